This is an optimization exercise on Yosys and OpenROAD, whose aim is small area, not a production implementation.
In this exercise RTL edits were held to simulation tests only and were not proved equivalent to the original.
Order is by start time. A run may have started before the one above it ended, and the first run may already hold edits.
Not every run is shown, and edits may drop behaviour that the tests do not exercise.

===== flow/constraint.sdc =====
create_clock -name core_clock -period 8.0 [get_ports {clk}]
set_input_delay 1.6000 -clock core_clock [delete_from_list [all_inputs] [get_ports {clk}]]
set_output_delay 1.6000 -clock core_clock [all_outputs]
set_load 0.01 [all_outputs]

===== flow/config.mk =====
export PLATFORM = sky130hd
export DESIGN_NAME = qspi_cmd_router
export DESIGN_NICKNAME = qspi_cmd_router
export VERILOG_FILES = /design/flow/design.v
export SDC_FILE = /design/flow/constraint.sdc
export NUM_CORES = 4
export LEC_CHECK = 0
export CAP_MARGIN = 20
export CORE_MARGIN = 2
export CORE_UTILIZATION = 40
export SLEW_MARGIN = 20

===== flow/design.v =====
module qspi_cmd_router #(
  parameter int          NUM_RAMS      = 2,
  parameter logic [23:0] JEDEC_ID      = 24'hC22018,
  parameter int          WBUF_DEPTH    = 32,
  parameter bit          ADDR4_DEFAULT = 1'b0,
  parameter int          FAST_DUMMY    = 8
) (
  input  logic                clk,
  input  logic                reset,
  input  logic                spi_clk,
  input  logic                spi_cs,
  input  logic                spi_di,
  output logic                spi_do,
  output logic                spi_do_enable,
  output logic [NUM_RAMS-1:0] ram_cs,
  input  logic [NUM_RAMS-1:0] ram_di,
  output logic [7:0]          cmd_out,
  output logic [31:0]         addr_out,
  output logic [11:0]         len_out,
  output logic                cmd_strobe,
  output logic [7:0]          sr,
  input  logic [7:0]          sr_in,
  input  logic                sr_in_strobe,
  output logic [7:0]          wbuf_data,
  output logic                wbuf_valid,
  input  logic                wbuf_ready,
  output logic                wbuf_overflow,
  output logic                addr4
);
  localparam int SEL_W = (NUM_RAMS > 1) ? $clog2(NUM_RAMS) : 1;
  localparam int WB_AW = (WBUF_DEPTH > 1) ? $clog2(WBUF_DEPTH) : 1;
  localparam logic [NUM_RAMS-1:0] RAM_ONE  = NUM_RAMS'(1);
  localparam logic [WB_AW:0]      FULL_CNT = WBUF_DEPTH[WB_AW:0];
  typedef enum logic [2:0] {
    S_IDLE, S_CMD, S_ADDR, S_DUMMY, S_TX, S_RX, S_IGNORE
  } state_t;
  typedef enum logic [1:0] {TX_RAM, TX_ID, TX_SR} tx_src_t;
  logic [2:0] r_sclk_pipe;
  logic [2:0] r_cs_pipe;
  logic [1:0] r_di_pipe;
  state_t        r_state;
  tx_src_t       r_tx_src;
  logic [2:0]    r_bit_cnt;
  logic [6:0]    r_shift;
  logic [5:0]    r_addr_cnt;
  logic [31:0]   r_addr;
  logic          r_addr_done;
  logic [7:0]    r_dummy_cnt;
  logic [1:0]    r_tx_idx;
  logic [7:0]    r_tx_shift;
  logic [7:0]    r_opcode;
  logic          r_op_done;
  logic          r_wel_at_op;
  logic [11:0]   r_len;
  logic [SEL_W-1:0] r_sel;
  logic          r_spi_do;
  logic          r_spi_do_en;
  logic [NUM_RAMS-1:0] r_ram_cs;
  logic [7:0]    r_sr;
  logic          r_addr4;
  logic [7:0]    r_cmd_out;
  logic [31:0]   r_addr_out;
  logic [11:0]   r_len_out;
  logic          r_cmd_strobe;
  logic          r_push;
  logic [7:0]    r_push_data;
  logic          r_ovf_clr;
  logic [7:0]       r_mem [WBUF_DEPTH];
  logic [WB_AW-1:0] r_wr_ptr;
  logic [WB_AW-1:0] r_rd_ptr;
  logic [WB_AW:0]   r_count;
  logic             r_overflow;
  logic             w_sclk_rise;
  logic             w_sclk_fall;
  logic             w_cs_rise;
  logic             w_cs_fall;
  logic             w_cs_high;
  logic             w_di;
  logic [7:0]       w_byte_next;
  logic             w_byte_done;
  logic [5:0]       w_addr_msb;
  logic [4:0]       w_addr_idx;
  logic [31:0]      w_addr_next;
  logic [SEL_W-1:0] w_sel_next;
  logic [7:0]       w_tx_byte;
  logic [11:0]      w_len_inc;
  logic             w_is_read_op;
  logic             w_reportable;
  logic             w_pop;
  logic             w_full;
  logic             w_accept;
  assign w_sclk_rise  = r_sclk_pipe[1] & ~r_sclk_pipe[2];
  assign w_sclk_fall  = ~r_sclk_pipe[1] & r_sclk_pipe[2];
  assign w_cs_rise    = r_cs_pipe[1] & ~r_cs_pipe[2];
  assign w_cs_fall    = ~r_cs_pipe[1] & r_cs_pipe[2];
  assign w_cs_high    = r_cs_pipe[1];
  assign w_di         = r_di_pipe[1];
  assign w_byte_next  = {r_shift, w_di};
  assign w_byte_done  = (r_bit_cnt == 3'd7);
  assign w_addr_msb   = r_addr4 ? 6'd31 : 6'd23;
  assign w_addr_idx   = w_addr_msb[4:0] - r_addr_cnt[4:0];
  assign w_len_inc    = (r_len == 12'hFFF) ? r_len : r_len + 12'd1;
  assign w_is_read_op = (r_opcode == 8'h03) || (r_opcode == 8'h0B);
  assign w_reportable = r_op_done && (r_opcode != 8'h9F) && (r_opcode != 8'h05) &&
                        (r_opcode != 8'h06) && (r_opcode != 8'h04);
  always_comb begin
    w_addr_next = r_addr;
    w_addr_next[w_addr_idx] = w_di;
  end
  always_comb begin
    w_sel_next = r_addr4 ? w_addr_next[31 -: SEL_W] : w_addr_next[23 -: SEL_W];
    if (NUM_RAMS == 1) w_sel_next = '0;
  end
  always_comb begin
    w_tx_byte = 8'h00;
    if (r_tx_src == TX_SR) begin
      w_tx_byte = r_sr;
    end else begin
      case (r_tx_idx)
        2'd0:    w_tx_byte = JEDEC_ID[23:16];
        2'd1:    w_tx_byte = JEDEC_ID[15:8];
        2'd2:    w_tx_byte = JEDEC_ID[7:0];
        default: w_tx_byte = 8'h00;
      endcase
    end
  end
  always_ff @(posedge clk) begin
    if (reset) begin
      r_sclk_pipe <= '0;
      r_cs_pipe   <= '0;
      r_di_pipe   <= '0;
    end else begin
      r_sclk_pipe <= {r_sclk_pipe[1:0], spi_clk};
      r_cs_pipe   <= {r_cs_pipe[1:0], spi_cs};
      r_di_pipe   <= {r_di_pipe[0], spi_di};
    end
  end
  always_ff @(posedge clk) begin
    if (reset) begin
      r_state      <= S_IDLE;
      r_tx_src     <= TX_RAM;
      r_bit_cnt    <= '0;
      r_shift      <= '0;
      r_addr_cnt   <= '0;
      r_addr       <= '0;
      r_addr_done  <= 1'b0;
      r_dummy_cnt  <= '0;
      r_tx_idx     <= '0;
      r_tx_shift   <= '0;
      r_opcode     <= '0;
      r_op_done    <= 1'b0;
      r_wel_at_op  <= 1'b0;
      r_len        <= '0;
      r_sel        <= '0;
      r_spi_do     <= 1'b0;
      r_spi_do_en  <= 1'b0;
      r_ram_cs     <= '1;
      r_sr         <= '0;
      r_addr4      <= ADDR4_DEFAULT;
      r_cmd_out    <= '0;
      r_addr_out   <= '0;
      r_len_out    <= '0;
      r_cmd_strobe <= 1'b0;
      r_push       <= 1'b0;
      r_push_data  <= '0;
      r_ovf_clr    <= 1'b0;
    end else begin
      r_cmd_strobe <= 1'b0;
      r_push       <= 1'b0;
      r_ovf_clr    <= 1'b0;
      if (w_cs_high) begin
        r_state     <= S_IDLE;
        r_ram_cs    <= '1;
        r_spi_do    <= 1'b0;
        r_spi_do_en <= 1'b0;
        if (w_cs_rise && r_state != S_IDLE) begin
          if (w_reportable) begin
            r_cmd_strobe <= 1'b1;
            r_cmd_out    <= r_opcode;
            r_addr_out   <= r_addr_done ? r_addr : 32'h0;
            r_len_out    <= r_len;
          end
          if (r_op_done && r_wel_at_op && r_addr_done &&
              (r_opcode == 8'h02 || r_opcode == 8'h20)) begin
            r_sr[0] <= 1'b1;
            r_sr[1] <= 1'b0;
          end
        end
      end else if (r_state == S_IDLE) begin
        if (w_cs_fall) begin
          r_state     <= S_CMD;
          r_tx_src    <= TX_RAM;
          r_bit_cnt   <= '0;
          r_addr_cnt  <= '0;
          r_addr      <= '0;
          r_addr_done <= 1'b0;
          r_dummy_cnt <= '0;
          r_tx_idx    <= '0;
          r_op_done   <= 1'b0;
          r_len       <= '0;
          r_ram_cs    <= '0;
        end
      end else begin
        if (w_sclk_rise) begin
          r_shift   <= w_byte_next[6:0];
          r_bit_cnt <= r_bit_cnt + 3'd1;
          if (w_byte_done) r_len <= w_len_inc;
          case (r_state)
            S_CMD: begin
              if (w_byte_done) begin
                r_opcode    <= w_byte_next;
                r_op_done   <= 1'b1;
                r_wel_at_op <= r_sr[1];
                r_ram_cs    <= '1;
                r_state     <= S_IGNORE;
                case (w_byte_next)
                  8'h9F: begin
                    r_state     <= S_TX;
                    r_tx_src    <= TX_ID;
                    r_spi_do_en <= 1'b1;
                  end
                  8'h05: begin
                    r_state     <= S_TX;
                    r_tx_src    <= TX_SR;
                    r_spi_do_en <= 1'b1;
                  end
                  8'h06: r_sr[1] <= 1'b1;
                  8'h04: r_sr[1] <= 1'b0;
                  8'hB7: r_addr4 <= 1'b1;
                  8'hE9: r_addr4 <= 1'b0;
                  8'h03, 8'h0B: begin
                    r_state  <= S_ADDR;
                    r_ram_cs <= '0;
                  end
                  8'h02: begin
                    r_state <= S_ADDR;
                    if (r_sr[1]) r_ovf_clr <= 1'b1;
                  end
                  8'h20: r_state <= S_ADDR;
                  default: ;
                endcase
              end
            end
            S_ADDR: begin
              r_addr     <= w_addr_next;
              r_addr_cnt <= r_addr_cnt + 6'd1;
              if (r_addr_cnt == 6'd7 && w_is_read_op) begin
                r_sel    <= w_sel_next;
                r_ram_cs <= ~(RAM_ONE << w_sel_next);
              end
              if (r_addr_cnt == w_addr_msb) begin
                r_addr_done <= 1'b1;
                case (r_opcode)
                  8'h03: begin
                    r_state     <= S_TX;
                    r_tx_src    <= TX_RAM;
                    r_spi_do_en <= 1'b1;
                  end
                  8'h0B: begin
                    r_tx_src <= TX_RAM;
                    if (FAST_DUMMY == 0) begin
                      r_state     <= S_TX;
                      r_spi_do_en <= 1'b1;
                    end else begin
                      r_state <= S_DUMMY;
                    end
                  end
                  8'h02:   r_state <= S_RX;
                  default: r_state <= S_IGNORE;
                endcase
              end
            end
            S_DUMMY: begin
              r_dummy_cnt <= r_dummy_cnt + 8'd1;
              if (r_dummy_cnt == 8'(FAST_DUMMY - 1)) begin
                r_state     <= S_TX;
                r_spi_do_en <= 1'b1;
              end
            end
            S_TX: begin
              if (w_byte_done && r_tx_idx != 2'd3) r_tx_idx <= r_tx_idx + 2'd1;
            end
            S_RX: begin
              if (w_byte_done && r_wel_at_op) begin
                r_push      <= 1'b1;
                r_push_data <= w_byte_next;
              end
            end
            default: ;
          endcase
        end
        if (w_sclk_fall && r_state == S_TX && r_tx_src != TX_RAM) begin
          if (r_bit_cnt == 3'd0) begin
            r_spi_do   <= w_tx_byte[7];
            r_tx_shift <= {w_tx_byte[6:0], 1'b0};
          end else begin
            r_spi_do   <= r_tx_shift[7];
            r_tx_shift <= {r_tx_shift[6:0], 1'b0};
          end
        end
        if (r_state == S_TX && r_tx_src == TX_RAM) r_spi_do <= ram_di[r_sel];
      end
      if (sr_in_strobe) r_sr <= sr_in;
    end
  end
  assign w_pop    = wbuf_ready && (r_count != '0);
  assign w_full   = (r_count == FULL_CNT);
  assign w_accept = r_push && (!w_full || w_pop);
  always_ff @(posedge clk) begin
    if (reset) begin
      r_wr_ptr   <= '0;
      r_rd_ptr   <= '0;
      r_count    <= '0;
      r_overflow <= 1'b0;
    end else begin
      if (w_accept) r_wr_ptr <= r_wr_ptr + 1'b1;
      if (w_pop)    r_rd_ptr <= r_rd_ptr + 1'b1;
      case ({w_accept, w_pop})
        2'b10:   r_count <= r_count + 1'b1;
        2'b01:   r_count <= r_count - 1'b1;
        default: r_count <= r_count;
      endcase
      if (r_ovf_clr)                r_overflow <= 1'b0;
      else if (r_push && !w_accept) r_overflow <= 1'b1;
    end
  end
  always_ff @(posedge clk) begin
    if (!reset && w_accept) r_mem[r_wr_ptr] <= r_push_data;
  end
  assign spi_do        = r_spi_do;
  assign spi_do_enable = r_spi_do_en;
  assign ram_cs        = r_ram_cs;
  assign cmd_out       = r_cmd_out;
  assign addr_out      = r_addr_out;
  assign len_out       = r_len_out;
  assign cmd_strobe    = r_cmd_strobe;
  assign sr            = r_sr;
  assign addr4         = r_addr4;
  assign wbuf_data     = r_mem[r_rd_ptr];
  assign wbuf_valid    = (r_count != '0);
  assign wbuf_overflow = r_overflow;
endmodule

===== flow/run.sh =====
#!/bin/bash
# synth_recipe.tcl (not shown) runs the flow's synth.tcl, then flattens the netlist and writes it again
# the make line also repeats each setting of config.mk as NAME=value (left out here)
make -C /OpenROAD-flow-scripts/flow DESIGN_CONFIG=/design/flow/config.mk WORK_HOME=/design/flow/orfs CLKGATE_MAP_FILE= SYNTH_SCRIPT=/design/flow/synth_recipe.tcl finish

==> flow_summary.yaml, run 1 <==
global_route:
  grt-busiest-layer: "met2"
  antenna_found_initial: 1
  met3_usage_pct: 2.74
  track_usage_pct: 18.0
  grt_pass1_vias: 11703
  grt-ovfl-total: 0
  grt_pass1_wl_mm: 68.9
  use_met2_pct: 29.4
  grt_use_met1_pct: 24.7
  grt_max_degree: 65
die:
  die_h_um: 222
  ios: 93
  rows: 79
  die_x_um: 222
  core_area_um2: 46800
  die_area_um2: 49400
  start_util_pct: 40.7
timing:
  fin_crit_sh_pct: 68.6
  max_freq_mhz: 182
  rsz0062_at_grt: "false"
  maxSlewHeadroom_pct: 23.5
  min_period_ps: 5490
  slew_viol_final: 0
  hold_viol: 0
  worst_pin_slew_ps: 1150
  setup_viol: 0
  final.setup.tns_ps: 0
  fin_worst_skew_ps: 18.9
setup_path:
  crit_family: "multiplexers"
  endpoint_kind: "output port"
  cp_max_fo: 39
  cp_slowest_stage_delay_ps: 870
  critPathBufInv: 2
  arrival_ps: 3890
  path_cells: "buf_4 -> mux4_2 -> mux4_2 -> mux2_2 -> clkdlybuf4s50_1"
  crit_slowest_cell: "dfxtp_4"
  cp_common_cell: "mux4_2"
  crit_type: "reg -> out"
  rr_startpoint: "r_state[1]"
  start_kind: "flop"
  required_ps: 6400
route:
  viasPerCell: 5.56
  dr.pass1.iters: 5
  vias: 11791
  wl_mm: 44.5
  ant_nets: 0
  initialDrtViolationCount: 1091
  drc: 0
  wire_per_inst_um: 21.0
synth:
  yosysTopAreaCell: "edfxtp_1"
  syn-cell-area_um2: 19000
  yosysMostFrequentCell: "edfxtp_1"
  avgSynthCellArea_um2: 13.4
  ys_dominant_reg_cell: "edfxtp_1"
  ys_seq_area_share_pct: 61.4
  async_flop_share_pct: 0
  yosysWarnings: 1
  synth_top_area_share_pct: 40.4
  ys_seq_elements: 456
  syn_nets: 1457
  ys_top_cells_by_count: "edfxtp_1 (256), dfxtp_1 (200), nor2_1 (160)"
  synth.distinct_cells: 86
  synth.area.top_cells: "edfxtp_1 (40%), dfxtp_1 (21%), mux4_2 (9.5%)"
  synthCells: 1417
  synth_edf_count: 256
place:
  place_area_um2: 20400
  gp_congestion: 0.830
  hpwl_mm: 28.5
  numPortBuffers: 92
run_status:
  outcome: "complete, no violations"
cells_and_area:
  fill_cells: 4056
  n_antenna_cell: 0
  drive_above_1_share_pct: 14.0
  syn_to_final_growth_pct: 15.4
  final_area_um2: 22000
  nets: 1515
clocking:
  h-tree-depth: 2
  cts_made_buffers: 46
  cts.sinks: 456
  cts.repair.resized: 0
  clock_path_buffers: 3
  ctsHoldBuffers: 0
  clk_latency_ps: 580
  cts_setup_buffers: 0
  clkTransAtPathRegs_ps: 60
  tritoncts: "built"
  clock-root-buffer: "clkbuf_16"
hold_path:
  min_from: "r_ovf_clr"
  hold_path.class: "reg -> reg"
job:
  cap_viol_max_count: 0
[metal layers]
| layer | up-vias | wire length (µm) |
|---|---|---|
| met3 | 74 | 2380 |
| met2 | 324 | 21500 |
| met4 | 2 | 1060 |
| met5 | - | 14 |
| met1 | 5901 | 19600 |
| li1 | 5490 | - |
[through the flow]
step	worst slack, ps	hold WS [ps]	util, %	std cells
final	2510	392	47.0	2119
after global routing	2240	410	47.0	2119
after CTS	2360	396	46.9	2117
after detailed placement	2990	386	43.7	2032
after global placement	3060	378	43.7	2032
after floorplan	4330	373	-	1417
[placed cells by master (no fill, tap or decap), types with 18 or more instances in the layout]
cell,synthesis,routed
nand2_1,82,82
a22o_1,34,34
a21oi_1,47,46
clkbuf_16,0,47
dfxtp_1,200,192
ha_1,22,22
nand3_1,33,33
clkdlybuf4s50_1,0,91
edfxtp_1,256,256
nor2_1,160,156
nand4_1,19,19
mux2i_1,67,67
mux4_2,80,80
inv_1,27,27
nor2b_1,18,18
[worst register-to-register path, stage by stage (launching register included)]
cell and delay [ps]:
dfxtp_1 790, or3_1 590, mux2i_1 630, buf_4 280
and4_1 230, nor3b_2 520, a22o_1 230
[final cells by class]
| class | instances | area (µm²) | area share (%) |
|---|---|---|---|
| Sequential cell | 456 | 11700 | 53.3 |
| Multi-Input combinational cell | 840 | 6900 | 31.4 |
| Clock buffer | 69 | 1350 | 6.14 |
| Timing Repair Buffer | 104 | 1010 | 4.59 |
| Tap cell | 607 | 759 | 3.46 |
| Clock inverter | 16 | 156 | 0.712 |
| Inverter | 27 | 101 | 0.461 |
[registers in the layout, indices dropped and copies added, names as in the netlist, 8 cells and up, named ones only]
name         count
r_mem          256
r_addr          32
r_addr_out      32
r_len           12
r_len_out       12
r_cmd_out        8
r_dummy_cnt      8
r_opcode         8
r_push_data      8
r_sr             8
[final timing paths]
path | to | slack [ps] | depth (start not counted)
setup / recovery | wbuf_data[2] | 2510 | 5
hold / removal | r_overflow | 390 | 1
setup reg to reg | r_addr[1] | 4670 | 6
hold reg to reg | r_overflow | 390 | 1
[logic make-up after synthesis]
logic type      Yosys count  synth area share (%)
compound gates          217                  8.85
xor+xnor                 25                  1.19
fa+ha+maj                23                  1.55
buf+inv                 121                  2.58
flops                   456                  61.4
mux                     158                  13.7
simple gates            417                  10.7
Power of run 1 is not shown: the default activity estimate is doubtful for this run.
==> inputs of run 2 (changes only) <==
==> flow/design.v (replaced) <==
module qspi_cmd_router (
  input  logic        clk,
  input  logic        reset,
  input  logic        spi_clk,
  input  logic        spi_cs,
  input  logic        spi_di,
  output logic        spi_do,
  output logic        spi_do_enable,
  output logic [1:0]  ram_cs,
  input  logic [1:0]  ram_di,
  output logic [7:0]  cmd_out,
  output logic [31:0] addr_out,
  output logic [11:0] len_out,
  output logic        cmd_strobe,
  output logic [7:0]  sr,
  input  logic [7:0]  sr_in,
  input  logic        sr_in_strobe,
  output logic [7:0]  wbuf_data,
  output logic        wbuf_valid,
  input  logic        wbuf_ready,
  output logic        wbuf_overflow,
  output logic        addr4
);
  localparam logic [2:0] S_IDLE   = 3'd0;
  localparam logic [2:0] S_CMD    = 3'd1;
  localparam logic [2:0] S_ADDR   = 3'd2;
  localparam logic [2:0] S_DUMMY  = 3'd3;
  localparam logic [2:0] S_TX     = 3'd4;
  localparam logic [2:0] S_RX     = 3'd5;
  localparam logic [2:0] S_IGNORE = 3'd6;
  logic [2:0]  r_sclk_pipe;
  logic [2:0]  r_cs_pipe;
  logic [1:0]  r_di_pipe;
  logic [2:0]  r_state;
  logic [2:0]  r_bit_cnt;
  logic [6:0]  r_shift;       
  logic [31:0] r_addr;        
  logic        r_addr_done;
  logic [7:0]  r_opcode;
  logic        r_op_done;
  logic        r_wel_at_op;
  logic [11:0] r_len;
  logic        r_spi_do;
  logic        r_spi_do_en;
  logic [1:0]  r_ram_cs;
  logic [7:0]  r_sr;
  logic        r_addr4;
  logic [7:0]  r_cmd_out;
  logic [31:0] r_addr_out;
  logic [11:0] r_len_out;
  logic        r_cmd_strobe;
  logic        r_push;
  logic [7:0]  r_push_data;
  logic        r_ovf_clr;
  logic [7:0]  r_ring [32];
  logic [5:0]  r_wp;
  logic [5:0]  r_rp;
  logic        r_pend;
  logic        r_overflow;
  logic        w_sclk_rise;
  logic        w_sclk_fall;
  logic        w_cs_rise;
  logic        w_cs_fall;
  logic        w_cs_high;
  logic        w_di;
  logic [7:0]  w_byte_next;
  logic        w_byte_done;
  logic        w_addr_last;
  logic        w_local_tx;
  logic [7:0]  w_tx_byte;
  logic [11:0] w_len_inc;
  logic        w_reportable;
  logic        w_pop;
  logic        w_full;
  logic        w_accept;
  logic        w_valid;
  logic        w_wr_now;
  logic        w_wr_pend;
  logic        w_wr0;
  logic        w_wr16;
  logic [7:0]  w_ring_l0 [16];
  logic [7:0]  w_ring_l1 [8];
  logic [7:0]  w_ring_l2 [4];
  logic [7:0]  w_ring_l3 [2];
  logic [7:0]  w_ring_q;
  assign w_sclk_rise  = r_sclk_pipe[1] & ~r_sclk_pipe[2];
  assign w_sclk_fall  = ~r_sclk_pipe[1] & r_sclk_pipe[2];
  assign w_cs_rise    = r_cs_pipe[1] & ~r_cs_pipe[2];
  assign w_cs_fall    = ~r_cs_pipe[1] & r_cs_pipe[2];
  assign w_cs_high    = r_cs_pipe[1];
  assign w_di         = r_di_pipe[1];
  assign w_byte_next  = {r_shift, w_di};
  assign w_byte_done  = (r_bit_cnt == 3'd7);
  assign w_addr_last  = r_addr4 ? r_len[2] : (r_len[1] & r_len[0]);
  assign w_len_inc    = (r_len == 12'hFFF) ? r_len : r_len + 12'd1;
  assign w_local_tx   = r_opcode[7] | r_opcode[2];
  assign w_reportable = r_op_done && (r_opcode != 8'h9F) && (r_opcode != 8'h05) &&
                        (r_opcode != 8'h06) && (r_opcode != 8'h04);
  always_comb begin
    w_tx_byte = 8'h00;
    if (!r_opcode[7]) begin
      w_tx_byte = r_sr;
    end else if (r_len[11:2] == '0) begin
      case (r_len[1:0])
        2'd1:    w_tx_byte = 8'hC2;
        2'd2:    w_tx_byte = 8'h20;
        2'd3:    w_tx_byte = 8'h18;
        default: w_tx_byte = 8'h00;
      endcase
    end
  end
  always_ff @(posedge clk) begin
    if (reset) begin
      r_sclk_pipe <= '0;
      r_cs_pipe   <= '0;
      r_di_pipe   <= '0;
    end else begin
      r_sclk_pipe <= {r_sclk_pipe[1:0], spi_clk};
      r_cs_pipe   <= {r_cs_pipe[1:0], spi_cs};
      r_di_pipe   <= {r_di_pipe[0], spi_di};
    end
  end
  always_ff @(posedge clk) begin
    if (r_state == S_ADDR && w_sclk_rise && !w_cs_high) r_addr <= {r_addr[30:0], w_di};
    if (r_state == S_RX && w_sclk_rise && !w_cs_high && w_byte_done) r_push_data <= w_byte_next;
  end
  always_ff @(posedge clk) begin
    if (reset) begin
      r_state      <= S_IDLE;
      r_bit_cnt    <= '0;
      r_shift      <= '0;
      r_addr_done  <= 1'b0;
      r_opcode     <= '0;
      r_op_done    <= 1'b0;
      r_wel_at_op  <= 1'b0;
      r_len        <= '0;
      r_spi_do     <= 1'b0;
      r_spi_do_en  <= 1'b0;
      r_ram_cs     <= '1;
      r_sr         <= '0;
      r_addr4      <= 1'b0;
      r_cmd_out    <= '0;
      r_addr_out   <= '0;
      r_len_out    <= '0;
      r_cmd_strobe <= 1'b0;
      r_push       <= 1'b0;
      r_ovf_clr    <= 1'b0;
    end else begin
      r_cmd_strobe <= 1'b0;
      r_push       <= 1'b0;
      r_ovf_clr    <= 1'b0;
      if (w_cs_high) begin
        r_state     <= S_IDLE;
        r_ram_cs    <= '1;
        r_spi_do    <= 1'b0;
        r_spi_do_en <= 1'b0;
        if (w_cs_rise && r_state != S_IDLE) begin
          if (w_reportable) begin
            r_cmd_strobe <= 1'b1;
            r_cmd_out    <= r_opcode;
            r_addr_out   <= r_addr_done ? {r_addr4 ? r_addr[31:24] : 8'h00, r_addr[23:0]} : 32'h0;
            r_len_out    <= r_len;
          end
          if (r_op_done && r_wel_at_op && r_addr_done && !r_opcode[0]) begin
            r_sr[0] <= 1'b1;
            r_sr[1] <= 1'b0;
          end
        end
      end else if (r_state == S_IDLE) begin
        if (w_cs_fall) begin
          r_state     <= S_CMD;
          r_bit_cnt   <= '0;
          r_addr_done <= 1'b0;
          r_op_done   <= 1'b0;
          r_len       <= '0;
          r_ram_cs    <= '0;
        end
      end else begin
        if (w_sclk_rise) begin
          if (!(r_state == S_TX && w_local_tx)) r_shift <= w_byte_next[6:0];
          r_bit_cnt <= r_bit_cnt + 3'd1;
          if (w_byte_done) r_len <= w_len_inc;
          case (r_state)
            S_CMD: begin
              if (w_byte_done) begin
                r_opcode    <= w_byte_next;
                r_op_done   <= 1'b1;
                r_wel_at_op <= r_sr[1];
                r_ram_cs    <= '1;
                r_state     <= S_IGNORE;
                case (w_byte_next)
                  8'h9F, 8'h05: begin
                    r_state     <= S_TX;
                    r_spi_do_en <= 1'b1;
                  end
                  8'h06: r_sr[1] <= 1'b1;
                  8'h04: r_sr[1] <= 1'b0;
                  8'hB7: r_addr4 <= 1'b1;
                  8'hE9: r_addr4 <= 1'b0;
                  8'h03, 8'h0B: begin
                    r_state  <= S_ADDR;
                    r_ram_cs <= '0;
                  end
                  8'h02: begin
                    r_state <= S_ADDR;
                    if (r_sr[1]) r_ovf_clr <= 1'b1;
                  end
                  8'h20: r_state <= S_ADDR;
                  default: ;
                endcase
              end
            end
            S_ADDR: begin
              if (w_byte_done && r_len[0] && !r_len[1] && r_opcode[0])
                r_ram_cs <= r_addr[6] ? 2'b01 : 2'b10;
              if (w_byte_done && w_addr_last) begin
                r_addr_done <= 1'b1;
                if (r_opcode[0]) begin
                  if (r_opcode[3]) begin
                    r_state <= S_DUMMY;
                  end else begin
                    r_state     <= S_TX;
                    r_spi_do_en <= 1'b1;
                  end
                end else begin
                  r_state <= r_opcode[1] ? S_RX : S_IGNORE;
                end
              end
            end
            S_DUMMY: begin
              if (w_byte_done) begin
                r_state     <= S_TX;
                r_spi_do_en <= 1'b1;
              end
            end
            S_RX: begin
              if (w_byte_done && r_wel_at_op) r_push <= 1'b1;
            end
            default: ;
          endcase
        end
        if (w_sclk_fall && r_state == S_TX && w_local_tx) begin
          if (r_bit_cnt == 3'd0) begin
            r_spi_do <= w_tx_byte[7];
            r_shift  <= w_tx_byte[6:0];
          end else begin
            r_spi_do <= r_shift[6];
            r_shift  <= {r_shift[5:0], 1'b0};
          end
        end
        if (r_state == S_TX && !w_local_tx) r_spi_do <= r_ram_cs[0] ? ram_di[1] : ram_di[0];
      end
      if (sr_in_strobe) r_sr <= sr_in;
    end
  end
  assign w_valid  = (r_wp != r_rp);
  assign w_full   = (r_wp[5] != r_rp[5]) && (r_wp[4:0] == r_rp[4:0]);
  assign w_pop    = wbuf_ready && w_valid;
  assign w_accept = r_push && (!w_full || w_pop);
  assign w_wr_now  = w_accept && (r_wp[3:0] == 4'hF);
  assign w_wr_pend = r_pend && (r_wp[3:0] == 4'h0);
  assign w_wr0     = (w_wr_now && r_wp[4]) || (w_wr_pend && !r_wp[4]);
  assign w_wr16    = (w_wr_now && !r_wp[4]) || (w_wr_pend && r_wp[4]);
  always_ff @(posedge clk) begin
    if (reset) begin
      r_wp       <= '0;
      r_rp       <= '0;
      r_pend     <= 1'b0;
      r_overflow <= 1'b0;
    end else begin
      r_wp <= r_wp + (w_accept ? 6'd2 : 6'd1);
      r_rp <= r_rp + (w_pop ? 6'd2 : 6'd1);
      if (w_accept && !w_wr_now) r_pend <= 1'b1;
      else if (w_wr_pend)        r_pend <= 1'b0;
      if (r_ovf_clr)                r_overflow <= 1'b0;
      else if (r_push && !w_accept) r_overflow <= 1'b1;
    end
  end
  always_ff @(posedge clk) begin
    for (int i = 1; i < 32; i++) begin
      if (i != 16) r_ring[i] <= r_ring[i-1];
    end
    r_ring[0]  <= w_wr0  ? r_push_data : r_ring[31];
    r_ring[16] <= w_wr16 ? r_push_data : r_ring[15];
  end
  always_comb begin
    for (int i = 0; i < 16; i++) w_ring_l0[i] = r_rp[0] ? r_ring[2*i+1] : r_ring[2*i];
    for (int i = 0; i < 8; i++)  w_ring_l1[i] = r_rp[1] ? w_ring_l0[2*i+1] : w_ring_l0[2*i];
    for (int i = 0; i < 4; i++)  w_ring_l2[i] = r_rp[2] ? w_ring_l1[2*i+1] : w_ring_l1[2*i];
    for (int i = 0; i < 2; i++)  w_ring_l3[i] = r_rp[3] ? w_ring_l2[2*i+1] : w_ring_l2[2*i];
    w_ring_q = r_rp[4] ? w_ring_l3[1] : w_ring_l3[0];
  end
  assign spi_do        = r_spi_do;
  assign spi_do_enable = r_spi_do_en;
  assign ram_cs        = r_ram_cs;
  assign cmd_out       = r_cmd_out;
  assign addr_out      = r_addr_out;
  assign len_out       = r_len_out;
  assign cmd_strobe    = r_cmd_strobe;
  assign sr            = r_sr;
  assign addr4         = r_addr4;
  assign wbuf_data     = (r_pend && (r_wp[4:0] == r_rp[4:0] + 5'd1)) ? r_push_data : w_ring_q;
  assign wbuf_valid    = w_valid;
  assign wbuf_overflow = r_overflow;
endmodule
==> run 2 against run 1 <==
Net effect: area after synthesis down 23%; highest routed layer is now met4; still clean; sequential cell count is 34 lower; clock-buffer cell count down 8; cell area shrank 21%; wire length fell by 27%; global-route usage is 0.86 points lower; via count down 20%; critical path depth is 2 higher; worst setup slack worse by 150 ps; final cell count fell by 15%; core utilization is 0.98 points higher.
==> flow_summary.yaml, run 2 <==
setup_path:
  cp_slowest_stage_delay_ps: 680
  cp_max_fo: 31
  crit_start: "r_rp[1]"
  critPathBufInv: 2
  arrival_ps: 4030
  start_kind: "flop"
  crit_slowest_cell: "dfxtp_1"
  cp.depth: 7
  crit_type: "reg -> out"
  required_ps: 6400
  rr_startpoint: "r_rp[1]"
  endpoint_kind: "output port"
  path_cells: "buf_4 -> ha_1 -> nand3b_1 -> a221o_1 -> a21oi_2 -> mux2_2 -> clkdlybuf4s50_1"
  r2r_slack_ps: 4850
  crit_family: "buffers and inverters"
  r2r_cells: 11
cells_and_area:
  largest_reg_flops: 256
  drive_above_1_share_pct: 12.7
  regMostFlops: "r_ring"
  multi_input_area_um2: 5270
  n_antenna_cell: 0
  fin_util_pct: 48.0
  final_cell_count_no_fill: 1795
  reg_top3: "r_ring x256, r_addr x32, r_addr_out x32"
  layout_common_cells: "dfxtp_1 (381), clkdlybuf4s50_1 (91), nand2_1 (84), mux2i_1 (84), a21oi_1 (83)"
  syn_to_final_growth_pct: 19.2
  nets: 1324
  register_area_um2: 8850
  final_common_cell: "dfxtp_1"
  fill_cells: 3300
synth:
  yosysWarnings: 6
  avgSynthCellArea_um2: 11.9
  synth_fa_ha_area_share_pct: 1.30
  post_synth_and_or_nand_nor_area_fraction_pct: 10.5
  ys_seq_area_share_pct: 60.5
  synth-compound-area-share_pct: 9.77
  yosysMostFrequentCell: "dfxtp_1"
  synth_edf_count: 40
  synth.distinct_cells: 75
  syn_nets: 1257
  synthMuxAreaShare_pct: 12.8
  ys_dominant_reg_cell: "dfxtp_1"
  ys_seq_elements: 422
  ys_top_cells_by_count: "dfxtp_1 (382), mux2i_1 (84), nand2_1 (84)"
  synthCells: 1226
  synth_xor_area_share_pct: 1.44
  async_flop_share_pct: 0
  synth_comb_area_leader: "multiplexers"
  synth.area.top_cells: "dfxtp_1 (52%), edfxtp_1 (8.2%), mux2i_1 (5.7%)"
  yosysTopAreaCell: "dfxtp_1"
  synth_top_area_share_pct: 52.2
  syn-cell-area_um2: 14600
global_route:
  met3_usage_pct: 4.23
  grt_max_degree: 83
  grt-ovfl-total: 0
  grt_pass1_wl_mm: 52.5
  use_met2_pct: 26.5
  grt_pass1_vias: 9630
  grt-busiest-layer: "met2"
  track_usage_pct: 17.1
  antenna_found_initial: 0
  grt_use_met1_pct: 23.8
route:
  viasPerCell: 5.23
  drc: 0
  vias: 9393
  initialDrtViolationCount: 447
  ant_nets: 0
  dr.pass1.iters: 5
  wl_mm: 32.3
  wire_per_inst_um: 18.0
place:
  pre_cts_slack_ps: 2760
  dp.cells: 1714
  hpwl_mm: 19.7
  numPortBuffers: 92
  gp_congestion: 0.810
timing:
  max_freq_mhz: 178
  hold_viol: 0
  slew_viol_final: 0
  fin_crit_sh_pct: 70.4
  setup_viol: 0
  fin_ws_ps: 2370
  worst_pin_slew_ps: 1080
  final.setup.tns_ps: 0
  min_period_ps: 5630
  maxSlewHeadroom_pct: 28.0
  fin_worst_skew_ps: 14.0
  rsz0062_at_grt: "false"
die:
  die_area_um2: 38100
  rows: 70
  core_area_um2: 36300
  die_x_um: 195
  start_util_pct: 40.3
  ios: 93
  die_h_um: 195
clocking:
  h-tree-depth: 2
  clock-root-buffer: "clkbuf_16"
  clkTransAtPathRegs_ps: 60
  cts_setup_buffers: 0
  cts.repair.resized: 0
  clock_path_buffers: 3
  cts_made_buffers: 44
  tritoncts: "built"
  clk_latency_ps: 560
  cts.sinks: 422
  ctsHoldBuffers: 0
hold_path:
  hold_path.class: "reg -> reg"
  min_from: "r_ring[4][5]"
  holdPathStages: 0
job:
  cap_viol_max_count: 0
run_status:
  outcome: "complete, no violations"
run 2: path summary, 6_finish.rpt:
check	endpoint
worst max-delay path	wbuf_data[5]
worst min-delay path	r_ring[5][5]
worst max register to register	r_rp[4]
worst min register to register	r_ring[5][5]
run 2: routing by layer:
layer / up-vias / wire length [µm]
met1: 4588 / 15600
met5: - / 0
met2: 196 / 14400
met4: 0 / 595
met3: 48 / 1760
li1: 4561 / -
run 2: cell type report:
class | count | share of cell area, %
Sequential cell | 422 | 50.7
Timing Repair Buffer | 105 | 6.05
Multi-Input combinational cell | 690 | 30.2
Clock inverter | 19 | 1.70
Inverter | 30 | 0.674
Tap cell | 468 | 3.36
Clock buffer | 61 | 7.25
run 2: metrics by stage:
stage / cell area [µm²] / hold slack, ps
final: 17400 / 341
after global placement: 15800 / 329
after global routing: 17400 / 348
after floorplan: 14600 / 326
after CTS: 17400 / 335
after detailed placement: 15900 / 332
run 2: worst register-to-register path: stages, from the launching register on:
cell,delay (ps)
dfxtp_1,680
buf_4,470
xor2_1,130
nor2_1,110
and3_4,220
nand2_1,90
nand2_1,160
ha_1,190
inv_1,70
fa_1,440
or3_1,370
a21oi_1,150
run 2: cells by family (layout without fill, tap and decap cells):
logic type      Yosys count  after routing
simple gates            299            299
xor+xnor                 24             24
mux                     141            141
compound gates          212            212
buf+inv                 114            215
flops                   422            422
fa+ha+maj                14             14
Power of run 2 is not shown: the default activity estimate is doubtful for this run.
==> inputs of run 3 (changes only) <==
--- a/flow/design.v
+++ b/flow/design.v
@@ -38,5 +38,4 @@
   logic        r_addr_done;
   logic [7:0]  r_opcode;
-  logic        r_op_done;
   logic        r_wel_at_op;
   logic [11:0] r_len;
@@ -64,4 +63,12 @@
   logic        w_cs_high;
   logic        w_di;
+  logic        w_run;
+  logic        w_start;
+  logic        w_rise;
+  logic        w_op_end;
+  logic        w_in_cmd;
+  logic        w_in_addr;
+  logic        w_in_tx;
+  logic        w_in_rx;
   logic [7:0]  w_byte_next;
   logic        w_byte_done;
@@ -70,4 +77,5 @@
   logic [7:0]  w_tx_byte;
   logic [11:0] w_len_inc;
+  logic        w_end;
   logic        w_reportable;
   logic        w_pop;
@@ -90,10 +98,19 @@
   assign w_cs_high    = r_cs_pipe[1];
   assign w_di         = r_di_pipe[1];
+  assign w_run        = !w_cs_high && (r_state != S_IDLE);
+  assign w_start      = !w_cs_high && (r_state == S_IDLE) && w_cs_fall;
+  assign w_rise       = w_run && w_sclk_rise;
+  assign w_in_cmd     = (r_state == S_CMD);
+  assign w_in_addr    = (r_state == S_ADDR);
+  assign w_in_tx      = (r_state == S_TX);
+  assign w_in_rx      = (r_state == S_RX);
   assign w_byte_next  = {r_shift, w_di};
   assign w_byte_done  = (r_bit_cnt == 3'd7);
+  assign w_op_end     = w_rise && w_in_cmd && w_byte_done;
   assign w_addr_last  = r_addr4 ? r_len[2] : (r_len[1] & r_len[0]);
   assign w_len_inc    = (r_len == 12'hFFF) ? r_len : r_len + 12'd1;
   assign w_local_tx   = r_opcode[7] | r_opcode[2];
-  assign w_reportable = r_op_done && (r_opcode != 8'h9F) && (r_opcode != 8'h05) &&
+  assign w_end        = w_cs_rise && (r_state != S_IDLE) && (r_state != S_CMD);
+  assign w_reportable = (r_opcode != 8'h9F) && (r_opcode != 8'h05) &&
                         (r_opcode != 8'h06) && (r_opcode != 8'h04);
   always_comb begin
@@ -111,28 +128,37 @@
   end
   always_ff @(posedge clk) begin
-    if (reset) begin
-      r_sclk_pipe <= '0;
-      r_cs_pipe   <= '0;
-      r_di_pipe   <= '0;
-    end else begin
-      r_sclk_pipe <= {r_sclk_pipe[1:0], spi_clk};
-      r_cs_pipe   <= {r_cs_pipe[1:0], spi_cs};
-      r_di_pipe   <= {r_di_pipe[0], spi_di};
-    end
+    if (reset) r_cs_pipe <= '0;
+    else       r_cs_pipe <= {r_cs_pipe[1:0], spi_cs};
   end
   always_ff @(posedge clk) begin
-    if (r_state == S_ADDR && w_sclk_rise && !w_cs_high) r_addr <= {r_addr[30:0], w_di};
-    if (r_state == S_RX && w_sclk_rise && !w_cs_high && w_byte_done) r_push_data <= w_byte_next;
+    r_sclk_pipe <= {r_sclk_pipe[1:0], spi_clk};
+    r_di_pipe   <= {r_di_pipe[0], spi_di};
+    r_ovf_clr   <= w_op_end && (w_byte_next == 8'h02) && r_sr[1];
+    if (w_start) begin
+      r_bit_cnt   <= '0;
+      r_len       <= '0;
+      r_addr_done <= 1'b0;
+    end else if (w_rise) begin
+      r_bit_cnt <= r_bit_cnt + 3'd1;
+      if (w_byte_done) r_len <= w_len_inc;
+      if (w_in_addr && w_byte_done && w_addr_last) r_addr_done <= 1'b1;
+    end
+    if (w_rise) begin
+      if (!(w_in_tx && w_local_tx)) r_shift <= w_byte_next[6:0];
+      if (w_in_cmd && w_byte_done) begin
+        r_opcode    <= w_byte_next;
+        r_wel_at_op <= r_sr[1];
+      end
+      if (w_in_addr) r_addr <= {r_addr[30:0], w_di};
+      if (w_in_rx && w_byte_done) r_push_data <= w_byte_next;
+    end
+    if (w_run && w_sclk_fall && w_in_tx && w_local_tx) begin
+      if (r_bit_cnt == 3'd0) r_shift <= w_tx_byte[6:0];
+      else                   r_shift <= {r_shift[5:0], 1'b0};
+    end
   end
   always_ff @(posedge clk) begin
     if (reset) begin
       r_state      <= S_IDLE;
-      r_bit_cnt    <= '0;
-      r_shift      <= '0;
-      r_addr_done  <= 1'b0;
-      r_opcode     <= '0;
-      r_op_done    <= 1'b0;
-      r_wel_at_op  <= 1'b0;
-      r_len        <= '0;
       r_spi_do     <= 1'b0;
       r_spi_do_en  <= 1'b0;
@@ -145,9 +171,7 @@
       r_cmd_strobe <= 1'b0;
       r_push       <= 1'b0;
-      r_ovf_clr    <= 1'b0;
     end else begin
       r_cmd_strobe <= 1'b0;
       r_push       <= 1'b0;
-      r_ovf_clr    <= 1'b0;
       if (w_cs_high) begin
         r_state     <= S_IDLE;
@@ -155,5 +179,5 @@
         r_spi_do    <= 1'b0;
         r_spi_do_en <= 1'b0;
-        if (w_cs_rise && r_state != S_IDLE) begin
+        if (w_end) begin
           if (w_reportable) begin
             r_cmd_strobe <= 1'b1;
@@ -162,5 +186,5 @@
             r_len_out    <= r_len;
           end
-          if (r_op_done && r_wel_at_op && r_addr_done && !r_opcode[0]) begin
+          if (r_wel_at_op && r_addr_done && !r_opcode[0]) begin
             r_sr[0] <= 1'b1;
             r_sr[1] <= 1'b0;
@@ -169,24 +193,14 @@
       end else if (r_state == S_IDLE) begin
         if (w_cs_fall) begin
-          r_state     <= S_CMD;
-          r_bit_cnt   <= '0;
-          r_addr_done <= 1'b0;
-          r_op_done   <= 1'b0;
-          r_len       <= '0;
-          r_ram_cs    <= '0;
+          r_state  <= S_CMD;
+          r_ram_cs <= '0;
         end
       end else begin
         if (w_sclk_rise) begin
-          if (!(r_state == S_TX && w_local_tx)) r_shift <= w_byte_next[6:0];
-          r_bit_cnt <= r_bit_cnt + 3'd1;
-          if (w_byte_done) r_len <= w_len_inc;
           case (r_state)
             S_CMD: begin
               if (w_byte_done) begin
-                r_opcode    <= w_byte_next;
-                r_op_done   <= 1'b1;
-                r_wel_at_op <= r_sr[1];
-                r_ram_cs    <= '1;
-                r_state     <= S_IGNORE;
+                r_ram_cs <= '1;
+                r_state  <= S_IGNORE;
                 case (w_byte_next)
                   8'h9F, 8'h05: begin
@@ -202,9 +216,5 @@
                     r_ram_cs <= '0;
                   end
-                  8'h02: begin
-                    r_state <= S_ADDR;
-                    if (r_sr[1]) r_ovf_clr <= 1'b1;
-                  end
-                  8'h20: r_state <= S_ADDR;
+                  8'h02, 8'h20: r_state <= S_ADDR;
                   default: ;
                 endcase
@@ -215,5 +225,4 @@
                 r_ram_cs <= r_addr[6] ? 2'b01 : 2'b10;
               if (w_byte_done && w_addr_last) begin
-                r_addr_done <= 1'b1;
                 if (r_opcode[0]) begin
                   if (r_opcode[3]) begin
@@ -240,14 +249,10 @@
           endcase
         end
-        if (w_sclk_fall && r_state == S_TX && w_local_tx) begin
-          if (r_bit_cnt == 3'd0) begin
-            r_spi_do <= w_tx_byte[7];
-            r_shift  <= w_tx_byte[6:0];
-          end else begin
-            r_spi_do <= r_shift[6];
-            r_shift  <= {r_shift[5:0], 1'b0};
-          end
+        if (w_in_tx) begin
+          if (!w_local_tx)
+            r_spi_do <= r_ram_cs[0] ? ram_di[1] : ram_di[0];
+          else if (w_sclk_fall)
+            r_spi_do <= (r_bit_cnt == 3'd0) ? w_tx_byte[7] : r_shift[6];
         end
-        if (r_state == S_TX && !w_local_tx) r_spi_do <= r_ram_cs[0] ? ram_di[1] : ram_di[0];
       end
       if (sr_in_strobe) r_sr <= sr_in;
==> run 3 against run 2 <==
Net effect: largest cell class unchanged; sequential share of layout area is 2.6 points higher; sequential cell count decreased by 1; clock skew increased by 7.3 ps; register-to-register slack lost 240 ps; cell area decreased by 3.4%; wire length is 3.8% lower; maximum frequency up 1.8%; non-clock buffer count decreased by 2; critical path depth decreased by 1; die area decreased by 3.5%; first-iteration DRC count rose by 11%; critical endpoint is now wbuf_data[2]; worst hold slack worse by 15 ps.
==> flow_summary.yaml, run 3 <==
global_route:
  grt_use_met1_pct: 23.6
  antenna_found_initial: 0
  grt_pass1_vias: 8937
  track_usage_pct: 17.3
  met3_usage_pct: 4.99
  use_met2_pct: 26.2
  grt-busiest-layer: "met2"
  grt-ovfl-total: 0
  grt_pass1_wl_mm: 49.7
  grt_max_degree: 54
cells_and_area:
  nets: 1234
  layout_common_cells: "dfxtp_1 (363), nand2_1 (103), clkdlybuf4s50_1 (91)"
  syn_to_final_growth_pct: 19.4
  n_antenna_cell: 0
  drive_above_1_share_pct: 14.9
  fill_cells: 3067
  final_common_cell: "dfxtp_1"
  largest_reg_flops: 256
  regMostFlops: "r_ring"
  reg_top3: "r_ring x256, r_addr x32, r_addr_out x32"
synth:
  ys_seq_area_share_pct: 63.7
  ys_top_cells_by_count: "dfxtp_1 (365), nand2_1 (103), a21oi_1 (69)"
  synthCells: 1122
  ys_seq_elements: 421
  synth.area.top_cells: "dfxtp_1 (52%), edfxtp_1 (12%), mux4_2 (9.3%)"
  yosysMostFrequentCell: "dfxtp_1"
  syn_nets: 1153
  avgSynthCellArea_um2: 12.6
  synth.distinct_cells: 55
  yosysTopAreaCell: "dfxtp_1"
  async_flop_share_pct: 0
  synth_edf_count: 56
  syn-cell-area_um2: 14100
  yosysWarnings: 6
  ys_dominant_reg_cell: "dfxtp_1"
  synth_top_area_share_pct: 51.7
timing:
  max_freq_mhz: 181
  setup_viol: 0
  final.setup.tns_ps: 0
  fin_worst_skew_ps: 21.3
  maxSlewHeadroom_pct: 34.9
  hold_viol: 0
  min_period_ps: 5530
  rsz0062_at_grt: "false"
  fin_crit_sh_pct: 69.2
  slew_viol_final: 0
  worst_pin_slew_ps: 977
route:
  drc: 0
  dr.pass1.iters: 6
  viasPerCell: 5.20
  wl_mm: 31.1
  initialDrtViolationCount: 495
  vias: 8770
  ant_nets: 0
  wire_per_inst_um: 18.4
setup_path:
  endpoint_kind: "output port"
  crit_type: "reg -> out"
  start_kind: "flop"
  cp_max_fo: 44
  arrival_ps: 3930
  required_ps: 6400
clocking:
  cts.sinks: 421
  clock-root-buffer: "clkbuf_16"
  tritoncts: "built"
  cts.repair.resized: 0
  ctsHoldBuffers: 0
  h-tree-depth: 2
  cts_made_buffers: 42
  clk_latency_ps: 550
  cts_setup_buffers: 0
  clock_path_buffers: 3
  clkTransAtPathRegs_ps: 60
die:
  core_area_um2: 34600
  die_h_um: 192
  start_util_pct: 40.8
  rows: 68
  ios: 93
  die_x_um: 192
  die_area_um2: 36800
place:
  numPortBuffers: 92
  gp_congestion: 0.804
  hpwl_mm: 19.6
job:
  cap_viol_max_count: 0
run_status:
  outcome: "complete, no violations"
hold_path:
  hold_path.class: "reg -> reg"
run 3: final cells by class:
cell class              count  area [µm²]  area share, %
clock buffers              57        1220           7.25
clock inverters            17         176           1.05
inverters                  17        63.8          0.379
multi-input cells         618        4830           28.7
flip-flops and latches    421        8990           53.4
well taps                 455         569           3.38
repair buffers            103         998           5.92
run 3: worst max-delay path: stages, from the launching register on:
cell and delay (ps):
dfxtp_4 720, buf_4 720, mux4_2 360, o22a_1 140
o21ai_0 110, o41ai_1 640, clkdlybuf4s50_1 650
run 3: kinds of logic after synthesis:
logic type | synth area share [%]
AO/OA/AOI/OAI | 7.62
XOR/XNOR | 1.67
adder cells (fa/ha/maj) | 1.35
buffers and inverters | 2.36
flip-flops | 63.7
multiplexers | 12.8
AND/OR/NAND/NOR | 10.5
run 3: layer usage:
layer	wire length (µm)	vias up	part of all wire [%]
li1	-	4214	-
met3	1980	57	6.4
met4	840	0	2.7
met1	14500	4295	47
met5	0	-	0
met2	13800	204	44
run 3: worst paths after layout:
path	from	end	slack, ps	cells past startpoint
worst max-delay path	r_rp[0]	wbuf_data[2]	2470	6
worst min-delay path	r_sclk_pipe[0]	r_sclk_pipe[1]	330	0
worst max register to register	r_rp[2]	r_wp[4]	4610	9
worst min register to register	r_sclk_pipe[0]	r_sclk_pipe[1]	330	0
run 3: per-stage QoR:
step	util, %	cell area, µm²	instances	worst slack, ps	hold slack [ps]
after floorplan	-	14100	1122	4240	310
after global placement	44.6	15400	1614	2950	317
after detailed placement	44.6	15500	1614	2960	312
after CTS	48.7	16800	1688	2360	327
after global routing	48.7	16900	1688	2190	338
final	48.7	16900	1688	2470	326
Power of run 3 is not shown: the default activity estimate is doubtful for this run.
==> inputs of run 4 (changes only) <==
--- a/flow/config.mk
+++ b/flow/config.mk
@@ -9,3 +9,5 @@
 export CORE_MARGIN = 2
 export CORE_UTILIZATION = 40
+export CTS_BUF_LIST = sky130_fd_sc_hd__clkbuf_4
+export CTS_CLUSTER_SIZE = 20
 export SLEW_MARGIN = 20
==> run 4 against run 3 <==
Net effect: largest cell class unchanged; maximum frequency decreased by 3.1%; still clean; critical path type unchanged; sequential cell count did not move; clock skew increased by 23 ps; register-to-register slack is essentially flat; wire length increased by 1.9%; area after synthesis unchanged.
==> flow_summary.yaml, run 4 <==
run_status:
  outcome: "complete, no violations"
cells_and_area:
  regMostFlops: "r_ring"
  nets: 1296
  final_cell_count_no_fill: 1803
  syn_to_final_growth_pct: 18.9
  drive_above_1_share_pct: 21.2
  layout_common_cells: "dfxtp_1 (363), clkbuf_4 (160), nand2_1 (103)"
  reg_top3: "r_ring x256, r_addr x32, r_addr_out x32"
  final_common_cell: "dfxtp_1"
  largest_reg_flops: 256
route:
  wl_mm: 31.7
  wire_per_inst_um: 17.6
  viasPerCell: 5.09
  initialDrtViolationCount: 487
  dr.pass1.iters: 5
  drc: 0
  ant_nets: 0
  vias: 9182
clocking:
  clock-root-buffer: "clkbuf_4"
  tritoncts: "built"
  clkTransAtPathRegs_ps: 70
  cts_setup_buffers: 0
  ctsHoldBuffers: 0
  h-tree-depth: 3
  clock_path_buffers: 3
  cts.repair.resized: 0
  clk_latency_ps: 760
  cts_made_buffers: 104
  cts.sinks: 421
timing:
  hold_viol: 0
  min_period_ps: 5710
  fin_worst_skew_ps: 44.6
  maxSlewHeadroom_pct: 35.2
  worst_pin_slew_ps: 972
  setup_viol: 0
  slew_viol_final: 0
  max_freq_mhz: 175
  rsz0062_at_grt: "false"
  final.setup.tns_ps: 0
  fin_crit_sh_pct: 71.4
synth:
  avgSynthCellArea_um2: 12.6
  synth_comb_area_leader: "multiplexers"
  synth.area.top_cells: "dfxtp_1 (52%), edfxtp_1 (12%), mux4_2 (9.3%)"
  ys_seq_area_share_pct: 63.7
  synth_edf_count: 56
  yosysTopAreaCell: "dfxtp_1"
  yosysMostFrequentCell: "dfxtp_1"
  ys_top_cells_by_count: "dfxtp_1 (365), nand2_1 (103), a21oi_1 (69)"
  synth_xor_area_share_pct: 1.67
  async_flop_share_pct: 0
  syn-cell-area_um2: 14100
  post_synth_and_or_nand_nor_area_fraction_pct: 10.5
  ys_seq_elements: 421
  synth_fa_ha_area_share_pct: 1.35
  synth_top_area_share_pct: 51.7
  synth.distinct_cells: 55
  syn_nets: 1153
  synthMuxAreaShare_pct: 12.8
  ys_dominant_reg_cell: "dfxtp_1"
  yosysWarnings: 6
  synth-compound-area-share_pct: 7.62
  synthCells: 1122
setup_path:
  endpoint_kind: "output port"
  start_kind: "flop"
  crit_type: "reg -> out"
  required_ps: 6400
  cp_max_fo: 27
  r2r_cells: 9
  arrival_ps: 4110
hold_path:
  holdPathStages: 0
  hold_path.class: "reg -> reg"
global_route:
  antenna_found_initial: 1
  grt_pass1_vias: 9508
  grt-ovfl-total: 0
  grt_pass1_wl_mm: 50.8
  grt_max_degree: 54
  track_usage_pct: 17.7
die:
  ios: 93
  rows: 68
  start_util_pct: 40.8
  die_area_um2: 36800
  die_h_um: 192
  core_area_um2: 34600
  die_x_um: 192
place:
  hpwl_mm: 19.6
  numPortBuffers: 92
  gp_congestion: 0.804
  dp.cells: 1614
job:
  cap_viol_max_count: 0
[run 4: cell counts after synthesis]
Identical to the previous run, type by type.
[run 4: critical path, stage by stage, from the launching register on]
cell	delay (ps)
dfxtp_1	610
buf_4	390
xor2_1	320
xor2_1	110
a31o_2	310
and2_1	320
o41ai_1	670
clkdlybuf4s50_1	650
[run 4: per-stage QoR]
| step | hold slack (ps) | area, µm² | worst slack [ps] | utilization, % |
|---|---|---|---|---|
| floorplan | 310 | 14100 | 4240 | - |
| global placement | 317 | 15400 | 2950 | 44.6 |
| detailed placement | 312 | 15500 | 2960 | 44.6 |
| CTS | 318 | 16800 | 2140 | 48.5 |
| global route | 332 | 16800 | 1940 | 48.5 |
| finish | 315 | 16800 | 2290 | 48.5 |
[run 4: cell type report]
class	count	area, µm²
repair buffers	103	998
multi-input cells	618	4830
fillers	3143	17800
flip-flops and latches	421	8990
clock inverters	28	134
clock buffers	160	1200
diodes	1	2.50
well taps	455	569
inverters	17	63.8
[run 4: kinds of logic (layout without fill, tap and decap cells)]
| family | Yosys count | in the layout |
|---|---|---|
| multiplexers | 104 | 104 |
| flip-flops | 421 | 421 |
| adder cells (fa/ha/maj) | 14 | 14 |
| other | 0 | 1 |
| AND/OR/NAND/NOR | 307 | 307 |
| AO/OA/AOI/OAI | 166 | 166 |
| buffers and inverters | 83 | 308 |
| XOR/XNOR | 27 | 27 |
[run 4: metal layers]
metal	GRT usage [%]	vias up	part of all wire, %
li1	-	4404	-
met1	23.4	4487	47
met2	26.4	229	44
met3	6.08	62	6.7
met4	7.07	0	2.3
met5	0	-	0
[run 4: final timing paths]
kind	slack (ps)	endpoint	startpoint
hold / removal	320	r_ring[11][2]	r_ring[10][2]
setup / recovery	2290	wbuf_data[2]	r_rp[3]
setup reg to reg	4600	r_wp[4]	r_rp[2]
hold reg to reg	320	r_ring[11][2]	r_ring[10][2]
Power of run 4 is not shown: the default activity estimate is doubtful for this run.
==> inputs of run 5 (changes only) <==
--- a/flow/config.mk
+++ b/flow/config.mk
@@ -8,6 +8,4 @@
 export CAP_MARGIN = 20
 export CORE_MARGIN = 2
-export CORE_UTILIZATION = 40
-export CTS_BUF_LIST = sky130_fd_sc_hd__clkbuf_4
-export CTS_CLUSTER_SIZE = 20
+export CORE_UTILIZATION = 70
 export SLEW_MARGIN = 20
==> run 5 against run 4 <==
Net effect: worst setup slack improved by 170 ps; worst hold slack better by 11 ps; first-iteration DRC count grew 52%; critical path depth is the same; core utilization up 36 points; synthesized cell count unchanged; clock-buffer cell count decreased by 109; critical path type unchanged; highest routed layer unchanged.
==> flow_summary.yaml, run 5 <==
synth:
  synth_edf_count: 56
  synthCells: 1122
  yosysTopAreaCell: "dfxtp_1"
  avgSynthCellArea_um2: 12.6
  synth_top_area_share_pct: 51.7
  ys_seq_area_share_pct: 63.7
  ys_top_cells_by_count: "dfxtp_1 (365), nand2_1 (103), a21oi_1 (69)"
  synth.area.top_cells: "dfxtp_1 (52%), edfxtp_1 (12%), mux4_2 (9.3%)"
  ys_dominant_reg_cell: "dfxtp_1"
  syn-cell-area_um2: 14100
  yosysMostFrequentCell: "dfxtp_1"
  syn_nets: 1153
  synth.distinct_cells: 55
  async_flop_share_pct: 0
  ys_seq_elements: 421
  yosysWarnings: 6
clocking:
  cts.repair.resized: 0
  clk_latency_ps: 530
  tritoncts: "built"
  cts.sinks: 421
  ctsHoldBuffers: 0
  cts_setup_buffers: 0
  h-tree-depth: 2
  cts_made_buffers: 40
  clock_path_buffers: 3
  clkTransAtPathRegs_ps: 60
  clock-root-buffer: "clkbuf_16"
timing:
  min_period_ps: 5540
  fin_ws_ps: 2460
  fin_crit_sh_pct: 69.2
  fin_worst_skew_ps: 18.2
  rsz0062_at_grt: "false"
  final.setup.tns_ps: 0
  maxSlewHeadroom_pct: 41.2
  slew_viol_final: 0
  hold_viol: 0
  setup_viol: 0
  max_freq_mhz: 181
  worst_pin_slew_ps: 882
global_route:
  grt_pass1_wl_mm: 49.9
  grt-ovfl-total: 0
  grt_pass1_vias: 9408
  grt_max_degree: 83
  track_usage_pct: 29.2
  antenna_found_initial: 0
route:
  top_layer_used: "met4"
  viasPerCell: 6.07
  wl_met2_mm: 15.1
  wl_mm: 30.9
  drc: 0
  vias: 9091
  wl_met1_mm: 12.9
  dr.pass1.iters: 5
  initialDrtViolationCount: 739
  wl_met3_mm: 2.06
  wire_per_inst_um: 20.6
  ant_nets: 0
cells_and_area:
  n_antenna_cell: 0
  largest_reg_flops: 256
  multi_input_area_um2: 4830
  register_area_um2: 8990
  final_area_um2: 16600
  nets: 1232
  reg_top3: "r_ring x256, r_addr x32, r_addr_out x32"
  drive_above_1_share_pct: 14.7
  regMostFlops: "r_ring"
  syn_to_final_growth_pct: 17.8
  layout_common_cells: "dfxtp_1 (363), nand2_1 (103), clkdlybuf4s50_1 (91)"
  final_common_cell: "dfxtp_1"
  fill_cells: 1040
place:
  hpwl_mm: 18.3
  gp_congestion: 0.904
  numPortBuffers: 92
  place_area_um2: 15200
  pre_cts_slack_ps: 2930
setup_path:
  rr_startpoint: "r_rp[2]"
  arrival_ps: 3940
  required_ps: 6400
  endpoint_kind: "output port"
  cp_max_fo: 42
  r2r-end: "r_rp[4]"
  r2r_cells: 11
  r2r_slack_ps: 4400
  start_kind: "flop"
  crit_type: "reg -> out"
hold_path:
  holdPathStages: 0
  hold_path.class: "reg -> reg"
  min_from: "r_di_pipe[0]"
  holdPathEnd: "r_di_pipe[1]"
job:
  cap_viol_max_count: 0
die:
  die_area_um2: 21300
  rows: 51
  start_util_pct: 71.8
  die_x_um: 146
  die_h_um: 146
  ios: 93
  core_area_um2: 19700
run_status:
  outcome: "complete, no violations"
==> run 5: critical path, stage by stage (launching register included) <==
cell             delay (ps)
dfxtp_4                 730
buf_4                   710
mux4_2                  600
mux2_2                  280
a21o_1                  170
o21ai_0                 220
o21ai_0                 160
clkdlybuf4s50_1         520
==> run 5: how the worst max path moves through the flow <==
| stage | from | slack (ps) | to |
|---|---|---|---|
| floorplan | r_rp[1] | 4240 | wbuf_data[6] |
| global placement | r_rp[0] | 3040 | wbuf_data[4] |
| detailed placement | r_rp[0] | 2930 | wbuf_data[4] |
| CTS | r_rp[0] | 2360 | wbuf_data[4] |
| global route | r_rp[0] | 2130 | wbuf_data[4] |
| finish | r_rp[0] | 2460 | wbuf_data[4] |
==> run 5: metal layers <==
metal  up-vias  GRT usage, %
met5         -             0
li1       4204             -
met3        71          6.53
met2       306          48.8
met4         0          10.7
met1      4510          37.8
==> run 5: area by class of cell <==
type | count | area share [%]
sequential | 421 | 54.1
multi-input combinational | 618 | 29.1
clock buffer | 51 | 6.76
timing repair buffer | 103 | 6.03
tap | 265 | 1.99
clock inverter | 23 | 1.69
inverter | 17 | 0.384
==> run 5: cells by family after synthesis <==
group           share of synthesized area [%]
simple gates                             10.5
mux                                      12.8
fa+ha+maj                                1.35
buf+inv                                  2.36
xor+xnor                                 1.67
compound gates                           7.62
flops                                    63.7
==> run 5: through the flow <==
step	util (%)	cells	hold WS (ps)
floorplan	-	1122	310
global placement	77.3	1423	310
detailed placement	77.4	1424	312
CTS	84.5	1498	326
global route	84.6	1498	328
finish	84.6	1498	326
Power of run 5 is not shown: the default activity estimate is doubtful for this run.
==> inputs of run 6 (changes only) <==
--- a/flow/config.mk
+++ b/flow/config.mk
@@ -8,4 +8,7 @@
 export CAP_MARGIN = 20
 export CORE_MARGIN = 2
-export CORE_UTILIZATION = 70
+export CORE_UTILIZATION = 40
+export CTS_BUF_LIST = sky130_fd_sc_hd__clkbuf_16
+export CTS_CLUSTER_DIAMETER = 80
+export CTS_CLUSTER_SIZE = 30
 export SLEW_MARGIN = 20
==> run 6 against run 5 <==
Net effect: via count is 5.6% lower; sequential share of layout area is 2.2 points higher; non-clock buffer count stayed put; first-iteration DRC count is 21% lower; worst setup slack better by 44 ps; synthesized cell count stayed put.
==> flow_summary.yaml, run 6 <==
cells_and_area:
  nets: 1210
  largest_reg_flops: 256
  reg_top3: "r_ring x256, r_addr x32, r_addr_out x32"
  multi_input_area_um2: 4830
  final_area_um2: 16000
  regMostFlops: "r_ring"
  syn_to_final_growth_pct: 13.2
  final_common_cell: "dfxtp_1"
  n_antenna_cell: 0
  drive_above_1_share_pct: 12.1
  register_area_um2: 8990
  fill_cells: 3146
  layout_common_cells: "dfxtp_1 (363), nand2_1 (103), clkdlybuf4s50_1 (91)"
route:
  wl_mm: 30.2
  viasPerCell: 5.23
  drc: 0
  ant_nets: 0
  vias: 8578
  initialDrtViolationCount: 586
  dr.pass1.iters: 7
  wire_per_inst_um: 18.4
global_route:
  grt-ovfl-total: 0
  grt_max_degree: 54
  antenna_found_initial: 0
  grt_pass1_vias: 8627
  grt_pass1_wl_mm: 48.4
  track_usage_pct: 16.6
die:
  die_h_um: 192
  ios: 93
  die_area_um2: 36800
  start_util_pct: 40.8
  die_x_um: 192
  rows: 68
  core_area_um2: 34600
synth:
  synthCells: 1122
  ys_seq_area_share_pct: 63.7
  synth.area.top_cells: "dfxtp_1 (52%), edfxtp_1 (12%), mux4_2 (9.3%)"
  ys_seq_elements: 421
  syn-cell-area_um2: 14100
  synth_edf_count: 56
  yosysTopAreaCell: "dfxtp_1"
  syn_nets: 1153
  ys_top_cells_by_count: "dfxtp_1 (365), nand2_1 (103), a21oi_1 (69)"
  yosysMostFrequentCell: "dfxtp_1"
  yosysWarnings: 6
  synth.distinct_cells: 55
  ys_dominant_reg_cell: "dfxtp_1"
  async_flop_share_pct: 0
  synth_top_area_share_pct: 51.7
  avgSynthCellArea_um2: 12.6
timing:
  hold_viol: 0
  fin_worst_skew_ps: 17.9
  fin_crit_sh_pct: 68.7
  final.setup.tns_ps: 0
  min_period_ps: 5490
  worst_pin_slew_ps: 947
  maxSlewHeadroom_pct: 36.9
  whs_ps: 336
  setup_viol: 0
  fin_ws_ps: 2510
  max_freq_mhz: 182
  slew_viol_final: 0
  rsz0062_at_grt: "false"
job:
  cap_viol_max_count: 0
hold_path:
  min_from: "r_sclk_pipe[0]"
  holdPathEnd: "r_sclk_pipe[1]"
  holdPathStages: 0
  hold_path.class: "reg -> reg"
place:
  numPortBuffers: 92
  pre_cts_slack_ps: 2960
  hpwl_mm: 19.6
  gp_congestion: 0.804
  place_area_um2: 15500
setup_path:
  cp_slowest_stage_delay_ps: 740
  start_kind: "flop"
  required_ps: 6400
  path_cells: "buf_4 -> mux4_2 -> o22a_1 -> o21ai_0 -> o41ai_1 -> clkdlybuf4s50_1"
  crit_start: "r_rp[0]"
  r2r_cells: 9
  r2r-end: "r_wp[4]"
  cp_max_fo: 44
  r2r_slack_ps: 4580
  endpoint_kind: "output port"
  crit_slowest_cell: "dfxtp_4"
  crit_type: "reg -> out"
  rr_startpoint: "r_rp[2]"
  arrival_ps: 3890
clocking:
  h-tree-depth: 1
  ctsHoldBuffers: 0
  clock-root-buffer: "clkbuf_16"
  cts.repair.resized: 0
  cts_setup_buffers: 0
  tritoncts: "built"
  cts_made_buffers: 18
  clk_latency_ps: 530
  cts.sinks: 421
  clkTransAtPathRegs_ps: 110
  clock_path_buffers: 3
run_status:
  outcome: "complete, no violations"
[run 6: cell types whose count changed in the layout (fill, tap and decap cells not counted), moves of 2 or more]
cell	before	now
bufinv_16	6	0
clkbuf_1	5	0
clkbuf_16	42	19
clkbuf_8	4	0
clkinv_1	7	0
clkinv_2	5	1
clkinvlp_4	3	1
inv_1	16	19
[run 6: area by class of cell]
class / count / area share (%)
clock buffers: 19 / 2.97
clock inverters: 8 / 0.329
inverters: 17 / 0.399
multi-input cells: 618 / 30.2
flip-flops and latches: 421 / 56.3
well taps: 455 / 3.56
repair buffers: 103 / 6.25
[run 6: worst max path at each step]
stage                               to  cells past startpoint  slack [ps]
after floorplan           wbuf_data[6]                      8        4240
after global placement    wbuf_data[2]                      6        2950
after detailed placement  wbuf_data[2]                      6        2960
after CTS                 wbuf_data[2]                      6        2380
after global routing      wbuf_data[2]                      6        2160
final                     wbuf_data[2]                      6        2510
[run 6: cell families after synthesis]
group	synth area share [%]
flops	63.7
simple gates	10.5
compound gates	7.62
mux	12.8
buf+inv	2.36
xor+xnor	1.67
fa+ha+maj	1.35
[run 6: per-layer routing]
metal	wire length (µm)	vias to the layer above	share of wire [%]	global-route usage (%)
met2	13400	168	44	25.7
met4	568	0	1.9	3.64
met3	1760	38	5.8	4.20
met5	0	-	0	0
met1	14500	4240	48	23.6
li1	-	4132	-	-
[run 6: critical path: cells and delay by family (launching register included)]
kind / cells / cell delay (ps)
buffers and inverters: 2 / 1370
AO/OA/AOI/OAI: 3 / 860
flip-flops: 1 / 740
multiplexers: 1 / 360
[run 6: through the flow]
stage	cells	utilization, %
detailed placement	1614	44.6
floorplan	1122	-
CTS	1641	46.1
finish	1641	46.2
global placement	1614	44.6
global route	1641	46.2
Power of run 6 is not shown: the default activity estimate is doubtful for this run.
==> inputs of run 7 (changes only) <==
--- a/flow/config.mk
+++ b/flow/config.mk
@@ -9,6 +9,6 @@
 export CORE_MARGIN = 2
 export CORE_UTILIZATION = 40
-export CTS_BUF_LIST = sky130_fd_sc_hd__clkbuf_16
-export CTS_CLUSTER_DIAMETER = 80
-export CTS_CLUSTER_SIZE = 30
+export CTS_BUF_LIST = sky130_fd_sc_hd__clkbuf_8
+export CTS_CLUSTER_DIAMETER = 60
+export CTS_CLUSTER_SIZE = 18
 export SLEW_MARGIN = 20
==> run 7 against run 6 <==
Net effect: first-iteration DRC count down 13%; global-route usage up 0.24 points; area after synthesis unchanged; critical path depth unchanged; still clean on timing, DRC and antenna; register-to-register slack better by 30 ps; die area unchanged; clock-buffer cell count up 17; via count up 0.73%.
==> flow_summary.yaml, run 7 <==
global_route:
  grt_pass1_wl_mm: 48.8
  grt_max_degree: 54
  grt-ovfl-total: 0
  grt_pass1_vias: 8819
  track_usage_pct: 16.9
  antenna_found_initial: 0
timing:
  final.setup.tns_ps: 0
  rsz0062_at_grt: "false"
  min_period_ps: 5530
  fin_worst_skew_ps: 29.7
  fin_crit_sh_pct: 69.1
  hold_viol: 0
  max_freq_mhz: 181
  slew_viol_final: 0
  fin_ws_ps: 2470
  setup_viol: 0
  maxSlewHeadroom_pct: 35.9
  worst_pin_slew_ps: 961
synth:
  synth_fa_ha_area_share_pct: 1.35
  syn-cell-area_um2: 14100
  synth.area.top_cells: "dfxtp_1 (52%), edfxtp_1 (12%), mux4_2 (9.3%)"
  ys_top_cells_by_count: "dfxtp_1 (365), nand2_1 (103), a21oi_1 (69)"
  yosysWarnings: 6
  post_synth_and_or_nand_nor_area_fraction_pct: 10.5
  yosysTopAreaCell: "dfxtp_1"
  async_flop_share_pct: 0
  synthMuxAreaShare_pct: 12.8
  synth-compound-area-share_pct: 7.62
  synth_comb_area_leader: "multiplexers"
  ys_seq_elements: 421
  ys_dominant_reg_cell: "dfxtp_1"
  avgSynthCellArea_um2: 12.6
  ys_seq_area_share_pct: 63.7
  synth_xor_area_share_pct: 1.67
  synthCells: 1122
  yosysMostFrequentCell: "dfxtp_1"
  synth.distinct_cells: 55
  synth_edf_count: 56
  synth_top_area_share_pct: 51.7
  syn_nets: 1153
setup_path:
  start_kind: "flop"
  cp_max_fo: 44
  arrival_ps: 3930
  crit_start: "r_rp[0]"
  crit_type: "reg -> out"
  rr_startpoint: "r_rp[2]"
  required_ps: 6400
  endpoint_kind: "output port"
cells_and_area:
  n_antenna_cell: 0
  reg_top3: "r_ring x256, r_addr x32, r_addr_out x32"
  layout_common_cells: "dfxtp_1 (363), nand2_1 (103), clkdlybuf4s50_1 (91)"
  regMostFlops: "r_ring"
  final_common_cell: "dfxtp_1"
  nets: 1226
  drive_above_1_share_pct: 13.9
  syn_to_final_growth_pct: 13.9
  largest_reg_flops: 256
die:
  core_area_um2: 34600
  start_util_pct: 40.8
  die_area_um2: 36800
  ios: 93
  die_x_um: 192
  rows: 68
  die_h_um: 192
route:
  dr.pass1.iters: 5
  wl_mm: 30.5
  wire_per_inst_um: 18.3
  initialDrtViolationCount: 508
  viasPerCell: 5.18
  vias: 8641
  ant_nets: 0
  drc: 0
place:
  gp_congestion: 0.804
  pre_cts_slack_ps: 2960
  numPortBuffers: 92
  hpwl_mm: 19.6
job:
  cap_viol_max_count: 0
clocking:
  cts_made_buffers: 34
  cts_setup_buffers: 0
  ctsHoldBuffers: 0
  clock_path_buffers: 3
  cts.repair.resized: 0
  tritoncts: "built"
  clk_latency_ps: 560
  clock-root-buffer: "clkbuf_8"
  h-tree-depth: 2
  clkTransAtPathRegs_ps: 110
  cts.sinks: 421
hold_path:
  hold_path.class: "reg -> reg"
  min_from: "r_ring[22][3]"
run_status:
  outcome: "complete, no violations"
[run 7: cell counts after synthesis]
Identical to the previous run, type by type.
[run 7: routing by layer]
metal / GRT usage [%] / share of wire, %
met1: 23.7 / 47
met2: 25.6 / 44
met3: 4.39 / 6.5
met4: 5.09 / 2.4
met5: 0 / 0
[run 7: final cells by class]
class	count	area, µm²
fill	3144	18500
sequential	421	8990
multi-input combinational	618	4830
timing repair buffer	103	998
tap	455	569
clock buffer	36	495
clock inverter	17	136
inverter	17	63.8
[run 7: final timing paths]
kind | to | slack (ps) | cells after the start
worst max-delay path | wbuf_data[2] | 2470 | 6
worst min-delay path | r_ring[23][3] | 330 | 0
worst max register to register | r_wp[4] | 4610 | 9
worst min register to register | r_ring[23][3] | 330 | 0
[run 7: worst max-delay path: stages (launching register included)]
cell	delay, ps
dfxtp_4	740
buf_4	720
mux4_2	360
o22a_1	140
o21ai_0	110
o41ai_1	630
clkdlybuf4s50_1	650
[run 7: cell families (layout without fill, tap and decap cells)]
| family | after synthesis | after routing |
|---|---|---|
| AND/OR/NAND/NOR | 307 | 307 |
| buffers and inverters | 83 | 173 |
| adder cells (fa/ha/maj) | 14 | 14 |
| XOR/XNOR | 27 | 27 |
| AO/OA/AOI/OAI | 166 | 166 |
| flip-flops | 421 | 421 |
| multiplexers | 104 | 104 |
[run 7: metrics by stage]
stage               utilization, %  area (µm²)  hold WS [ps]  std cells
floorplan                        -       14100           310       1122
global placement              44.6       15400           317       1614
detailed placement            44.6       15500           312       1614
CTS                           46.4       16100           325       1667
global route                  46.5       16100           331       1667
finish                        46.5       16100           330       1667
Power of run 7 is not shown: the default activity estimate is doubtful for this run.
==> inputs of run 8 (changes only) <==
==> flow/flow/run.sh (new file) <==
#!/bin/bash
# Own layout flow:
#  1. the standard synthesis (standard.sh synth), unchanged;
#  2. the combinational logic between the registers is re-mapped for area with
#     yosys/abc (remap.ys, remap.abc); the registers are kept as synthesis made
#     them (same instances, names and cell types). If that step fails or changes
#     the registers, the standard netlist is used as it is;
#  3. the standard layout (standard.sh finish) of that netlist, with the
#     port buffers made from sky130_fd_sc_hd__buf_1 cells.
# Each tool's full output goes to a log file in this folder.
set -uo pipefail
here=$(pwd)
res=$here/orfs/results/$FLOW_PLATFORM/qspi_cmd_router/base
lib=$FLOW_HOME/platforms/$FLOW_PLATFORM/lib/sky130_fd_sc_hd__tt_025C_1v80.lib

bash standard.sh synth > $here/log_1_synth.txt 2>&1 || { echo "standard synthesis failed"; exit 1; }

cp $res/1_2_yosys.v $here/standard_netlist.v
sed -e "s#{LIB}#$lib#g" -e "s#{IN}#$here/standard_netlist.v#" -e "s#{TOP}#$FLOW_TOP#g" \
    -e "s#{ABC}#$here/flow/remap.abc#" -e "s#{DONTUSE}#$(cat $here/flow/dont_use.txt)#" \
    -e "s#{STAT}#$here/remap_stat.txt#" -e "s#{OUT}#$here/remapped_netlist.v#" \
    $here/flow/remap.ys > $here/remap_run.ys
yosys -s $here/remap_run.ys > $here/log_2_remap.txt 2>&1
ok=$?
regs() { grep -oE '^\s*sky130_fd_sc_hd__(df|edf|sdf|dl)[a-z0-9_]+\s+[^ (]+' "$1" | awk '{print $1, $2}' | sort; }
if [[ $ok -eq 0 && -s $here/remapped_netlist.v ]] && \
   [[ "$(regs $here/standard_netlist.v)" == "$(regs $here/remapped_netlist.v)" ]] && \
   [[ $(regs $here/standard_netlist.v | wc -l) -gt 0 ]]; then
  echo "remap: registers unchanged, using the re-mapped netlist" | tee -a $here/log_2_remap.txt
  cp $here/remapped_netlist.v $res/1_2_yosys.v
  rm -f $res/1_synth.odb $res/1_synth.sdc
else
  echo "remap: failed or registers differ, keeping the standard netlist" | tee -a $here/log_2_remap.txt
fi

bash standard.sh BUFFER_PORTS_ARGS="-buffer_cell sky130_fd_sc_hd__buf_1" finish > $here/log_3_layout.txt 2>&1 \
  || { echo "layout failed"; tail -30 $here/log_3_layout.txt; exit 1; }
==> flow/flow/dont_use.txt (new file) <==
-dont_use sky130_fd_sc_hd__lpflow_bleeder_1 -dont_use sky130_fd_sc_hd__lpflow_clkbufkapwr_1 -dont_use sky130_fd_sc_hd__lpflow_clkbufkapwr_16 -dont_use sky130_fd_sc_hd__lpflow_clkbufkapwr_2 -dont_use sky130_fd_sc_hd__lpflow_clkbufkapwr_4 -dont_use sky130_fd_sc_hd__lpflow_clkbufkapwr_8 -dont_use sky130_fd_sc_hd__lpflow_clkinvkapwr_1 -dont_use sky130_fd_sc_hd__lpflow_clkinvkapwr_16 -dont_use sky130_fd_sc_hd__lpflow_clkinvkapwr_2 -dont_use sky130_fd_sc_hd__lpflow_clkinvkapwr_4 -dont_use sky130_fd_sc_hd__lpflow_clkinvkapwr_8 -dont_use sky130_fd_sc_hd__lpflow_decapkapwr_12 -dont_use sky130_fd_sc_hd__lpflow_decapkapwr_3 -dont_use sky130_fd_sc_hd__lpflow_decapkapwr_4 -dont_use sky130_fd_sc_hd__lpflow_decapkapwr_6 -dont_use sky130_fd_sc_hd__lpflow_decapkapwr_8 -dont_use sky130_fd_sc_hd__lpflow_inputiso0n_1 -dont_use sky130_fd_sc_hd__lpflow_inputiso0p_1 -dont_use sky130_fd_sc_hd__lpflow_inputiso1n_1 -dont_use sky130_fd_sc_hd__lpflow_inputiso1p_1 -dont_use sky130_fd_sc_hd__lpflow_inputisolatch_1 -dont_use sky130_fd_sc_hd__lpflow_isobufsrc_1 -dont_use sky130_fd_sc_hd__lpflow_isobufsrc_16 -dont_use sky130_fd_sc_hd__lpflow_isobufsrc_2 -dont_use sky130_fd_sc_hd__lpflow_isobufsrc_4 -dont_use sky130_fd_sc_hd__lpflow_isobufsrc_8 -dont_use sky130_fd_sc_hd__lpflow_isobufsrckapwr_16 -dont_use sky130_fd_sc_hd__lpflow_lsbuf_lh_hl_isowell_tap_1 -dont_use sky130_fd_sc_hd__lpflow_lsbuf_lh_hl_isowell_tap_2 -dont_use sky130_fd_sc_hd__lpflow_lsbuf_lh_hl_isowell_tap_4 -dont_use sky130_fd_sc_hd__lpflow_lsbuf_lh_isowell_4 -dont_use sky130_fd_sc_hd__lpflow_lsbuf_lh_isowell_tap_1 -dont_use sky130_fd_sc_hd__lpflow_lsbuf_lh_isowell_tap_2 -dont_use sky130_fd_sc_hd__lpflow_lsbuf_lh_isowell_tap_4 -dont_use sky130_fd_sc_hd__probe_p_8 -dont_use sky130_fd_sc_hd__probec_p_8 
==> flow/flow/remap.abc (new file) <==
strash
&get -n
&fraig -x
&deepsyn -T 60
&dch -f
&nf -R 1000
&put
==> flow/flow/remap.ys (new file) <==
# Re-map the combinational logic of the standard synthesis netlist for area.
# Every register instance (name, cell type, connections) is kept as it is.
read_liberty -ignore_miss_func {LIB}
read_verilog {IN}
hierarchy -top {TOP}
setattr -mod -set keep_hierarchy 1 sky130_fd_sc_hd__df* sky130_fd_sc_hd__edf* sky130_fd_sc_hd__sdf* sky130_fd_sc_hd__dl*
flatten
rename -hide w:*.*
opt_clean -purge
techmap
opt -fast
abc -script {ABC} -liberty {LIB} {DONTUSE}
opt_clean -purge
hilomap -singleton -hicell sky130_fd_sc_hd__conb_1 HI -locell sky130_fd_sc_hd__conb_1 LO
splitnets
opt_clean -purge
insbuf -buf sky130_fd_sc_hd__buf_4 A X
tee -o {STAT} stat -liberty {LIB}
select {TOP}
write_verilog -noattr -nohex -nodec -selected {OUT}
==> flow/standard.sh (new file) <==
#!/bin/bash
# synth_recipe.tcl (not shown) runs the flow's synth.tcl, then flattens the netlist and writes it again
# the make line also repeats each setting of config.mk as NAME=value (left out here)
make -C /OpenROAD-flow-scripts/flow DESIGN_CONFIG=/design/flow/config.mk WORK_HOME=/design/flow/orfs CLKGATE_MAP_FILE= SYNTH_SCRIPT=/design/flow/synth_recipe.tcl "${@:-finish}"
--- a/flow/config.mk
+++ b/flow/config.mk
@@ -9,6 +9,6 @@
 export CORE_MARGIN = 2
 export CORE_UTILIZATION = 40
-export CTS_BUF_LIST = sky130_fd_sc_hd__clkbuf_8
+export CTS_BUF_LIST = sky130_fd_sc_hd__clkbuf_16
 export CTS_CLUSTER_DIAMETER = 60
-export CTS_CLUSTER_SIZE = 18
+export CTS_CLUSTER_SIZE = 26
 export SLEW_MARGIN = 20
removed: flow/run.sh
==> run 8 against run 7 <==
Net effect: non-clock buffer count fell by 1; via count shrank 1.2%; worst hold slack improved by 1.7 ps; critical path depth increased by 2; die area is 11% lower; first-iteration DRC count rose by 52%; sequential cell count stayed put; clock skew is 5.9 ps lower; still clean; clock-buffer cell count decreased by 9; sequential share of layout area grew 6.3 points; maximum frequency is 6.4% higher; final cell count down 7.1%.
==> flow_summary.yaml, run 8 <==
hold_path:
  holdPathEnd: "r_di_pipe[1]"
  min_from: "r_di_pipe[0]"
  holdPathStages: 0
  hold_path.class: "reg -> reg"
clocking:
  clk_latency_ps: 560
  h-tree-depth: 1
  clkTransAtPathRegs_ps: 80
  ctsHoldBuffers: 0
  cts_setup_buffers: 0
  cts.repair.resized: 0
  cts_made_buffers: 27
  clock-root-buffer: "clkbuf_16"
  tritoncts: "built"
  cts.sinks: 421
  clock_path_buffers: 3
synth:
  avgSynthCellArea_um2: 12.6
  yosysWarnings: 6
  syn-cell-area_um2: 12600
  syn_nets: 1020
  synthCells: 1003
setup_path:
  r2r_cells: 11
  arrival_ps: 3600
  required_ps: 6400
  crit_family: "compound AO/OA/AOI/OAI gates"
  r2r_slack_ps: 4040
  rr_startpoint: "r_rp[4]"
  crit_slowest_cell: "dfxtp_1"
  cp_max_fo: 59
  endpoint_kind: "output port"
  cp_slowest_stage_delay_ps: 590
  crit_type: "reg -> out"
  start_kind: "flop"
  path_cells: "and2_2 -> buf_4 -> nor2_1 -> a2111oi_0 -> o221ai_2 -> o21ai_0 -> o21a_1 -> buf_1"
  critPathBufInv: 2
  r2r-end: "r_ring[0][4]"
route:
  top_layer_used: "met4"
  wl_met2_mm: 12.5
  initialDrtViolationCount: 772
  ant_nets: 0
  wl_met3_mm: 2.07
  drc: 0
  wl_mm: 28.5
  viasPerCell: 5.51
  vias: 8541
  wl_met1_mm: 13.4
  dr.pass1.iters: 5
  wire_per_inst_um: 18.4
die:
  start_util_pct: 40.9
  die_x_um: 181
  rows: 64
  die_h_um: 181
  die_area_um2: 32900
  ios: 93
  core_area_um2: 30800
global_route:
  grt_pass1_wl_mm: 45.2
  grt_max_degree: 60
  track_usage_pct: 16.9
  grt-ovfl-total: 0
  antenna_found_initial: 0
  grt_pass1_vias: 8096
cells_and_area:
  drive_above_1_share_pct: 5.46
  largest_reg_flops: 256
  nets: 1151
  final_common_cell: "dfxtp_1"
  reg_top3: "r_ring x256, r_addr x32, r_addr_out x32"
  layout_common_cells: "dfxtp_1 (365), a21oi_1 (92), buf_1 (92)"
  n_antenna_cell: 0
  regMostFlops: "r_ring"
  syn_to_final_growth_pct: 14.7
  fin_util_pct: 46.9
timing:
  final.setup.tns_ps: 0
  whs_ps: 332
  rsz0062_at_grt: "false"
  hold_viol: 0
  setup_viol: 0
  fin_worst_skew_ps: 23.8
  slew_viol_final: 0
  worst_pin_slew_ps: 1010
  min_period_ps: 5200
  max_freq_mhz: 192
  maxSlewHeadroom_pct: 32.6
  fin_crit_sh_pct: 65.0
run_status:
  outcome: "complete, no violations"
place:
  gp_congestion: 0.789
  numPortBuffers: 92
  hpwl_mm: 17.6
job:
  cap_viol_max_count: 0
run 8: routing by layer:
layer  global-route usage [%]  vias to the layer above
li1                         -                     4100
met1                     24.3                     4121
met2                     26.2                      285
met3                     3.55                       35
met4                     3.84                        0
met5                        0                        -
run 8: worst max path at each step:
stage	from	to	slack, ps	cells after the start
final	r_rp[1]	wbuf_data[2]	2800	8
after global routing	r_rp[1]	wbuf_data[2]	2490	8
after CTS	r_rp[1]	wbuf_data[2]	2720	8
after detailed placement	r_rp[1]	wbuf_data[2]	3370	8
after global placement	r_rp[1]	wbuf_data[2]	3460	8
after floorplan	r_rp[0]	wbuf_data[1]	2930	10
run 8: final cells by class:
| class | count | area [µm²] |
|---|---|---|
| clock inverters | 21 | 219 |
| clock buffers | 27 | 676 |
| inverters | 17 | 63.8 |
| well taps | 396 | 495 |
| multi-input cells | 565 | 3590 |
| repair buffers | 102 | 420 |
| flip-flops and latches | 421 | 8990 |
| fillers | 2790 | 16400 |
run 8: metrics by stage:
step	std cells	instance area [µm²]	setup WS, ps
floorplan	1003	12600	2930
global placement	1501	13600	3460
detailed placement	1501	13600	3370
CTS	1549	14500	2720
global route	1549	14500	2490
finish	1549	14500	2800
run 8: worst register-to-register path, stage by stage, from the launching register on:
cell and delay [ps]:
dfxtp_1 760, xor2_1 200, a21oi_1 270, o2111ai_1 170, nor3_1 320, nor2b_1 150
or2_0 280, and3_1 230, and2_0 240, nand2_1 160, o32a_1 660, mux2_1 400
Power of run 8 is not shown: the default activity estimate is doubtful for this run.
==> inputs of run 9 (changes only) <==
==> flow/run.sh (new file) <==
#!/bin/bash
# synth_recipe.tcl (not shown) runs the flow's synth.tcl, then flattens the netlist and writes it again
# the make line also repeats each setting of config.mk as NAME=value (left out here)
make -C /OpenROAD-flow-scripts/flow DESIGN_CONFIG=/design/flow/config.mk WORK_HOME=/design/flow/orfs CLKGATE_MAP_FILE= SYNTH_SCRIPT=/design/flow/synth_recipe.tcl finish
removed: flow/flow/run.sh
removed: flow/flow/dont_use.txt
removed: flow/flow/remap.abc
removed: flow/flow/remap.ys
removed: flow/standard.sh
==> run 9 against run 8 <==
Net effect: clock skew shrank 9.3 ps; register-to-register slack gained 540 ps; cell area grew 14%; critical path depth shrank 1; final cell count grew 7.8%; clock-buffer cell count grew 4; worst setup slack lost 360 ps; worst hold slack lost 18 ps; area after synthesis grew 12%; first-iteration DRC count shrank 35%; critical path type unchanged.
==> flow_summary.yaml, run 9 <==
global_route:
  grt_pass1_wl_mm: 48.9
  track_usage_pct: 16.8
  grt-ovfl-total: 0
  grt_pass1_vias: 8760
  antenna_found_initial: 0
  grt_max_degree: 54
setup_path:
  start_kind: "flop"
  required_ps: 6400
  cp_max_fo: 27
  crit_type: "reg -> out"
  r2r_slack_ps: 4580
  endpoint_kind: "output port"
  cp_slowest_stage_delay_ps: 690
  crit_slowest_cell: "o41ai_1"
  cp_common_cell: "xor2_1"
  arrival_ps: 3960
  path_cells: "buf_4 -> xor2_1 -> xor2_1 -> a31o_2 -> and2_1 -> o41ai_1 -> clkdlybuf4s50_1"
route:
  wl_mm: 30.5
  wire_per_inst_um: 18.3
  ant_nets: 0
  drc: 0
  initialDrtViolationCount: 499
  vias: 8670
  dr.pass1.iters: 4
  viasPerCell: 5.19
clocking:
  clk_latency_ps: 580
  tritoncts: "built"
  clock_path_buffers: 3
  cts_made_buffers: 30
  clkTransAtPathRegs_ps: 90
  clock-root-buffer: "clkbuf_16"
  cts_setup_buffers: 0
  cts.sinks: 421
  h-tree-depth: 1
  ctsHoldBuffers: 0
  cts.repair.resized: 0
synth:
  synth_top_area_share_pct: 51.7
  async_flop_share_pct: 0
  ys_seq_area_share_pct: 63.7
  yosysMostFrequentCell: "dfxtp_1"
  syn-cell-area_um2: 14100
  ys_dominant_reg_cell: "dfxtp_1"
  synth_edf_count: 56
  synth.distinct_cells: 55
  yosysTopAreaCell: "dfxtp_1"
  synth.area.top_cells: "dfxtp_1 (52%), edfxtp_1 (12%), mux4_2 (9.3%)"
  synth_comb_area_leader: "multiplexers"
  ys_seq_elements: 421
  synth_fa_ha_area_share_pct: 1.35
  synthMuxAreaShare_pct: 12.8
  avgSynthCellArea_um2: 12.6
  post_synth_and_or_nand_nor_area_fraction_pct: 10.5
  yosysWarnings: 6
  synth_xor_area_share_pct: 1.67
  synth-compound-area-share_pct: 7.62
  syn_nets: 1153
  ys_top_cells_by_count: "dfxtp_1 (365), nand2_1 (103), a21oi_1 (69)"
  synthCells: 1122
hold_path:
  hold_path.class: "reg -> reg"
timing:
  rsz0062_at_grt: "false"
  fin_crit_sh_pct: 69.5
  final.setup.tns_ps: 0
  hold_viol: 0
  fin_worst_skew_ps: 14.5
  slew_viol_final: 0
  min_period_ps: 5560
  max_freq_mhz: 180
  fin_ws_ps: 2440
  setup_viol: 0
  maxSlewHeadroom_pct: 35.5
  worst_pin_slew_ps: 967
cells_and_area:
  reg_top3: "r_ring x256, r_addr x32, r_addr_out x32"
  layout_common_cells: "dfxtp_1 (363), nand2_1 (103), clkdlybuf4s50_1 (91)"
  syn_to_final_growth_pct: 16.6
  largest_reg_flops: 256
  final_common_cell: "dfxtp_1"
  final_area_um2: 16500
  n_antenna_cell: 0
  regMostFlops: "r_ring"
  fill_cells: 3100
  drive_above_1_share_pct: 14.1
  nets: 1222
place:
  pre_cts_slack_ps: 2960
  numPortBuffers: 92
  place_area_um2: 15500
  hpwl_mm: 19.6
  gp_congestion: 0.804
die:
  rows: 68
  start_util_pct: 40.8
  die_h_um: 192
  ios: 93
  core_area_um2: 34600
  die_area_um2: 36800
  die_x_um: 192
run_status:
  outcome: "complete, no violations"
job:
  cap_viol_max_count: 0
## run 9: routing by layer
layer	vias to the layer above	GRT usage (%)	routed length [µm]
met1	4247	23.7	14500
met2	194	25.7	13400
met3	48	4.29	1890
met5	-	0	0
met4	0	4.59	716
li1	4181	-	-
## run 9: worst paths after layout
check                     from           end  depth (start not counted)
setup reg to reg       r_rp[2]       r_wp[4]                          9
hold reg to reg   r_di_pipe[0]  r_di_pipe[1]                          0
setup / recovery       r_rp[3]  wbuf_data[2]                          7
hold / removal    r_di_pipe[0]  r_di_pipe[1]                          0
## run 9: cells by family after synthesis
family | Yosys count
and+or+nand+nor | 307
DFF | 421
buffers and inverters | 83
xor gates and xnor gates | 27
muxes | 104
AOI/OAI and AO/OA | 166
adders and majority gates | 14
## run 9: area by class of cell
type	instances	area (µm²)	area share [%]
flip-flops and latches	421	8990	54.6
well taps	455	569	3.46
clock inverters	25	225	1.37
inverters	17	63.8	0.388
clock buffers	31	776	4.71
repair buffers	103	998	6.07
multi-input cells	618	4830	29.4
## run 9: metrics by stage
stage | cells | hold slack (ps) | utilization (%)
CTS | 1670 | 329 | 47.5
global route | 1670 | 338 | 47.5
finish | 1670 | 313 | 47.5
detailed placement | 1614 | 312 | 44.6
global placement | 1614 | 317 | 44.6
floorplan | 1122 | 310 | -
## run 9: critical path: cells and delay by family (launching register included)
kind | cells | cell delay, ps
AOI/OAI and AO/OA | 2 | 990
xor gates and xnor gates | 2 | 430
buffers and inverters | 2 | 1040
DFF | 1 | 600
and+or+nand+nor | 1 | 310
Power of run 9 is not shown: the default activity estimate is doubtful for this run.
==> inputs of run 10 (changes only) <==
==> flow/flow/run.sh (new file) <==
#!/bin/bash
# Own layout flow:
#  1. the standard synthesis (standard.sh synth), unchanged;
#  2. the combinational logic between the registers is re-mapped for area with
#     yosys/abc (remap.ys, remap.abc: abc's &deepsyn, four random seeds in
#     parallel, the smallest result is kept). The registers are kept as
#     synthesis made them (same instances, names and cell types); if the step
#     fails or changes the registers, the standard netlist is used as it is;
#  3. the standard layout (standard.sh finish) of that netlist, with the
#     port buffers made from sky130_fd_sc_hd__buf_1 cells and a clock tree of
#     sky130_fd_sc_hd__clkbuf_4 cells over clusters of at most 10 registers,
#     without dummy loads.
# Each tool's full output goes to a log file in this folder.
set -uo pipefail
here=$(pwd)
res=$here/orfs/results/$FLOW_PLATFORM/qspi_cmd_router/base
lib=$FLOW_HOME/platforms/$FLOW_PLATFORM/lib/sky130_fd_sc_hd__tt_025C_1v80.lib
T=150

bash standard.sh synth > $here/log_1_synth.txt 2>&1 || { echo "standard synthesis failed"; exit 1; }
cp $res/1_2_yosys.v $here/standard_netlist.v

regs() { grep -oE '^\s*sky130_fd_sc_hd__(df|edf|sdf|dl)[a-z0-9_]+\s+[^ (]+' "$1" | awk '{print $1, $2}' | sort; }
regs $here/standard_netlist.v > $here/standard_regs.txt

best=""; best_area=""
for s in 1 2 3 4; do
  sed -e "s#{T}#$T#" -e "s#{S}#$s#" $here/flow/remap.abc > $here/remap_$s.abc
  sed -e "s#{LIB}#$lib#g" -e "s#{IN}#$here/standard_netlist.v#" -e "s#{TOP}#$FLOW_TOP#g" \
      -e "s#{ABC}#$here/remap_$s.abc#" -e "s#{DONTUSE}#$(cat $here/flow/dont_use.txt)#" \
      -e "s#{STAT}#$here/remap_stat_$s.txt#" -e "s#{OUT}#$here/remapped_netlist_$s.v#" \
      $here/flow/remap.ys > $here/remap_run_$s.ys
  yosys -s $here/remap_run_$s.ys > $here/log_2_remap_$s.txt 2>&1 &
done
wait
for s in 1 2 3 4; do
  f=$here/remapped_netlist_$s.v
  [[ -s $f ]] || continue
  [[ -s $here/standard_regs.txt ]] || continue
  regs $f | cmp -s - $here/standard_regs.txt || { echo "seed $s: registers differ"; continue; }
  a=$(grep "top module" $here/remap_stat_$s.txt | awk '{print $NF}')
  [[ -n "$a" ]] || continue
  echo "seed $s: area $a"
  if [[ -z "$best_area" ]] || awk "BEGIN{exit !($a < $best_area)}"; then best=$f; best_area=$a; fi
done > $here/log_2_remap_choice.txt
if [[ -n "$best" ]]; then
  echo "using $best ($best_area)" >> $here/log_2_remap_choice.txt
  cp $best $res/1_2_yosys.v
  rm -f $res/1_synth.odb $res/1_synth.sdc
else
  echo "remap failed, keeping the standard netlist" >> $here/log_2_remap_choice.txt
fi

cts="-sink_clustering_enable -repair_clock_nets -sink_clustering_size 10 -sink_clustering_max_diameter 40 -buf_list sky130_fd_sc_hd__clkbuf_4 -dont_use_dummy_load"
bash standard.sh BUFFER_PORTS_ARGS="-buffer_cell sky130_fd_sc_hd__buf_1" CTS_ARGS="$cts" finish > $here/log_3_layout.txt 2>&1 \
  || { echo "layout failed"; tail -30 $here/log_3_layout.txt; exit 1; }
==> flow/flow/dont_use.txt (new file) <==
-dont_use sky130_fd_sc_hd__lpflow_bleeder_1 -dont_use sky130_fd_sc_hd__lpflow_clkbufkapwr_1 -dont_use sky130_fd_sc_hd__lpflow_clkbufkapwr_16 -dont_use sky130_fd_sc_hd__lpflow_clkbufkapwr_2 -dont_use sky130_fd_sc_hd__lpflow_clkbufkapwr_4 -dont_use sky130_fd_sc_hd__lpflow_clkbufkapwr_8 -dont_use sky130_fd_sc_hd__lpflow_clkinvkapwr_1 -dont_use sky130_fd_sc_hd__lpflow_clkinvkapwr_16 -dont_use sky130_fd_sc_hd__lpflow_clkinvkapwr_2 -dont_use sky130_fd_sc_hd__lpflow_clkinvkapwr_4 -dont_use sky130_fd_sc_hd__lpflow_clkinvkapwr_8 -dont_use sky130_fd_sc_hd__lpflow_decapkapwr_12 -dont_use sky130_fd_sc_hd__lpflow_decapkapwr_3 -dont_use sky130_fd_sc_hd__lpflow_decapkapwr_4 -dont_use sky130_fd_sc_hd__lpflow_decapkapwr_6 -dont_use sky130_fd_sc_hd__lpflow_decapkapwr_8 -dont_use sky130_fd_sc_hd__lpflow_inputiso0n_1 -dont_use sky130_fd_sc_hd__lpflow_inputiso0p_1 -dont_use sky130_fd_sc_hd__lpflow_inputiso1n_1 -dont_use sky130_fd_sc_hd__lpflow_inputiso1p_1 -dont_use sky130_fd_sc_hd__lpflow_inputisolatch_1 -dont_use sky130_fd_sc_hd__lpflow_isobufsrc_1 -dont_use sky130_fd_sc_hd__lpflow_isobufsrc_16 -dont_use sky130_fd_sc_hd__lpflow_isobufsrc_2 -dont_use sky130_fd_sc_hd__lpflow_isobufsrc_4 -dont_use sky130_fd_sc_hd__lpflow_isobufsrc_8 -dont_use sky130_fd_sc_hd__lpflow_isobufsrckapwr_16 -dont_use sky130_fd_sc_hd__lpflow_lsbuf_lh_hl_isowell_tap_1 -dont_use sky130_fd_sc_hd__lpflow_lsbuf_lh_hl_isowell_tap_2 -dont_use sky130_fd_sc_hd__lpflow_lsbuf_lh_hl_isowell_tap_4 -dont_use sky130_fd_sc_hd__lpflow_lsbuf_lh_isowell_4 -dont_use sky130_fd_sc_hd__lpflow_lsbuf_lh_isowell_tap_1 -dont_use sky130_fd_sc_hd__lpflow_lsbuf_lh_isowell_tap_2 -dont_use sky130_fd_sc_hd__lpflow_lsbuf_lh_isowell_tap_4 -dont_use sky130_fd_sc_hd__probe_p_8 -dont_use sky130_fd_sc_hd__probec_p_8 
==> flow/flow/remap.abc (new file) <==
strash
&get -n
&fraig -x
&deepsyn -T {T} -S {S}
&dch -f
&nf -R 1000
&put
==> flow/flow/remap.ys (new file) <==
# Re-map the combinational logic of the standard synthesis netlist for area.
# Every register instance (name, cell type, connections) is kept as it is.
read_liberty -ignore_miss_func {LIB}
read_verilog {IN}
hierarchy -top {TOP}
setattr -mod -set keep_hierarchy 1 sky130_fd_sc_hd__df* sky130_fd_sc_hd__edf* sky130_fd_sc_hd__sdf* sky130_fd_sc_hd__dl*
flatten
rename -hide w:*.*
opt_clean -purge
techmap
opt -fast
abc -script {ABC} -liberty {LIB} {DONTUSE}
opt_clean -purge
hilomap -singleton -hicell sky130_fd_sc_hd__conb_1 HI -locell sky130_fd_sc_hd__conb_1 LO
splitnets
opt_clean -purge
insbuf -buf sky130_fd_sc_hd__buf_4 A X
tee -o {STAT} stat -liberty {LIB}
select {TOP}
write_verilog -noattr -nohex -nodec -selected {OUT}
==> flow/standard.sh (new file) <==
#!/bin/bash
# synth_recipe.tcl (not shown) runs the flow's synth.tcl, then flattens the netlist and writes it again
# the make line also repeats each setting of config.mk as NAME=value (left out here)
make -C /OpenROAD-flow-scripts/flow DESIGN_CONFIG=/design/flow/config.mk WORK_HOME=/design/flow/orfs CLKGATE_MAP_FILE= SYNTH_SCRIPT=/design/flow/synth_recipe.tcl "${@:-finish}"
--- a/flow/config.mk
+++ b/flow/config.mk
@@ -9,6 +9,3 @@
 export CORE_MARGIN = 2
 export CORE_UTILIZATION = 40
-export CTS_BUF_LIST = sky130_fd_sc_hd__clkbuf_16
-export CTS_CLUSTER_DIAMETER = 60
-export CTS_CLUSTER_SIZE = 26
 export SLEW_MARGIN = 20
removed: flow/run.sh
==> run 10 against run 9 <==
Net effect: still clean; core utilization down 2.2 points; via count down 1.4%; worst setup slack better by 200 ps; clock-buffer cell count up 22; clock skew up 110 ps; cell area down 15%; non-clock buffer count up 1; register-to-register slack better by 50 ps; area after synthesis down 11%.
==> flow_summary.yaml, run 10 <==
hold_path:
  holdPathStages: 0
  min_from: "r_ring[21][3]"
  holdPathEnd: "r_ring[22][3]"
  hold_path.class: "reg -> reg"
die:
  ios: 93
  die_h_um: 181
  die_x_um: 181
  start_util_pct: 40.9
  core_area_um2: 30700
  die_area_um2: 32800
  rows: 64
cells_and_area:
  syn_to_final_growth_pct: 11.0
  nets: 1168
  layout_common_cells: "dfxtp_1 (365), a21oi_1 (99), nand2_1 (94)"
  regMostFlops: "r_ring"
  final_common_cell: "dfxtp_1"
  reg_top3: "r_ring x256, r_addr x32, r_addr_out x32"
  multi_input_area_um2: 3590
  register_area_um2: 8990
  drive_above_1_share_pct: 6.44
  largest_reg_flops: 256
  fill_cells: 2898
synth:
  avgSynthCellArea_um2: 12.7
  yosysWarnings: 6
  synthCells: 992
  syn-cell-area_um2: 12600
  syn_nets: 1009
global_route:
  grt-ovfl-total: 0
  antenna_found_initial: 1
  grt_max_degree: 62
  track_usage_pct: 17.1
  grt_pass1_wl_mm: 45.1
  grt_pass1_vias: 8323
timing:
  maxSlewHeadroom_pct: 34.7
  max_freq_mhz: 187
  fin_worst_skew_ps: 129
  rsz0062_at_grt: "false"
  worst_pin_slew_ps: 978
  final.setup.tns_ps: 0
  min_period_ps: 5360
  hold_viol: 0
  fin_crit_sh_pct: 67.0
  setup_viol: 0
  slew_viol_final: 0
clocking:
  cts.repair.resized: 0
  h-tree-depth: 2
  ctsHoldBuffers: 0
  cts_made_buffers: 53
  cts.sinks: 421
  clk_latency_ps: 730
  clock-root-buffer: "clkbuf_4"
  clock_path_buffers: 3
  clkTransAtPathRegs_ps: 100
  tritoncts: "built"
  cts_setup_buffers: 0
setup_path:
  endpoint_kind: "output port"
  r2r_cells: 14
  r2r_slack_ps: 4630
  arrival_ps: 3760
  r2r-end: "r_ring[0][6]"
  required_ps: 6400
  cp_max_fo: 31
  crit_type: "reg -> out"
  start_kind: "flop"
  rr_startpoint: "r_rp[3]"
job:
  cap_viol_max_count: 0
route:
  drc: 0
  wl_mm: 28.5
  initialDrtViolationCount: 794
  dr.pass1.iters: 7
  wire_per_inst_um: 18.4
  viasPerCell: 5.53
  ant_nets: 0
  vias: 8546
place:
  hpwl_mm: 17.2
  gp_congestion: 0.813
  numPortBuffers: 92
run_status:
  outcome: "complete, no violations"
run 10: changes by cell type in the layout (fill, tap and decap cells not counted), moves of 30 or more:
cell | before | now
clkdlybuf4s50_1 | 91 | 0
a21oi_1 | 69 | 99
mux2_2 | 33 | 0
mux4_2 | 58 | 0
clkbuf_16 | 31 | 0
buf_1 | 0 | 92
nand3_1 | 48 | 16
a222oi_1 | 0 | 47
clkbuf_4 | 0 | 53
a22o_1 | 0 | 60
run 10: worst max-delay path: stages, from the launching register on:
cell	delay, ps
dfxtp_1	630
nor2b_4	780
buf_4	480
a22oi_1	120
nand2_1	110
a21oi_1	40
a21oi_1	160
nand3_1	90
a31oi_1	160
nand4_1	100
o21ai_0	240
buf_1	190
run 10: layout make-up:
cell class | instances | share of cell area [%]
Sequential cell | 421 | 64.5
Clock buffer | 53 | 2.85
Inverter | 8 | 0.215
Tap cell | 396 | 3.55
Antenna cell | 1 | 0.0179
Multi-Input combinational cell | 563 | 25.8
Timing Repair Buffer | 104 | 3.12
run 10: how the worst max path moves through the flow:
| stage | from | endpoint | slack [ps] |
|---|---|---|---|
| finish | r_rp[1] | wbuf_data[7] | 2640 |
| floorplan | r_rp[1] | wbuf_data[5] | 1680 |
| global placement | r_rp[1] | wbuf_data[7] | 3360 |
| global route | r_rp[1] | wbuf_data[7] | 2380 |
| detailed placement | r_rp[1] | wbuf_data[7] | 3330 |
| CTS | r_rp[1] | wbuf_data[7] | 2600 |
run 10: per-layer routing:
| metal | global-route usage (%) | vias up | part of all wire [%] |
|---|---|---|---|
| met1 | 22.9 | 4132 | 46 |
| li1 | - | 4101 | - |
| met4 | 6.44 | 0 | 2.9 |
| met2 | 27.4 | 245 | 45 |
| met3 | 3.49 | 68 | 5.6 |
| met5 | 0 | - | 0 |
run 10: stage by stage:
stage	util, %	hold WS, ps	setup WS, ps	cells	instance area [µm²]
3_5_place_dp	44.0	314	3330	1492	13500
5_1_grt	45.3	240	2380	1546	13900
3_3_place_gp	44.0	315	3360	1492	13500
2_1_floorplan	-	310	1680	992	12600
4_1_cts	45.3	240	2600	1545	13900
6_report	45.3	252	2640	1546	13900
Power of run 10 is not shown: the default activity estimate is doubtful for this run.
==> inputs of run 11 (changes only) <==
--- a/flow/design.v
+++ b/flow/design.v
@@ -53,6 +53,7 @@
   logic        r_ovf_clr;
   logic [7:0]  r_ring [32];
-  logic [5:0]  r_wp;
-  logic [5:0]  r_rp;
+  logic [4:0]  r_rp;
+  logic [5:0]  r_count;
+  logic [4:0]  w_wp;
   logic        r_pend;
   logic        r_overflow;
@@ -259,21 +260,27 @@
     end
   end
-  assign w_valid  = (r_wp != r_rp);
-  assign w_full   = (r_wp[5] != r_rp[5]) && (r_wp[4:0] == r_rp[4:0]);
+  assign w_wp     = r_rp + r_count[4:0];
+  assign w_valid  = (r_count != '0);
+  assign w_full   = r_count[5];
   assign w_pop    = wbuf_ready && w_valid;
   assign w_accept = r_push && (!w_full || w_pop);
-  assign w_wr_now  = w_accept && (r_wp[3:0] == 4'hF);
-  assign w_wr_pend = r_pend && (r_wp[3:0] == 4'h0);
-  assign w_wr0     = (w_wr_now && r_wp[4]) || (w_wr_pend && !r_wp[4]);
-  assign w_wr16    = (w_wr_now && !r_wp[4]) || (w_wr_pend && r_wp[4]);
+  assign w_wr_now  = w_accept && (w_wp[3:0] == 4'hF);
+  assign w_wr_pend = r_pend && (w_wp[3:0] == 4'h0);
+  assign w_wr0     = (w_wr_now && w_wp[4]) || (w_wr_pend && !w_wp[4]);
+  assign w_wr16    = (w_wr_now && !w_wp[4]) || (w_wr_pend && w_wp[4]);
+  always_ff @(posedge clk) begin
+    r_rp <= r_rp + (w_pop ? 5'd2 : 5'd1);
+  end
   always_ff @(posedge clk) begin
     if (reset) begin
-      r_wp       <= '0;
-      r_rp       <= '0;
+      r_count    <= '0;
       r_pend     <= 1'b0;
       r_overflow <= 1'b0;
     end else begin
-      r_wp <= r_wp + (w_accept ? 6'd2 : 6'd1);
-      r_rp <= r_rp + (w_pop ? 6'd2 : 6'd1);
+      case ({w_accept, w_pop})
+        2'b10:   r_count <= r_count + 6'd1;
+        2'b01:   r_count <= r_count - 6'd1;
+        default: r_count <= r_count;
+      endcase
       if (w_accept && !w_wr_now) r_pend <= 1'b1;
       else if (w_wr_pend)        r_pend <= 1'b0;
@@ -305,5 +312,5 @@
   assign sr            = r_sr;
   assign addr4         = r_addr4;
-  assign wbuf_data     = (r_pend && (r_wp[4:0] == r_rp[4:0] + 5'd1)) ? r_push_data : w_ring_q;
+  assign wbuf_data     = (r_pend && (r_count == 6'd1)) ? r_push_data : w_ring_q;
   assign wbuf_valid    = w_valid;
   assign wbuf_overflow = r_overflow;
--- a/flow/flow/run.sh
+++ b/flow/flow/run.sh
@@ -16,5 +16,5 @@
 res=$here/orfs/results/$FLOW_PLATFORM/qspi_cmd_router/base
 lib=$FLOW_HOME/platforms/$FLOW_PLATFORM/lib/sky130_fd_sc_hd__tt_025C_1v80.lib
-T=150
+T=200
 
 bash standard.sh synth > $here/log_1_synth.txt 2>&1 || { echo "standard synthesis failed"; exit 1; }
==> run 11 against run 10 <==
Net effect: clock skew decreased by 12 ps; synthesized cell count decreased by 0.20%; cell area decreased by 0.37%; worst hold slack got worse by 17 ps; final cell count increased by 0.13%; register-to-register slack improved by 270 ps; critical path depth decreased by 1; via count decreased by 0.90%; worst setup slack improved by 440 ps; sequential share of layout area increased by 0.094 points; area after synthesis decreased by 0.37%; critical path type unchanged.
==> flow_summary.yaml, run 11 <==
run_status:
  outcome: "complete, no violations"
cells_and_area:
  layout_common_cells: "dfxtp_1 (364), o22ai_1 (99), nor2_1 (96)"
  final_common_cell: "dfxtp_1"
  nets: 1170
  fill_cells: 2887
  regMostFlops: "r_ring"
  final_area_um2: 13900
  syn_to_final_growth_pct: 11.0
  reg_top3: "r_ring x256, r_addr x32, r_addr_out x32"
  largest_reg_flops: 256
  drive_above_1_share_pct: 6.17
clocking:
  clock-root-buffer: "clkbuf_4"
  cts.repair.resized: 0
  clk_latency_ps: 710
  ctsHoldBuffers: 0
  tritoncts: "built"
  h-tree-depth: 2
  cts_made_buffers: 53
  cts_setup_buffers: 0
  clkTransAtPathRegs_ps: 100
  cts.sinks: 420
  clock_path_buffers: 3
place:
  pre_cts_slack_ps: 3770
  numPortBuffers: 92
  gp_congestion: 0.794
  place_area_um2: 13500
  hpwl_mm: 16.9
die:
  die_x_um: 181
  rows: 64
  die_h_um: 181
  die_area_um2: 32700
  start_util_pct: 40.8
  core_area_um2: 30700
  ios: 93
timing:
  min_period_ps: 4920
  worst_pin_slew_ps: 1060
  rsz0062_at_grt: "false"
  max_freq_mhz: 203
  maxSlewHeadroom_pct: 28.8
  hold_viol: 0
  fin_worst_skew_ps: 117
  setup_viol: 0
  fin_crit_sh_pct: 61.6
  fin_ws_ps: 3080
  final.setup.tns_ps: 0
  slew_viol_final: 0
global_route:
  grt_max_degree: 53
  grt_pass1_wl_mm: 45.2
  antenna_found_initial: 1
  grt_pass1_vias: 8266
  grt-ovfl-total: 0
  track_usage_pct: 17.0
setup_path:
  r2r-end: "r_len[9]"
  arrival_ps: 3320
  crit_type: "reg -> out"
  path_cells: "nand2b_1 -> or2_1 -> buf_4 -> o22ai_1 -> nor4_1 -> o21ai_0 -> a2111oi_0 -> o21ai_0 -> nand2_1 -> buf_1"
  r2r_cells: 11
  r2r_slack_ps: 4900
  rr_startpoint: "r_state[1]"
  start_kind: "flop"
  required_ps: 6400
  crit_start: "r_rp[2]"
  crit_slowest_cell: "dfxtp_1"
  endpoint_kind: "output port"
  cp_slowest_stage_delay_ps: 560
  cp_common_cell: "o21ai_0"
  cp_max_fo: 31
hold_path:
  min_from: "r_ring[19][2]"
  hold_path.class: "reg -> reg"
  holdPathEnd: "r_ring[20][2]"
  holdPathStages: 0
route:
  vias: 8469
  wire_per_inst_um: 18.2
  ant_nets: 0
  initialDrtViolationCount: 583
  viasPerCell: 5.47
  drc: 0
  dr.pass1.iters: 5
  wl_mm: 28.2
job:
  cap_viol_max_count: 0
synth:
  syn_nets: 1007
  avgSynthCellArea_um2: 12.6
  synthCells: 990
  yosysWarnings: 6
  syn-cell-area_um2: 12500
run 11: final cells by class:
class	instances	area (µm²)	share of cell area [%]
Antenna cell	1	2.50	0.0180
Inverter	5	18.8	0.135
Clock buffer	53	398	2.86
Sequential cell	420	8970	64.6
Timing Repair Buffer	108	465	3.35
Tap cell	396	495	3.57
Multi-Input combinational cell	565	3540	25.5
run 11: worst max-delay path by stage:
stage                               to  slack, ps  cells past startpoint
final                     wbuf_data[3]       3080                     10
after global routing      wbuf_data[3]       2590                     10
after CTS                 wbuf_data[3]       3010                     10
after detailed placement  wbuf_data[3]       3770                     10
after global placement    wbuf_data[3]       3910                     10
after floorplan           wbuf_data[3]       3700                      8
run 11: critical path: cells and delay by family, from the launching register on:
family	cells	cell delay [ps]
AO/OA/AOI/OAI	4	890
buffers and inverters	2	560
AND/OR/NAND/NOR	4	660
flip-flops	1	560
run 11: per-stage QoR:
| step | hold WS (ps) | std cells | utilization, % |
|---|---|---|---|
| 3_3_place_gp | 313 | 1493 | 44.0 |
| 4_1_cts | 242 | 1546 | 45.3 |
| 3_5_place_dp | 314 | 1493 | 44.0 |
| 5_1_grt | 252 | 1548 | 45.3 |
| 6_report | 234 | 1548 | 45.3 |
| 2_1_floorplan | 310 | 990 | - |
run 11: layer usage:
| metal | wire length, µm | track usage (%) | up-vias |
|---|---|---|---|
| met3 | 1220 | 3.04 | 54 |
| met1 | 13700 | 23.8 | 4126 |
| met2 | 12600 | 26.4 | 207 |
| met5 | 0 | 0 | - |
| met4 | 643 | 5.87 | 0 |
| li1 | - | - | 4082 |
Power of run 11 is not shown: the default activity estimate is doubtful for this run.
==> inputs of run 12 (changes only) <==
--- a/flow/flow/run.sh
+++ b/flow/flow/run.sh
@@ -3,6 +3,6 @@
 #  1. the standard synthesis (standard.sh synth), unchanged;
 #  2. the combinational logic between the registers is re-mapped for area with
-#     yosys/abc (remap.ys, remap.abc: abc's &deepsyn, four random seeds in
-#     parallel, the smallest result is kept). The registers are kept as
+#     yosys/abc (remap.ys, remap.abc: abc's &deepsyn with twelve random seeds,
+#     four at a time; the smallest result is kept). The registers are kept as
 #     synthesis made them (same instances, names and cell types); if the step
 #     fails or changes the registers, the standard netlist is used as it is;
@@ -16,5 +16,4 @@
 res=$here/orfs/results/$FLOW_PLATFORM/qspi_cmd_router/base
 lib=$FLOW_HOME/platforms/$FLOW_PLATFORM/lib/sky130_fd_sc_hd__tt_025C_1v80.lib
-T=200
 
 bash standard.sh synth > $here/log_1_synth.txt 2>&1 || { echo "standard synthesis failed"; exit 1; }
@@ -25,14 +24,18 @@
 
 best=""; best_area=""
-for s in 1 2 3 4; do
-  sed -e "s#{T}#$T#" -e "s#{S}#$s#" $here/flow/remap.abc > $here/remap_$s.abc
+remap_one() {
+  local s=$1
+  sed -e "s#{S}#$s#" $here/flow/remap.abc > $here/remap_$s.abc
   sed -e "s#{LIB}#$lib#g" -e "s#{IN}#$here/standard_netlist.v#" -e "s#{TOP}#$FLOW_TOP#g" \
       -e "s#{ABC}#$here/remap_$s.abc#" -e "s#{DONTUSE}#$(cat $here/flow/dont_use.txt)#" \
       -e "s#{STAT}#$here/remap_stat_$s.txt#" -e "s#{OUT}#$here/remapped_netlist_$s.v#" \
       $here/flow/remap.ys > $here/remap_run_$s.ys
-  yosys -s $here/remap_run_$s.ys > $here/log_2_remap_$s.txt 2>&1 &
+  yosys -s $here/remap_run_$s.ys > $here/log_2_remap_$s.txt 2>&1
+}
+for batch in "1 2 3 4" "5 6 7 8" "9 10 11 12"; do
+  for s in $batch; do remap_one $s & done
+  wait
 done
-wait
-for s in 1 2 3 4; do
+for s in $(seq 1 12); do
   f=$here/remapped_netlist_$s.v
   [[ -s $f ]] || continue
==> flow/flow/remap.abc (replaced) <==
strash
&get -n
&fraig -x
&deepsyn -J 100 -S {S}
&dch -f
&nf -R 1000
&put
--- a/flow/config.mk
+++ b/flow/config.mk
@@ -6,6 +6,6 @@
 export NUM_CORES = 4
 export LEC_CHECK = 0
-export CAP_MARGIN = 20
+export CAP_MARGIN = 10
 export CORE_MARGIN = 2
 export CORE_UTILIZATION = 40
-export SLEW_MARGIN = 20
+export SLEW_MARGIN = 10
==> run 12 against run 11 <==
Net effect: still clean on timing, DRC and antenna; clock-buffer cell count stayed put; first-iteration DRC count fell by 1.4%; sequential cell count unchanged; cell area fell by 0.26%; register-to-register slack got worse by 280 ps; worst setup slack improved by 130 ps; clock skew is 26 ps lower; core utilization is 0.12 points lower; worst hold slack better by 61 ps; synthesized cell count down 1.1%; critical endpoint is now wbuf_data[1].
==> flow_summary.yaml, run 12 <==
cells_and_area:
  nets: 1156
  largest_reg_flops: 256
  regMostFlops: "r_ring"
  drive_above_1_share_pct: 5.98
  fill_cells: 2866
  fin_util_pct: 45.2
  multi_input_area_um2: 3500
  final_area_um2: 13900
  reg_top3: "r_ring x256, r_addr x32, r_addr_out x32"
  layout_common_cells: "dfxtp_1 (364), o22ai_1 (105), buf_1 (92)"
  final_common_cell: "dfxtp_1"
  syn_to_final_growth_pct: 10.8
  register_area_um2: 8970
run_status:
  outcome: "complete, no violations"
timing:
  final.setup.tns_ps: 0
  slew_viol_final: 0
  rsz0062_at_grt: "false"
  worst_pin_slew_ps: 1140
  maxSlewHeadroom_pct: 23.6
  hold_viol: 0
  fin_crit_sh_pct: 59.9
  fin_worst_skew_ps: 90.9
  setup_viol: 0
  min_period_ps: 4790
  max_freq_mhz: 209
die:
  core_area_um2: 30700
  die_h_um: 181
  rows: 64
  ios: 93
  die_x_um: 181
  start_util_pct: 40.8
  die_area_um2: 32700
global_route:
  grt_pass1_wl_mm: 45.1
  track_usage_pct: 17.0
  grt_pass1_vias: 8106
  antenna_found_initial: 1
  grt-ovfl-total: 0
  grt_max_degree: 37
clocking:
  tritoncts: "built"
  clkTransAtPathRegs_ps: 110
  cts_setup_buffers: 0
  ctsHoldBuffers: 0
  h-tree-depth: 2
  cts.sinks: 420
  clock-root-buffer: "clkbuf_4"
  cts.repair.resized: 0
  clock_path_buffers: 3
  clk_latency_ps: 710
  cts_made_buffers: 53
setup_path:
  required_ps: 6400
  cp_slowest_stage_delay_ps: 720
  crit_slowest_cell: "or3_2"
  path_cells: "or3_2 -> o22a_1 -> o221ai_1 -> nor3_1 -> o22ai_1 -> nor4_1 -> a21o_1 -> buf_1"
  arrival_ps: 3190
  crit_type: "reg -> out"
  start_kind: "flop"
  endpoint_kind: "output port"
  cp_max_fo: 32
route:
  dr.pass1.iters: 7
  drc: 0
  viasPerCell: 5.44
  wl_mm: 28.6
  initialDrtViolationCount: 575
  ant_nets: 0
  vias: 8340
  wire_per_inst_um: 18.6
place:
  hpwl_mm: 17.0
  gp_congestion: 0.810
  place_area_um2: 13500
  numPortBuffers: 92
synth:
  avgSynthCellArea_um2: 12.8
  syn_nets: 996
  synthCells: 979
  yosysWarnings: 6
  syn-cell-area_um2: 12500
hold_path:
  hold_path.class: "reg -> reg"
job:
  cap_viol_max_count: 0
==> run 12: cell type report <==
class / instances / area share, %
antenna: 1 / 0.0181
tap: 396 / 3.58
multi-input combinational: 547 / 25.3
timing repair buffer: 105 / 3.20
sequential: 420 / 64.7
inverter: 12 / 0.325
clock buffer: 53 / 2.87
==> run 12: critical path, delay by kind of cell (launching register included) <==
kind / cells / cell delay (ps)
buffers and inverters: 1 / 160
flip-flops: 1 / 580
AO/OA/AOI/OAI: 4 / 610
AND/OR/NAND/NOR: 3 / 1190
==> run 12: per-layer routing <==
metal / track usage [%] / routed length, µm / vias up
met5: 0 / 0 / -
met4: 4.68 / 527 / 0
met3: 3.33 / 1530 / 44
met2: 26.4 / 12700 / 208
met1: 24.4 / 13800 / 4033
li1: - / - / 4055
==> run 12: path summary, 6_finish.rpt <==
check	cells past startpoint	startpoint	to	slack [ps]
setup / recovery	8	r_rp[1]	wbuf_data[1]	3210
hold / removal	0	r_ring[14][7]	r_ring[15][7]	290
setup reg to reg	8	r_rp[0]	r_ring[0][3]	4620
hold reg to reg	0	r_ring[14][7]	r_ring[15][7]	290
==> run 12: through the flow <==
stage	instances	hold WS (ps)	setup slack (ps)
6_report	1534	295	3210
5_1_grt	1534	281	2850
4_1_cts	1533	289	3120
3_5_place_dp	1480	318	3850
3_3_place_gp	1480	313	3880
2_1_floorplan	979	310	3810
Power of run 12 is not shown: the default activity estimate is doubtful for this run.
==> inputs of run 13 (changes only) <==
==> flow/flow/run.sh (replaced) <==
#!/bin/bash
# Own layout flow:
#  1. the standard synthesis (standard.sh synth), unchanged;
#  2. the combinational logic between the registers is re-mapped for area with
#     yosys/abc (remap.ys, remap.abc: abc's &deepsyn). Round 1 tries eight
#     random seeds on the standard netlist, rounds 2 and 3 four seeds each on
#     the smallest netlist so far; four runs at a time. The registers are kept
#     as synthesis made them (same instances, names and cell types): a result
#     whose registers differ from the standard netlist's is discarded, and if
#     no result is left the standard netlist is used as it is;
#  3. the standard layout (standard.sh finish) of that netlist, with the
#     port buffers made from sky130_fd_sc_hd__buf_1 cells and a clock tree of
#     sky130_fd_sc_hd__clkbuf_4 cells over clusters of at most 10 registers,
#     without dummy loads.
# Each tool's full output goes to a log file in this folder.
set -uo pipefail
here=$(pwd)
res=$here/orfs/results/$FLOW_PLATFORM/qspi_cmd_router/base
lib=$FLOW_HOME/platforms/$FLOW_PLATFORM/lib/sky130_fd_sc_hd__tt_025C_1v80.lib
mkdir -p $here/remap

bash standard.sh synth > $here/log_1_synth.txt 2>&1 || { echo "standard synthesis failed"; exit 1; }
cp $res/1_2_yosys.v $here/standard_netlist.v

regs() { grep -oE '^\s*sky130_fd_sc_hd__(df|edf|sdf|dl)[a-z0-9_]+\s+[^ (]+' "$1" | awk '{print $1, $2}' | sort; }
regs $here/standard_netlist.v > $here/standard_regs.txt

# remap_one ROUND SEED INPUT
remap_one() {
  local r=$1 s=$2 in=$3 d=$here/remap/r$1_s$2
  mkdir -p $d
  sed -e "s#{S}#$s#" $here/flow/remap.abc > $d/remap.abc
  sed -e "s#{LIB}#$lib#g" -e "s#{IN}#$in#" -e "s#{TOP}#$FLOW_TOP#g" \
      -e "s#{ABC}#$d/remap.abc#" -e "s#{DONTUSE}#$(cat $here/flow/dont_use.txt)#" \
      -e "s#{STAT}#$d/stat.txt#" -e "s#{OUT}#$d/netlist.v#" \
      $here/flow/remap.ys > $d/remap.ys
  yosys -s $d/remap.ys > $here/log_2_remap_r$1_s$2.txt 2>&1
}

best=""; best_area=""
pick() {  # pick ROUND SEEDS...
  local r=$1; shift
  for s in "$@"; do
    local d=$here/remap/r${r}_s$s
    [[ -s $d/netlist.v && -s $here/standard_regs.txt ]] || { echo "round $r seed $s: no result"; continue; }
    regs $d/netlist.v | cmp -s - $here/standard_regs.txt || { echo "round $r seed $s: registers differ"; continue; }
    local a=$(grep "top module" $d/stat.txt | awk '{print $NF}')
    [[ -n "$a" ]] || continue
    echo "round $r seed $s: area $a"
    if [[ -z "$best_area" ]] || awk "BEGIN{exit !($a < $best_area)}"; then best=$d/netlist.v; best_area=$a; fi
  done
}

for s in 1 2 3 4; do remap_one 1 $s $here/standard_netlist.v & done; wait
for s in 5 6 7 8; do remap_one 1 $s $here/standard_netlist.v & done; wait
pick 1 1 2 3 4 5 6 7 8 >> $here/log_2_remap_choice.txt
for r in 2 3; do
  [[ -n "$best" ]] || break
  in=$best
  for s in 1 2 3 4; do remap_one $r $s $in & done; wait
  pick $r 1 2 3 4 >> $here/log_2_remap_choice.txt
done
if [[ -n "$best" ]]; then
  echo "using $best ($best_area)" >> $here/log_2_remap_choice.txt
  cp $best $res/1_2_yosys.v
  rm -f $res/1_synth.odb $res/1_synth.sdc
else
  echo "remap failed, keeping the standard netlist" >> $here/log_2_remap_choice.txt
fi

cts="-sink_clustering_enable -repair_clock_nets -sink_clustering_size 10 -sink_clustering_max_diameter 40 -buf_list sky130_fd_sc_hd__clkbuf_4 -dont_use_dummy_load"
bash standard.sh BUFFER_PORTS_ARGS="-buffer_cell sky130_fd_sc_hd__buf_1" CTS_ARGS="$cts" finish > $here/log_3_layout.txt 2>&1 \
  || { echo "layout failed"; tail -30 $here/log_3_layout.txt; exit 1; }
==> run 13 against run 12 <==
Net effect: maximum frequency rose by 1.1%; area after synthesis did not move; clock-buffer cell count did not move; highest routed layer unchanged; core utilization rose by 0.078 points.
==> flow_summary.yaml, run 13 <==
run_status:
  outcome: "complete, no violations"
global_route:
  grt-ovfl-total: 0
  grt_pass1_vias: 8528
  grt_max_degree: 39
  antenna_found_initial: 1
  grt_pass1_wl_mm: 45.5
  track_usage_pct: 17.1
timing:
  fin_ws_ps: 3260
  worst_pin_slew_ps: 1130
  maxSlewHeadroom_pct: 24.3
  hold_viol: 0
  rsz0062_at_grt: "false"
  setup_viol: 0
  fin_crit_sh_pct: 59.3
  max_freq_mhz: 211
  final.setup.tns_ps: 0
  slew_viol_final: 0
  min_period_ps: 4740
  fin_worst_skew_ps: 106
route:
  ant_nets: 0
  dr.pass1.iters: 5
  wl_mm: 28.4
  viasPerCell: 5.49
  wire_per_inst_um: 18.3
  drc: 0
  initialDrtViolationCount: 674
  vias: 8525
clocking:
  cts_setup_buffers: 0
  clock-root-buffer: "clkbuf_4"
  ctsHoldBuffers: 0
  clock_path_buffers: 3
  clk_latency_ps: 720
  tritoncts: "built"
  cts_made_buffers: 53
  h-tree-depth: 2
  cts.repair.resized: 0
  cts.sinks: 420
  clkTransAtPathRegs_ps: 100
cells_and_area:
  layout_common_cells: "dfxtp_1 (364), o22ai_1 (94), buf_1 (92)"
  largest_reg_flops: 256
  nets: 1175
  reg_top3: "r_ring x256, r_addr x32, r_addr_out x32"
  drive_above_1_share_pct: 6.14
  fill_cells: 2870
  fin_util_pct: 45.3
  syn_to_final_growth_pct: 11.0
  final_cell_count_no_fill: 1553
  final_common_cell: "dfxtp_1"
  regMostFlops: "r_ring"
synth:
  synthCells: 995
  avgSynthCellArea_um2: 12.6
  syn_nets: 1012
  syn-cell-area_um2: 12500
  yosysWarnings: 6
place:
  dp.cells: 1499
  hpwl_mm: 17.0
  pre_cts_slack_ps: 3910
  numPortBuffers: 92
  gp_congestion: 0.780
hold_path:
  hold_path.class: "reg -> reg"
setup_path:
  path_cells: "nor2b_1 -> nand2_1 -> buf_4 -> o22ai_1 -> nor4_1 -> o221ai_1 -> a222oi_1 -> a22o_1 -> buf_1"
  cp_slowest_stage_delay_ps: 540
  crit_type: "reg -> out"
  cp_max_fo: 31
  arrival_ps: 3140
  required_ps: 6400
  crit_slowest_cell: "dfxtp_1"
  endpoint_kind: "output port"
  start_kind: "flop"
die:
  die_x_um: 181
  start_util_pct: 40.8
  die_area_um2: 32700
  core_area_um2: 30700
  ios: 93
  rows: 64
  die_h_um: 181
job:
  cap_viol_max_count: 0
[run 13: changes by cell type in the layout (fill, tap and decap cells not counted), sizes merged, moves of 7 or more]
cell	before	now
nor2b	8	16
nor3	35	21
o22a	14	0
o221ai	15	8
nand3	6	16
o21ai	16	29
nor2	75	89
o22ai	105	94
nor4	14	30
nand2	25	38
[run 13: layout make-up]
cell class | instances | area [µm²] | area share [%]
multi-input cells | 569 | 3530 | 25.4
clock buffers | 53 | 398 | 2.87
flip-flops and latches | 420 | 8970 | 64.6
inverters | 6 | 22.5 | 0.162
diodes | 1 | 2.50 | 0.0180
repair buffers | 108 | 465 | 3.35
well taps | 396 | 495 | 3.57
[run 13: worst paths after layout]
kind | from | endpoint | slack (ps) | cells past startpoint
worst max-delay path | r_rp[1] | wbuf_data[3] | 3260 | 9
worst min-delay path | r_ring[17][0] | r_ring[18][0] | 270 | 0
worst max register to register | r_state[1] | r_len[6] | 4750 | 10
worst min register to register | r_ring[17][0] | r_ring[18][0] | 270 | 0
[run 13: metal layers]
metal  vias to the layer above  wire (µm)  track usage, %
li1                       4085          -               -
met1                      4128      13500            23.8
met2                       255      12800            26.8
met3                        57       1340            3.02
met4                         0        755            5.97
met5                         -          0               0
[run 13: through the flow]
stage | cell area [µm²] | hold WS, ps
5_1_grt | 13900 | 262
3_3_place_gp | 13500 | 312
2_1_floorplan | 12500 | 310
4_1_cts | 13900 | 274
3_5_place_dp | 13500 | 317
6_report | 13900 | 269
[run 13: worst max-delay path, delay by kind of cell (launching register included)]
family	cells	cell delay, ps
buffers and inverters	2	540
and+or+nand+nor	3	550
AOI/OAI and AO/OA	4	890
DFF	1	540
Power of run 13 is not shown: the default activity estimate is doubtful for this run.
==> inputs of run 14 (changes only) <==
==> flow/flow/remap.abc (replaced) <==
strash
&get -n
&fraig -x
&deepsyn -J 100 -S {S}
&dch -f
&nf -R 1000 -F 8 -A 4 -C 32 -p
&put
==> run 14 against run 13 <==
Net effect: clock-buffer cell count decreased by 2; sequential cell count unchanged; worst setup slack got worse by 200 ps; die area decreased by 1.0%; first-iteration DRC count decreased by 13%; synthesized cell count decreased by 4.0%; via count decreased by 2.2%; cell area decreased by 1.1%; register-to-register slack improved by 40 ps; critical path type unchanged; largest cell class unchanged.
==> flow_summary.yaml, run 14 <==
clocking:
  clkTransAtPathRegs_ps: 100
  cts_setup_buffers: 0
  h-tree-depth: 2
  cts_made_buffers: 51
  clock-root-buffer: "clkbuf_4"
  cts.repair.resized: 0
  clock_path_buffers: 3
  tritoncts: "built"
  cts.sinks: 420
  clk_latency_ps: 720
  ctsHoldBuffers: 0
route:
  dr.pass1.iters: 5
  wire_per_inst_um: 18.5
  viasPerCell: 5.53
  initialDrtViolationCount: 589
  drc: 0
  wl_mm: 27.9
  ant_nets: 0
  vias: 8334
cells_and_area:
  layout_common_cells: "dfxtp_1 (364), o22ai_1 (127), buf_1 (92)"
  fill_cells: 2871
  final_common_cell: "dfxtp_1"
  syn_to_final_growth_pct: 10.9
  final_area_um2: 13700
  drive_above_1_share_pct: 6.30
  regMostFlops: "r_ring"
  nets: 1130
  reg_top3: "r_ring x256, r_addr x32, r_addr_out x32"
  final_cell_count_no_fill: 1508
  largest_reg_flops: 256
setup_path:
  endpoint_kind: "output port"
  required_ps: 6400
  rr_startpoint: "r_rp[0]"
  crit_type: "reg -> out"
  start_kind: "flop"
  arrival_ps: 3340
  crit_start: "r_rp[2]"
  cp_max_fo: 31
  r2r_slack_ps: 4790
die:
  core_area_um2: 30500
  ios: 93
  rows: 64
  die_area_um2: 32400
  die_x_um: 180
  start_util_pct: 40.6
  die_h_um: 180
synth:
  synthCells: 955
  yosysWarnings: 6
  avgSynthCellArea_um2: 13.0
  syn-cell-area_um2: 12400
  syn_nets: 972
global_route:
  grt_pass1_wl_mm: 44.5
  grt_pass1_vias: 8223
  grt-ovfl-total: 0
  grt_max_degree: 53
  antenna_found_initial: 1
  track_usage_pct: 16.8
hold_path:
  min_from: "r_ring[27][0]"
  hold_path.class: "reg -> reg"
timing:
  setup_viol: 0
  hold_viol: 0
  maxSlewHeadroom_pct: 33.3
  worst_pin_slew_ps: 992
  fin_crit_sh_pct: 61.8
  rsz0062_at_grt: "false"
  fin_worst_skew_ps: 119
  final.setup.tns_ps: 0
  min_period_ps: 4940
  max_freq_mhz: 202
  slew_viol_final: 0
run_status:
  outcome: "complete, no violations"
place:
  place_area_um2: 13300
  numPortBuffers: 92
  dp.cells: 1456
  hpwl_mm: 16.6
  gp_congestion: 0.786
job:
  cap_viol_max_count: 0
## run 14: worst paths after layout
| kind | end | depth (start not counted) |
|---|---|---|
| worst min-delay path | r_ring[28][0] | 0 |
| worst max-delay path | wbuf_data[1] | 7 |
| worst max register to register | r_ring[0][5] | 7 |
| worst min register to register | r_ring[28][0] | 0 |
## run 14: layout make-up
type	count	area (µm²)	area share, %
Inverter	6	22.5	0.164
Sequential cell	420	8970	65.3
Antenna cell	1	2.50	0.0182
Clock buffer	51	383	2.79
Timing Repair Buffer	105	443	3.23
Multi-Input combinational cell	529	3410	24.8
Tap cell	396	495	3.61
## run 14: per-stage QoR
stage	hold WS [ps]	setup WS, ps	util (%)
3_5_place_dp	322	3720	43.7
3_3_place_gp	316	3790	43.7
6_report	239	3060	45.0
4_1_cts	245	3020	45.0
5_1_grt	230	2760	45.0
2_1_floorplan	310	3780	-
## run 14: worst max-delay path, stage by stage, from the launching register on
cell,delay (ps)
dfxtp_1,500
nand2b_1,200
or2_2,690
o22ai_1,180
o41ai_1,380
o221ai_1,170
o31ai_1,380
buf_1,200
## run 14: routing by layer
layer	routed length (µm)	global-route usage [%]	vias up
met1	13100	23.2	4066
met5	0	0	-
met4	618	5.46	0
li1	-	-	3991
met2	12600	26.4	219
met3	1580	3.73	58
Power of run 14 is not shown: the default activity estimate is doubtful for this run.

==> separate check: timing with driven ports <==
In the flow no input, the clock included, has a driving cell. The finished layouts below were timed again as built, in two steps. Step 1: set_driving_cell puts a clkbuf_16 on clk and a buf_2 on each other input, an assumption about the parent block. Step 2 adds t to the input delays and takes it off the output delays; t is the mean of the earliest and latest rising clock arrival at the registers after step 1. Input paths then give back, and output paths get back, about the clock's delay inside the block. Three values: ideal, step 1, step 2; two values: the first two.
run | t (ns) | slack for setup (ns) | slew at the worst register clock pin (ns)
run 1 | 0.630 | 2.514 / 2.461 / 3.091 | 0.06 / 0.06
run 2 | 0.607 | 2.367 / 2.316 / 2.923 | 0.06 / 0.06
run 3 | 0.590 | 2.465 / 2.416 / 3.006 | 0.07 / 0.07
run 4 | 0.778 | 2.290 / 2.246 / 3.024 | 0.08 / 0.08
run 5 | 0.566 | 2.461 / 2.415 / 2.981 | 0.07 / 0.07
run 6 | 0.569 | 2.505 / 2.458 / 3.027 | 0.12 / 0.12
run 7 | 0.587 | 2.469 / 2.426 / 3.012 | 0.11 / 0.11
run 8 | 0.595 | 2.800 / 2.750 / 3.345 | 0.09 / 0.09
run 9 | 0.617 | 2.443 / 2.396 / 3.013 | 0.10 / 0.10
run 10 | 0.714 | 2.639 / 2.591 / 3.304 | 0.11 / 0.11
run 11 | 0.691 | 3.076 / 3.030 / 3.721 | 0.11 / 0.11
run 12 | 0.695 | 3.205 / 3.161 / 3.855 | 0.11 / 0.11
run 13 | 0.711 | 3.259 / 3.211 / 3.921 | 0.11 / 0.11
run 14 | 0.712 | 3.058 / 3.012 / 3.724 | 0.11 / 0.11
After both steps every run listed still meets setup and hold.
